Context: an optimization exercise on an open-source flow, tuned for small area and few clock cycles per item. The choices shown serve that exercise and are no tape-out recipe. In this exercise RTL edits were held to simulation tests only and were not proved equivalent to the original. Runs are listed by start time; runs that overlapped did not see each other's results, and the first one shown may already differ from the original design. Not every run is shown, and edits may drop behaviour that the tests do not exercise. Power figures rest on the tool's default switching activity, not on a simulated workload.

==> design/flow/design.v <==
package bpq_pkg;
  localparam int DEPTH_DEF      = 16;
  localparam int DATA_WIDTH_DEF = 32;
  localparam int PRIO_WIDTH_DEF = 8;
  localparam int CAP_WIDTH   = 5;
  localparam int OCC_WIDTH   = 5;
  localparam int STAT_WIDTH  = 2;
  localparam int APB_AW      = 3;
  localparam int APB_DW      = 32;
  localparam logic [CAP_WIDTH-1:0] CAP_RESET = 5'd16;
  localparam logic [STAT_WIDTH-1:0] STATUS_OK        = 2'd0;
  localparam logic [STAT_WIDTH-1:0] STATUS_OVERFLOW  = 2'd1;
  localparam logic [STAT_WIDTH-1:0] STATUS_UNDERFLOW = 2'd2;
  localparam logic MODE_ENQ = 1'b0;
  localparam logic MODE_DEQ = 1'b1;
  localparam logic REG_CAPACITY = 1'b0;
  typedef struct packed {
    logic ins;
    logic del;
  } bpq_op_t;
endpackage
module bpq_regs (
  input  logic                          clk,
  input  logic                          rst,
  input  logic                          psel,
  input  logic                          penable,
  input  logic                          pwrite,
  input  logic [bpq_pkg::APB_AW-1:0]    paddr,
  input  logic [bpq_pkg::APB_DW-1:0]    pwdata,
  output logic [bpq_pkg::APB_DW-1:0]    prdata,
  output logic                          pready,
  output logic [bpq_pkg::CAP_WIDTH-1:0] capacity
);
  logic reg_sel;
  logic wr_beat;
  assign reg_sel = paddr[2];
  assign pready  = 1'b1;
  assign wr_beat = psel && penable && pwrite && pready;
  always_ff @(posedge clk) begin
    if (rst) begin
      capacity <= bpq_pkg::CAP_RESET;
    end else if (wr_beat && (reg_sel == bpq_pkg::REG_CAPACITY)) begin
      capacity <= pwdata[bpq_pkg::CAP_WIDTH-1:0];
    end
  end
  always_comb begin
    prdata = '0;
    if (reg_sel == bpq_pkg::REG_CAPACITY) begin
      prdata = {{(bpq_pkg::APB_DW-bpq_pkg::CAP_WIDTH){1'b0}}, capacity};
    end
  end
endmodule
module bpq_cell #(
  parameter int DATA_WIDTH = bpq_pkg::DATA_WIDTH_DEF,
  parameter int PRIO_WIDTH = bpq_pkg::PRIO_WIDTH_DEF
) (
  input  logic                  clk,
  input  bpq_pkg::bpq_op_t      op,
  input  logic                  valid,
  input  logic [DATA_WIDTH-1:0] new_data,
  input  logic [PRIO_WIDTH-1:0] new_prio,
  input  logic                  prev_ge,
  input  logic [DATA_WIDTH-1:0] prev_data,
  input  logic [PRIO_WIDTH-1:0] prev_prio,
  input  logic [DATA_WIDTH-1:0] next_data,
  input  logic [PRIO_WIDTH-1:0] next_prio,
  output logic                  ge,
  output logic [DATA_WIDTH-1:0] data,
  output logic [PRIO_WIDTH-1:0] prio
);
  logic [DATA_WIDTH-1:0] data_next;
  logic [PRIO_WIDTH-1:0] prio_next;
  assign ge = valid && (prio >= new_prio);
  always_comb begin
    data_next = data;
    prio_next = prio;
    if (op.ins && !ge) begin
      if (prev_ge) begin
        data_next = new_data;
        prio_next = new_prio;
      end else begin
        data_next = prev_data;
        prio_next = prev_prio;
      end
    end else if (op.del) begin
      data_next = next_data;
      prio_next = next_prio;
    end
  end
  always_ff @(posedge clk) begin
    data <= data_next;
    prio <= prio_next;
  end
endmodule
module bounded_priority_queue #(
  parameter int DEPTH      = bpq_pkg::DEPTH_DEF,
  parameter int DATA_WIDTH = bpq_pkg::DATA_WIDTH_DEF,
  parameter int PRIO_WIDTH = bpq_pkg::PRIO_WIDTH_DEF
) (
  input  logic                           clk,
  input  logic                           rst,
  input  logic                           start,
  output logic                           busy,
  input  logic                           mode,
  input  logic signed [DATA_WIDTH-1:0]   data_in,
  input  logic [PRIO_WIDTH-1:0]          priority_in,
  output logic                           done,
  output logic [bpq_pkg::STAT_WIDTH-1:0] status,
  output logic signed [DATA_WIDTH-1:0]   data_out,
  output logic [PRIO_WIDTH-1:0]          priority_out,
  output logic [bpq_pkg::OCC_WIDTH-1:0]  occupancy,
  input  logic                           psel,
  input  logic                           penable,
  input  logic                           pwrite,
  input  logic [bpq_pkg::APB_AW-1:0]     paddr,
  input  logic [bpq_pkg::APB_DW-1:0]     pwdata,
  output logic [bpq_pkg::APB_DW-1:0]     prdata,
  output logic                           pready
);
  localparam int CNT_WIDTH = $clog2(DEPTH + 1);
  logic [bpq_pkg::CAP_WIDTH-1:0]  capacity;
  logic                  cmd_valid;
  logic                  cmd_mode;
  logic [DATA_WIDTH-1:0] cmd_data;
  logic [PRIO_WIDTH-1:0] cmd_prio;
  logic [CNT_WIDTH-1:0]  count;
  logic [CNT_WIDTH-1:0]  count_next;
  logic                  full;
  logic                  empty;
  bpq_pkg::bpq_op_t               op;
  logic                  cell_valid [DEPTH];
  logic                  cell_ge    [DEPTH];
  logic [DATA_WIDTH-1:0] cell_data  [DEPTH];
  logic [PRIO_WIDTH-1:0] cell_prio  [DEPTH];
  logic [bpq_pkg::STAT_WIDTH-1:0] status_next;
  assign busy = 1'b0;
  bpq_regs u_regs (
    .clk      (clk),
    .rst      (rst),
    .psel     (psel),
    .penable  (penable),
    .pwrite   (pwrite),
    .paddr    (paddr),
    .pwdata   (pwdata),
    .prdata   (prdata),
    .pready   (pready),
    .capacity (capacity)
  );
  always_ff @(posedge clk) begin
    if (rst) begin
      cmd_valid <= 1'b0;
    end else begin
      cmd_valid <= start && !busy;
    end
  end
  always_ff @(posedge clk) begin
    cmd_mode <= mode;
    cmd_data <= data_in;
    cmd_prio <= priority_in;
  end
  assign full  = (32'(count) >= 32'(capacity)) || (32'(count) >= DEPTH);
  assign empty = (count == '0);
  always_comb begin
    op          = '0;
    status_next = bpq_pkg::STATUS_OK;
    count_next  = count;
    if (cmd_mode == bpq_pkg::MODE_ENQ) begin
      if (full) begin
        status_next = bpq_pkg::STATUS_OVERFLOW;
      end else begin
        op.ins     = cmd_valid;
        count_next = count + 1'b1;
      end
    end else begin
      if (empty) begin
        status_next = bpq_pkg::STATUS_UNDERFLOW;
      end else begin
        op.del     = cmd_valid;
        count_next = count - 1'b1;
      end
    end
  end
  genvar i;
  generate
    for (i = 0; i < DEPTH; i++) begin : g_slot
      logic                  p_ge;
      logic [DATA_WIDTH-1:0] p_data;
      logic [PRIO_WIDTH-1:0] p_prio;
      logic [DATA_WIDTH-1:0] n_data;
      logic [PRIO_WIDTH-1:0] n_prio;
      assign cell_valid[i] = (32'(count) > 32'(i));
      if (i == 0) begin : g_head
        assign p_ge   = 1'b1;
        assign p_data = cell_data[i];
        assign p_prio = cell_prio[i];
      end else begin : g_body
        assign p_ge   = cell_ge[i-1];
        assign p_data = cell_data[i-1];
        assign p_prio = cell_prio[i-1];
      end
      if (i == DEPTH-1) begin : g_tail
        assign n_data = cell_data[i];
        assign n_prio = cell_prio[i];
      end else begin : g_mid
        assign n_data = cell_data[i+1];
        assign n_prio = cell_prio[i+1];
      end
      bpq_cell #(
        .DATA_WIDTH (DATA_WIDTH),
        .PRIO_WIDTH (PRIO_WIDTH)
      ) u_cell (
        .clk       (clk),
        .op        (op),
        .valid     (cell_valid[i]),
        .new_data  (cmd_data),
        .new_prio  (cmd_prio),
        .prev_ge   (p_ge),
        .prev_data (p_data),
        .prev_prio (p_prio),
        .next_data (n_data),
        .next_prio (n_prio),
        .ge        (cell_ge[i]),
        .data      (cell_data[i]),
        .prio      (cell_prio[i])
      );
    end
  endgenerate
  always_ff @(posedge clk) begin
    if (rst) begin
      count <= '0;
      done  <= 1'b0;
    end else begin
      done <= cmd_valid;
      if (cmd_valid) begin
        count <= count_next;
      end
    end
  end
  always_ff @(posedge clk) begin
    status       <= status_next;
    occupancy    <= bpq_pkg::OCC_WIDTH'(count_next);
    data_out     <= op.del ? cell_data[0] : '0;
    priority_out <= op.del ? cell_prio[0] : '0;
  end
endmodule
==> design/flow/run.sh <==
#!/bin/bash
# synth_recipe.tcl (not shown) runs the flow's synth.tcl, then flattens the netlist and writes it again
# the make line also repeats each setting of config.mk as NAME=value (left out here)
make -C /OpenROAD-flow-scripts/flow DESIGN_CONFIG=/design/flow/config.mk WORK_HOME=/design/flow/orfs CLKGATE_MAP_FILE= SYNTH_SCRIPT=/design/flow/synth_recipe.tcl finish
==> design/flow/config.mk <==
export PLATFORM = sky130hd
export DESIGN_NAME = bounded_priority_queue
export DESIGN_NICKNAME = bounded_priority_queue
export VERILOG_FILES = /design/flow/design.v
export SDC_FILE = /design/flow/constraint.sdc
export NUM_CORES = 4
export LEC_CHECK = 0
export CAP_MARGIN = 20
export CORE_MARGIN = 2
export CORE_UTILIZATION = 40
export SLEW_MARGIN = 20
==> design/flow/constraint.sdc <==
create_clock -name core_clock -period 4.0 [get_ports {clk}]
set_input_delay 0.8000 -clock core_clock [delete_from_list [all_inputs] [get_ports {clk}]]
set_output_delay 0.8000 -clock core_clock [all_outputs]
set_load 0.01 [all_outputs]
==> impl_metrics.env, run 1 <==
export IMPL_status="complete, no violations"
export IMPL_critPathMaxFanout=80
export IMPL_nFillCells=8734
export IMPL_synth_top_area_frac=0.502
export IMPL_overflow=0
export IMPL_vias=23700
export IMPL_tns_ps=0
export IMPL_end_kind="flop"
export IMPL_min_delay_start="g_slot[0].u_cell.data[17]"
export IMPL_drcViolationCount=0
export IMPL_synth_ff_type="edfxtp_1"
export IMPL_yosysMostFrequentCell="edfxtp_1"
export IMPL_synthTopCellsByCount="edfxtp_1, mux2i_1, nand2_1, o21ai_0, nor2_1"
export IMPL_path_cells="inv_1 > ha_1 > a211oi_1 > o21ai_0 > a211oi_1 > o21ai_4 > buf_4 > nand2_1 > o21ai_0"
export IMPL_die_area_sq_um=98200
export IMPL_cts_tree="done"
export IMPL_final_seq_area_sq_um=21200
export IMPL_tightest_slew_ps=915
export IMPL_yosys_warnings=8
export IMPL_critical_path_required_ps=4310
export IMPL_multiInputGateArea_sq_um=15900
export IMPL_start_util=0.403
export IMPL_drive_gt1_frac=0.112
export IMPL_synth_distinct_cells=58
export IMPL_min_path_cells=1
export IMPL_core_sq_um=94900
export IMPL_postCtsHoldBufs=0
export IMPL_grt_max_degree=81
export IMPL_final_hold_violation_count=0
export IMPL_synth_top_area_cell="edfxtp_1"
export IMPL_yosysSeqAreaShare=0.554
export IMPL_gp_congestion=0.826
export IMPL_power_density_nw_per_um2=432
export IMPL_synth_cells=3300
export IMPL_die_w_um=313
export IMPL_p_leak_nw=15.7
export IMPL_period_share=0.852
export IMPL_max_freq_mhz=294
export IMPL_synth_top_cells_by_area="edfxtp_1, mux2i_1, o21ai_0, dfxtp_1, nand2_1"
export IMPL_post_cts_resized=0
export IMPL_cts_setup_buffers=0
export IMPL_first_global_vias=23400
export IMPL_nets=3536
export IMPL_path_clk_slew_ps=60
export IMPL_drt_initial_drc_count=1736
export IMPL_r2r_end="g_slot[1].u_cell.data[12]"
export IMPL_avgSynthCellArea_sq_um=11.6
export IMPL_max_stage_delay_ps=680
export IMPL_finalWirelength_um=85800
export IMPL_portBuffers=105
export IMPL_fin_skew_ps=21.8
export IMPL_hold_class="reg -> reg"
export IMPL_drv_slew=0
export IMPL_synth_async_reset_ratio=0
export IMPL_rsz0062_at_grt="false"
export IMPL_start_kind="flop"
export IMPL_place_hpwl_um=59200
export IMPL_cp_slowest_cell="a211oi_1"
export IMPL_ys_ff_latch=740
export IMPL_hold_end="data_out[17]"
export IMPL_clkSinkCount=740
export IMPL_ioPinCount=164
export IMPL_clkLatencyLatePin_ps=630
export IMPL_period_minus_slack_ps=3410
export IMPL_drtAntennaViolNets=0
export IMPL_r2r_start="cmd_prio[3]"
export IMPL_numCtsBuffers=78
export IMPL_area_growth_pct=13.5
export IMPL_cts_htree_levels=3
export IMPL_grt_pass1_wl_um=138000
export IMPL_setup_violations_final=0
export IMPL_arrival_ps=3720
export IMPL_grt_usage=0.174
export IMPL_synth_edf_count=640
export IMPL_clk_path_buf_depth=3
export IMPL_drv_cap=0
export IMPL_finalPower_mw=18.7
export IMPL_max_slew_margin=0.390
export IMPL_dr_pass1_iters=5
export IMPL_wl_per_cell_um=18.5
export IMPL_reg2reg_slack_ps=590
export IMPL_syn_cell_area_sq_um=38300
export IMPL_die_h_um=313
export IMPL_critPathKind="reg -> reg"
export IMPL_antenna_found_initial=0
export IMPL_rows=113
export IMPL_reg2regPathDepth=9
export IMPL_clockRootBuffer="clkbuf_16"
export IMPL_ir_drop_uv=345
export IMPL_antenna_cells=0
export IMPL_viasPerCell=5.10
[critical path: cells and delay by family (launching register included)]
family / cells / cell delay (ps)
flip-flops: 1 / 330
adder cells (fa/ha/maj): 1 / 420
AND/OR/NAND/NOR: 1 / 180
buffers and inverters: 2 / 740
AO/OA/AOI/OAI: 5 / 1280
[registers in the layout, summed over array words and instances (netlist names), 2 cells and up]
| name | cells |
|---|---|
| count | 5 |
| g_slot.u_cell.prio | 128 |
| g_slot.u_cell.data | 512 |
| cmd_data | 32 |
| u_regs.capacity | 5 |
| data_out | 32 |
| cmd_prio | 8 |
| priority_out | 8 |
| status | 2 |
| occupancy | 5 |
[area by class of cell]
class / instances / share of cell area
Clock buffer: 115 / 0.0522
Clock inverter: 30 / 0.00824
Inverter: 37 / 0.00320
Multi-Input combinational cell: 2281 / 0.366
Sequential cell: 740 / 0.489
Tap cell: 1265 / 0.0365
Timing Repair Buffer: 179 / 0.0448
[layer usage]
layer / track usage / wire [um]
met1: 0.270 / 44500
met2: 0.256 / 36100
met3: 0.0234 / 3950
met4: 0.0413 / 1200
met5: 0 / 0
[worst max path at each step]
stage                 from                        end  cells past startpoint
3_5_place_dp   cmd_prio[3]  g_slot[1].u_cell.data[12]                      9
5_1_grt        cmd_prio[6]  g_slot[2].u_cell.data[18]                     10
2_1_floorplan  cmd_prio[6]  g_slot[13].u_cell.data[0]                      9
4_1_cts        cmd_prio[3]  g_slot[1].u_cell.data[12]                      9
6_report       cmd_prio[3]  g_slot[1].u_cell.data[12]                      9
3_3_place_gp   cmd_prio[3]  g_slot[1].u_cell.data[18]                      9
[through the flow]
| step | worst slack [ps] | instance area (sq um) | util | hold WS (ps) | cells |
|---|---|---|---|---|---|
| floorplan | 62.2 | 38400 | - | 435 | 3327 |
| global placement | 727 | 40800 | 0.430 | 445 | 4502 |
| detailed placement | 659 | 40800 | 0.430 | 460 | 4502 |
| CTS | 633 | 43400 | 0.458 | 482 | 4647 |
| global route | 393 | 43400 | 0.458 | 501 | 4647 |
| finish | 593 | 43400 | 0.458 | 475 | 4647 |
[report_power, final]
part,internal (mW),switching [mW],total [mW]
Combinational,0.764,1.16,1.92
Sequential,8.98,0.358,9.34
Clock,4.35,3.13,7.48
[cells in the final DEF, fill, tap and decap left out, types with 36 or more instances in the layout]
master and n:
ha_1 137, nor2_1 142, buf_4 47, and2_1 40, clkbuf_16 81, edfxtp_1 640
dfxtp_1 100, clkdlybuf4s50_1 105, mux2i_1 564, o21ai_0 490, a21oi_2 80, mux2_2 41
inv_1 36, nand2_1 503, a211oi_1 43
[cells by family (layout without fill, tap and decap cells)]
| kind of cell | Yosys count | count (layout) | synth area share |
|---|---|---|---|
| AND/OR/NAND/NOR | 768 | 768 | 0.0819 |
| flip-flops | 740 | 740 | 0.554 |
| AO/OA/AOI/OAI | 702 | 702 | 0.107 |
| multiplexers | 644 | 644 | 0.172 |
| buffers and inverters | 306 | 361 | 0.0392 |
| adder cells (fa/ha/maj) | 137 | 137 | 0.0448 |
| other | 2 | 29 | 0.000196 |
| XOR/XNOR | 1 | 1 | 0.000229 |
Testbench counts, summed over its fixed seeds: cycles 12,016, commands 12,000.
==> run 2, diff against run 1 <==
==> design/flow/design.v (replaced) <==
package bpq_pkg;
  localparam int DEPTH_DEF      = 16;
  localparam int DATA_WIDTH_DEF = 32;
  localparam int PRIO_WIDTH_DEF = 8;
  localparam int CAP_WIDTH   = 5;
  localparam int OCC_WIDTH   = 5;
  localparam int STAT_WIDTH  = 2;
  localparam int APB_AW      = 3;
  localparam int APB_DW      = 32;
  localparam logic [CAP_WIDTH-1:0] CAP_RESET = 5'd16;
  localparam logic [STAT_WIDTH-1:0] STATUS_OK        = 2'd0;
  localparam logic [STAT_WIDTH-1:0] STATUS_OVERFLOW  = 2'd1;
  localparam logic [STAT_WIDTH-1:0] STATUS_UNDERFLOW = 2'd2;
  localparam logic MODE_ENQ = 1'b0;
  localparam logic MODE_DEQ = 1'b1;
  localparam logic REG_CAPACITY = 1'b0;
  typedef struct packed {
    logic ins;
    logic del;
  } bpq_op_t;
endpackage
module bpq_regs (
  input  logic                          clk,
  input  logic                          rst,
  input  logic                          psel,
  input  logic                          penable,
  input  logic                          pwrite,
  input  logic [bpq_pkg::APB_AW-1:0]    paddr,
  input  logic [bpq_pkg::APB_DW-1:0]    pwdata,
  output logic [bpq_pkg::APB_DW-1:0]    prdata,
  output logic                          pready,
  output logic [bpq_pkg::CAP_WIDTH-1:0] capacity
);
  logic reg_sel;
  logic wr_beat;
  assign reg_sel = paddr[2];
  assign pready  = 1'b1;
  assign wr_beat = psel && penable && pwrite && pready;
  always_ff @(posedge clk) begin
    if (rst) begin
      capacity <= bpq_pkg::CAP_RESET;
    end else if (wr_beat && (reg_sel == bpq_pkg::REG_CAPACITY)) begin
      capacity <= pwdata[bpq_pkg::CAP_WIDTH-1:0];
    end
  end
  always_comb begin
    prdata = '0;
    if (reg_sel == bpq_pkg::REG_CAPACITY) begin
      prdata = {{(bpq_pkg::APB_DW-bpq_pkg::CAP_WIDTH){1'b0}}, capacity};
    end
  end
endmodule
module bpq_cell #(
  parameter int DATA_WIDTH = bpq_pkg::DATA_WIDTH_DEF,
  parameter int PRIO_WIDTH = bpq_pkg::PRIO_WIDTH_DEF
) (
  input  logic                  clk,
  input  logic                  shift,
  input  logic [DATA_WIDTH-1:0] prev_data,
  input  logic [PRIO_WIDTH-1:0] prev_prio,
  output logic [DATA_WIDTH-1:0] data,
  output logic [PRIO_WIDTH-1:0] prio
);
  always_ff @(posedge clk) begin
    if (shift) begin
      data <= prev_data;
      prio <= prev_prio;
    end
  end
endmodule
module bounded_priority_queue #(
  parameter int DEPTH      = bpq_pkg::DEPTH_DEF,
  parameter int DATA_WIDTH = bpq_pkg::DATA_WIDTH_DEF,
  parameter int PRIO_WIDTH = bpq_pkg::PRIO_WIDTH_DEF
) (
  input  logic                           clk,
  input  logic                           rst,
  input  logic                           start,
  output logic                           busy,
  input  logic                           mode,
  input  logic signed [DATA_WIDTH-1:0]   data_in,
  input  logic [PRIO_WIDTH-1:0]          priority_in,
  output logic                           done,
  output logic [bpq_pkg::STAT_WIDTH-1:0] status,
  output logic signed [DATA_WIDTH-1:0]   data_out,
  output logic [PRIO_WIDTH-1:0]          priority_out,
  output logic [bpq_pkg::OCC_WIDTH-1:0]  occupancy,
  input  logic                           psel,
  input  logic                           penable,
  input  logic                           pwrite,
  input  logic [bpq_pkg::APB_AW-1:0]     paddr,
  input  logic [bpq_pkg::APB_DW-1:0]     pwdata,
  output logic [bpq_pkg::APB_DW-1:0]     prdata,
  output logic                           pready
);
  localparam int CNT_WIDTH = $clog2(DEPTH + 1);
  localparam int IDX_WIDTH = $clog2(DEPTH);
  localparam int KEY_WIDTH = PRIO_WIDTH + 1;
  logic [bpq_pkg::CAP_WIDTH-1:0] capacity;
  logic [CNT_WIDTH-1:0]  count;
  logic                  full;
  logic                  empty;
  logic                  do_ins;
  logic                  do_del;
  logic [DEPTH-1:0]      valid;
  logic [DEPTH-1:0]      shift;
  logic [DATA_WIDTH-1:0] slot_data [DEPTH];
  logic [PRIO_WIDTH-1:0] slot_prio [DEPTH];
  logic [IDX_WIDTH-1:0]  win_idx;
  logic [DEPTH-1:0]      win_hot;
  logic [IDX_WIDTH-1:0]  res_idx;
  logic                  res_del;
  logic [DEPTH-1:0]      res_hot;
  assign busy = 1'b0;
  bpq_regs u_regs (
    .clk      (clk),
    .rst      (rst),
    .psel     (psel),
    .penable  (penable),
    .pwrite   (pwrite),
    .paddr    (paddr),
    .pwdata   (pwdata),
    .prdata   (prdata),
    .pready   (pready),
    .capacity (capacity)
  );
  assign full   = (count >= CNT_WIDTH'(DEPTH)) || ({1'b0, count} >= {1'b0, capacity});
  assign empty  = (count == '0);
  assign do_ins = start && (mode == bpq_pkg::MODE_ENQ) && !full;
  assign do_del = start && (mode == bpq_pkg::MODE_DEQ) && !empty;
  always_comb begin
    logic below;
    below = 1'b1;
    for (int i = 0; i < DEPTH; i++) begin
      shift[i] = do_ins && below;
      below    = below && valid[i];
    end
  end
  genvar g;
  generate
    for (g = 0; g < DEPTH; g++) begin : g_slot
      logic [DATA_WIDTH-1:0] p_data;
      logic [PRIO_WIDTH-1:0] p_prio;
      if (g == 0) begin : g_head
        assign p_data = data_in;
        assign p_prio = priority_in;
      end else begin : g_body
        assign p_data = slot_data[g-1];
        assign p_prio = slot_prio[g-1];
      end
      bpq_cell #(
        .DATA_WIDTH (DATA_WIDTH),
        .PRIO_WIDTH (PRIO_WIDTH)
      ) u_cell (
        .clk       (clk),
        .shift     (shift[g]),
        .prev_data (p_data),
        .prev_prio (p_prio),
        .data      (slot_data[g]),
        .prio      (slot_prio[g])
      );
    end
  endgenerate
  localparam int NODES = 2 * DEPTH - 1;
  function automatic logic key_ge(input logic [KEY_WIDTH-1:0] a, input logic [KEY_WIDTH-1:0] b);
    logic ge;
    ge = 1'b1;
    for (int k = 0; k < KEY_WIDTH; k++) begin
      ge = (a[k] & ~b[k]) | ((a[k] | ~b[k]) & ge);
    end
    key_ge = ge;
  endfunction
  logic [KEY_WIDTH-1:0] t_key [NODES];
  logic [IDX_WIDTH-1:0] t_idx [NODES];
  generate
    for (g = 0; g < DEPTH; g++) begin : g_leaf
      assign t_key[DEPTH-1+g] = {valid[g], slot_prio[g]};
      assign t_idx[DEPTH-1+g] = IDX_WIDTH'(g);
    end
    for (g = DEPTH-2; g >= 0; g--) begin : g_node
      logic hi_wins;
      assign hi_wins  = key_ge(t_key[2*g+2], t_key[2*g+1]);
      assign t_key[g] = hi_wins ? t_key[2*g+2] : t_key[2*g+1];
      assign t_idx[g] = hi_wins ? t_idx[2*g+2] : t_idx[2*g+1];
    end
  endgenerate
  assign win_idx = t_idx[0];
  always_comb begin
    for (int i = 0; i < DEPTH; i++) begin
      win_hot[i] = do_del && (win_idx == IDX_WIDTH'(i));
    end
  end
  always_ff @(posedge clk) begin
    if (rst) begin
      valid <= '0;
      count <= '0;
    end else begin
      if (do_ins) begin
        valid <= (valid & ~shift) | shift;
        count <= count + 1'b1;
      end else if (do_del) begin
        valid <= valid & ~win_hot;
        count <= count - 1'b1;
      end
    end
  end
  always_ff @(posedge clk) begin
    if (rst) begin
      done <= 1'b0;
    end else begin
      done <= start;
    end
  end
  always_ff @(posedge clk) begin
    if (start && mode == bpq_pkg::MODE_ENQ && full) begin
      status <= bpq_pkg::STATUS_OVERFLOW;
    end else if (start && mode == bpq_pkg::MODE_DEQ && empty) begin
      status <= bpq_pkg::STATUS_UNDERFLOW;
    end else begin
      status <= bpq_pkg::STATUS_OK;
    end
    res_del <= do_del;
    res_idx <= win_idx;
  end
  assign occupancy = bpq_pkg::OCC_WIDTH'(count);
  always_comb begin
    data_out     = '0;
    priority_out = '0;
    for (int i = 0; i < DEPTH; i++) begin
      res_hot[i] = res_del && (res_idx == IDX_WIDTH'(i));
      data_out     = data_out     | ({DATA_WIDTH{res_hot[i]}} & slot_data[i]);
      priority_out = priority_out | ({PRIO_WIDTH{res_hot[i]}} & slot_prio[i]);
    end
  end
endmodule
==> impl_metrics.env, run 2 <==
export IMPL_synth_ff_type="edfxtp_1"
export IMPL_grt_max_degree=42
export IMPL_worstSetupStartpoint="g_slot[5].u_cell.prio[4]"
export IMPL_period_minus_slack_ps=5780
export IMPL_synthTopCellsByCount="edfxtp_1, a221oi_1, a22o_1, nor2_1, inv_1"
export IMPL_first_global_vias=22600
export IMPL_final_hold_violation_count=0
export IMPL_synth_distinct_cells=119
export IMPL_largest_register="g_slot.u_cell.data"
export IMPL_overflow=0
export IMPL_layout_setup_ws_ps=-1780
export IMPL_finalPower_mw=18.3
export IMPL_placed_cells=3486
export IMPL_rows=99
export IMPL_max_slew_margin=0.398
export IMPL_cts_tree="done"
export IMPL_grt_usage=0.271
export IMPL_ir_drop_uv=466
export IMPL_nFillCells=5978
export IMPL_largest_register_ffs=512
export IMPL_synth_top_cells_by_area="edfxtp_1, a221oi_1, a22o_1, dfxtp_1, mux2i_1"
export IMPL_drcViolationCount=0
export IMPL_avgSynthCellArea_sq_um=14.6
export IMPL_ioPinCount=164
export IMPL_status="failed layout checks"
export IMPL_critical_path_required_ps=4470
export IMPL_clkSinkCount=674
export IMPL_yosys_warnings=9
export IMPL_core_sq_um=72800
export IMPL_yosysSeqAreaShare=0.678
export IMPL_drive_gt1_frac=0.330
export IMPL_numCtsBuffers=74
export IMPL_viasPerCell=6.12
export IMPL_layout_common_cells="edfxtp_1, buf_4, a22o_1"
export IMPL_check_faults="setup timing"
export IMPL_area_growth_pct=33.6
export IMPL_start_kind="flop"
export IMPL_clockRootBuffer="clkbuf_16"
export IMPL_postCtsHoldBufs=0
export IMPL_finalWirelength_um=104000
export IMPL_critPathMaxFanout=8
export IMPL_stdcell_count=3695
export IMPL_gp_congestion=0.976
export IMPL_rsz0062_at_grt="true"
export IMPL_synth_top_area_cell="edfxtp_1"
export IMPL_synth_async_reset_ratio=0
export IMPL_antenna_cells=0
export IMPL_antenna_found_initial=4
export IMPL_reg2reg_slack_ps=-1780
export IMPL_die_area_sq_um=75500
export IMPL_end_kind="flop"
export IMPL_synth_cells=2008
export IMPL_r2r_start="g_slot[5].u_cell.prio[4]"
export IMPL_vias=22600
export IMPL_top_regs="g_slot.u_cell.data x512, g_slot.u_cell.prio x128, valid x16"
export IMPL_max_freq_mhz=173
export IMPL_r2r_end="valid[9]"
export IMPL_start_util=0.403
export IMPL_grt_pass1_wl_um=150000
export IMPL_fin_skew_ps=58.8
export IMPL_reg2regPathDepth=23
export IMPL_drv_cap=0
export IMPL_setup_violations_final=22
export IMPL_p_leak_nw=14.1
export IMPL_arrival_ps=6250
export IMPL_ys_ff_latch=674
export IMPL_drv_slew=0
export IMPL_synth_top_area_frac=0.655
export IMPL_die_h_um=275
export IMPL_clkLatencyLatePin_ps=640
export IMPL_synth_edf_count=640
export IMPL_yosysMostFrequentCell="edfxtp_1"
export IMPL_clk_path_buf_depth=3
export IMPL_tightest_slew_ps=902
export IMPL_wl_per_cell_um=28.0
export IMPL_critPathKind="reg -> reg"
export IMPL_path_clk_slew_ps=60
export IMPL_cts_htree_levels=3
export IMPL_period_share=1.44
export IMPL_power_density_nw_per_um2=466
export IMPL_dr_pass1_iters=6
export IMPL_hold_class="reg -> reg"
export IMPL_syn_cell_area_sq_um=29300
export IMPL_drtAntennaViolNets=0
export IMPL_nets=2769
export IMPL_portBuffers=105
export IMPL_drt_initial_drc_count=2627
export IMPL_die_w_um=275
export IMPL_endpoint="valid[9]"
export IMPL_layout_commonest_cell="edfxtp_1"
export IMPL_place_hpwl_um=65900
## run 2: critical path, stage by stage (launching register included)
cell and delay [ps]:
edfxtp_1 500, a222oi_1 360, o21ai_0 280, a221o_1 420
buf_4 180, o21ai_0 370, nor2_1 100, maj3_1 390
a21oi_2 170, buf_12 160, mux2_2 370, o211ai_1 250
a31oi_1 130, a21oi_1 140, a211o_2 230, buf_12 140
mux2i_4 280, a211oi_2 110, a311oi_1 260, a211o_1 200
o31ai_4 80, buf_12 160, buf_12 130, o221a_1 210
## run 2: area by class of cell
type                       instances  area (sq um)  share of cell area
clock buffer                      95          1940              0.0495
clock inverter                    39           534              0.0136
inverter                          79           297             0.00757
multi-input combinational       1159          9290               0.237
sequential                       674         19900               0.508
tap                              959          1200              0.0306
timing repair buffer             690          6010               0.153
## run 2: kinds of logic after synthesis
family,synth area share
fa+ha+maj,0.00802
simple gates,0.0741
flops,0.678
xor+xnor,0.000896
compound gates,0.176
mux,0.0282
buf+inv,0.0339
other cells,0.000256
## run 2: worst min path at each step
stage / startpoint / to / depth (start not counted)
4_1_cts: g_slot[11].u_cell.data[4] / g_slot[12].u_cell.data[4] / 0
3_3_place_gp: g_slot[12].u_cell.data[31] / g_slot[13].u_cell.data[31] / 0
2_1_floorplan: g_slot[0].u_cell.prio[7] / g_slot[1].u_cell.prio[7] / 0
6_report: g_slot[7].u_cell.data[4] / g_slot[8].u_cell.data[4] / 0
5_1_grt: g_slot[12].u_cell.data[13] / g_slot[13].u_cell.data[13] / 0
3_5_place_dp: g_slot[11].u_cell.data[4] / g_slot[12].u_cell.data[4] / 0
## run 2: per-stage QoR
step	util	setup TNS [ps]	area, sq um	setup WS, ps	hold WS (ps)
after CTS	0.533	-30820	38800	-1630	439
after global placement	0.486	-36100	35400	-1840	429
after floorplan	-	-1078530	29500	-3590	424
after global routing	0.538	-37190	39200	-1940	447
final	0.538	-33780	39200	-1780	442
after detailed placement	0.486	-38170	35400	-1940	433
## run 2: per-layer routing
layer  track usage  share of wire  vias up
met5             0        0.00026        -
met4        0.0888          0.037        4
met3        0.0523          0.096      244
met2         0.454           0.48     1357
met1         0.354           0.39    11400
li1              -              -     9625
## run 2: repair_timing
action	in CTS	in global routing
endpoints found under the setup margin	60	32
gates cloned	2	0
setup buffers	52	21
pin swaps	37	30
resized for setup	102	41
## run 2: power by group
part / total (mW) / internal [mW] / switching [mW]
clock network: 7.00 / 4.07 / 2.93
logic: 3.28 / 1.55 / 1.73
registers: 7.97 / 7.82 / 0.154
Testbench counts for the RTL of run 2, summed over its fixed seeds: cycles 12,008, commands 12,000.
==> run 3, diff against run 2 <==
--- a/design/flow/design.v
+++ b/design/flow/design.v
@@ -55,17 +55,23 @@
   parameter int PRIO_WIDTH = bpq_pkg::PRIO_WIDTH_DEF
 ) (
   input  logic                  clk,
-  input  logic                  shift,
+  input  logic                  keep,
+  input  logic                  take_prev,
+  input  logic                  take_new,
+  input  logic [DATA_WIDTH-1:0] new_data,
+  input  logic [PRIO_WIDTH-1:0] new_prio,
   input  logic [DATA_WIDTH-1:0] prev_data,
   input  logic [PRIO_WIDTH-1:0] prev_prio,
   output logic [DATA_WIDTH-1:0] data,
   output logic [PRIO_WIDTH-1:0] prio
 );
   always_ff @(posedge clk) begin
-    if (shift) begin
-      data <= prev_data;
-      prio <= prev_prio;
-    end
+    data <= ~(({DATA_WIDTH{keep}}      & data)
+            | ({DATA_WIDTH{take_prev}} & prev_data)
+            | ({DATA_WIDTH{take_new}}  & new_data));
+    prio <= ({PRIO_WIDTH{keep}}      & prio)
+          | ({PRIO_WIDTH{take_prev}} & prev_prio)
+          | ({PRIO_WIDTH{take_new}}  & new_prio);
   end
 endmodule
 module bounded_priority_queue #(
@@ -94,23 +100,24 @@
   output logic                           pready
 );
   localparam int CNT_WIDTH = $clog2(DEPTH + 1);
-  localparam int IDX_WIDTH = $clog2(DEPTH);
-  localparam int KEY_WIDTH = PRIO_WIDTH + 1;
   logic [bpq_pkg::CAP_WIDTH-1:0] capacity;
   logic [CNT_WIDTH-1:0]  count;
   logic                  full;
   logic                  empty;
   logic                  do_ins;
   logic                  do_del;
+  logic                  res_del;
+  logic                  phase;      
+  logic [DATA_WIDTH-1:0] new_data;
+  logic [DATA_WIDTH-1:0] rd_data;
   logic [DEPTH-1:0]      valid;
-  logic [DEPTH-1:0]      shift;
+  logic [DEPTH-1:0]      stay;
+  logic [DEPTH-1:0]      keep;
+  logic [DEPTH-1:0]      take_prev;
+  logic [DEPTH-1:0]      take_new;
+  logic [DEPTH-1:0]      rd_hot;
   logic [DATA_WIDTH-1:0] slot_data [DEPTH];
   logic [PRIO_WIDTH-1:0] slot_prio [DEPTH];
-  logic [IDX_WIDTH-1:0]  win_idx;
-  logic [DEPTH-1:0]      win_hot;
-  logic [IDX_WIDTH-1:0]  res_idx;
-  logic                  res_del;
-  logic [DEPTH-1:0]      res_hot;
   assign busy = 1'b0;
   bpq_regs u_regs (
     .clk      (clk),
@@ -128,12 +135,29 @@
   assign empty  = (count == '0);
   assign do_ins = start && (mode == bpq_pkg::MODE_ENQ) && !full;
   assign do_del = start && (mode == bpq_pkg::MODE_DEQ) && !empty;
+  function automatic logic prio_lt(input logic [PRIO_WIDTH-1:0] a, input logic [PRIO_WIDTH-1:0] b);
+    logic lt;
+    lt = 1'b0;
+    for (int k = 0; k < PRIO_WIDTH; k++) begin
+      lt = (~a[k] & b[k]) | ((~a[k] | b[k]) & lt);
+    end
+    prio_lt = lt;
+  endfunction
   always_comb begin
-    logic below;
-    below = 1'b1;
     for (int i = 0; i < DEPTH; i++) begin
-      shift[i] = do_ins && below;
-      below    = below && valid[i];
+      valid[i] = (count > CNT_WIDTH'(i));
+      stay[i]  = !do_ins || (valid[i] && prio_lt(slot_prio[i], priority_in));
+    end
+    for (int i = 0; i < DEPTH; i++) begin
+      if (i == 0) begin
+        take_prev[i] = 1'b0;
+        take_new[i]  = !stay[i];
+        keep[i]      = stay[i];
+      end else begin
+        take_prev[i] = !stay[i-1];
+        take_new[i]  = stay[i-1] && !stay[i];
+        keep[i]      = stay[i-1] && stay[i];
+      end
     end
   end
   genvar g;
@@ -141,9 +165,9 @@
     for (g = 0; g < DEPTH; g++) begin : g_slot
       logic [DATA_WIDTH-1:0] p_data;
       logic [PRIO_WIDTH-1:0] p_prio;
-      if (g == 0) begin : g_head
-        assign p_data = data_in;
-        assign p_prio = priority_in;
+      if (g == 0) begin : g_bottom
+        assign p_data = '0;
+        assign p_prio = '0;
       end else begin : g_body
         assign p_data = slot_data[g-1];
         assign p_prio = slot_prio[g-1];
@@ -153,7 +177,11 @@
         .PRIO_WIDTH (PRIO_WIDTH)
       ) u_cell (
         .clk       (clk),
-        .shift     (shift[g]),
+        .keep      (keep[g]),
+        .take_prev (take_prev[g]),
+        .take_new  (take_new[g]),
+        .new_data  (new_data),
+        .new_prio  (priority_in),
         .prev_data (p_data),
         .prev_prio (p_prio),
         .data      (slot_data[g]),
@@ -161,54 +189,25 @@
       );
     end
   endgenerate
-  localparam int NODES = 2 * DEPTH - 1;
-  function automatic logic key_ge(input logic [KEY_WIDTH-1:0] a, input logic [KEY_WIDTH-1:0] b);
-    logic ge;
-    ge = 1'b1;
-    for (int k = 0; k < KEY_WIDTH; k++) begin
-      ge = (a[k] & ~b[k]) | ((a[k] | ~b[k]) & ge);
-    end
-    key_ge = ge;
-  endfunction
-  logic [KEY_WIDTH-1:0] t_key [NODES];
-  logic [IDX_WIDTH-1:0] t_idx [NODES];
-  generate
-    for (g = 0; g < DEPTH; g++) begin : g_leaf
-      assign t_key[DEPTH-1+g] = {valid[g], slot_prio[g]};
-      assign t_idx[DEPTH-1+g] = IDX_WIDTH'(g);
-    end
-    for (g = DEPTH-2; g >= 0; g--) begin : g_node
-      logic hi_wins;
-      assign hi_wins  = key_ge(t_key[2*g+2], t_key[2*g+1]);
-      assign t_key[g] = hi_wins ? t_key[2*g+2] : t_key[2*g+1];
-      assign t_idx[g] = hi_wins ? t_idx[2*g+2] : t_idx[2*g+1];
-    end
-  endgenerate
-  assign win_idx = t_idx[0];
-  always_comb begin
-    for (int i = 0; i < DEPTH; i++) begin
-      win_hot[i] = do_del && (win_idx == IDX_WIDTH'(i));
-    end
-  end
+  assign new_data = data_in ^ {DATA_WIDTH{phase}};
   always_ff @(posedge clk) begin
     if (rst) begin
-      valid <= '0;
+      phase <= 1'b0;
+    end else begin
+      phase <= !phase;
+    end
+  end
+  always_ff @(posedge clk) begin
+    if (rst) begin
       count <= '0;
+      done  <= 1'b0;
     end else begin
+      done <= start;
       if (do_ins) begin
-        valid <= (valid & ~shift) | shift;
         count <= count + 1'b1;
       end else if (do_del) begin
-        valid <= valid & ~win_hot;
         count <= count - 1'b1;
       end
-    end
-  end
-  always_ff @(posedge clk) begin
-    if (rst) begin
-      done <= 1'b0;
-    end else begin
-      done <= start;
     end
   end
   always_ff @(posedge clk) begin
@@ -220,16 +219,16 @@
       status <= bpq_pkg::STATUS_OK;
     end
     res_del <= do_del;
-    res_idx <= win_idx;
   end
   assign occupancy = bpq_pkg::OCC_WIDTH'(count);
   always_comb begin
-    data_out     = '0;
+    rd_data      = '0;
     priority_out = '0;
     for (int i = 0; i < DEPTH; i++) begin
-      res_hot[i] = res_del && (res_idx == IDX_WIDTH'(i));
-      data_out     = data_out     | ({DATA_WIDTH{res_hot[i]}} & slot_data[i]);
-      priority_out = priority_out | ({PRIO_WIDTH{res_hot[i]}} & slot_prio[i]);
-    end
+      rd_hot[i]    = res_del && (count == CNT_WIDTH'(i));
+      rd_data      = rd_data      | ({DATA_WIDTH{rd_hot[i]}} & slot_data[i]);
+      priority_out = priority_out | ({PRIO_WIDTH{rd_hot[i]}} & slot_prio[i]);
+    end
+    data_out = rd_data ^ {DATA_WIDTH{res_del && phase}};
   end
 endmodule
==> design/flow/flow/run.sh (new file) <==
#!/bin/bash
# Own layout flow: the standard ORFS flow (standard.sh) with changes that
# only affect how much buffering the layout gets:
#  - clock tree synthesis without dummy loads, with clkbuf_8 buffers driving
#    clusters of up to 16 registers,
#  - port buffers of the smallest buffer cell.
# make's output goes to standard_flow.log in the work folder; ORFS's own
# per-step logs stay under orfs/logs.
set -euo pipefail
cat >> config.mk <<'EOC'
export CTS_ARGS = -sink_clustering_enable -repair_clock_nets -dont_use_dummy_load -buf_list sky130_fd_sc_hd__clkbuf_8 -sink_clustering_size 16 -sink_clustering_max_diameter 60
export BUFFER_PORTS_ARGS = -buffer_cell sky130_fd_sc_hd__buf_1
EOC
bash standard.sh > standard_flow.log 2>&1
==> design/flow/standard.sh (new file) <==
#!/bin/bash
# synth_recipe.tcl (not shown) runs the flow's synth.tcl, then flattens the netlist and writes it again
# the make line also repeats each setting of config.mk as NAME=value (left out here)
make -C /OpenROAD-flow-scripts/flow DESIGN_CONFIG=/design/flow/config.mk WORK_HOME=/design/flow/orfs CLKGATE_MAP_FILE= SYNTH_SCRIPT=/design/flow/synth_recipe.tcl "${@:-finish}"
--- a/design/flow/config.mk
+++ b/design/flow/config.mk
@@ -5,7 +5,11 @@
 export SDC_FILE = /design/flow/constraint.sdc
 export NUM_CORES = 4
 export LEC_CHECK = 0
-export CAP_MARGIN = 20
+export CAP_MARGIN = 10
 export CORE_MARGIN = 2
-export CORE_UTILIZATION = 40
-export SLEW_MARGIN = 20
+export CORE_UTILIZATION = 30
+export GPL_TIMING_DRIVEN = 0
+export SLEW_MARGIN = 10
+export SYNTH_HIERARCHICAL = 1
+export CTS_ARGS = -sink_clustering_enable -repair_clock_nets -dont_use_dummy_load -buf_list sky130_fd_sc_hd__clkbuf_8 -sink_clustering_size 16 -sink_clustering_max_diameter 60
+export BUFFER_PORTS_ARGS = -buffer_cell sky130_fd_sc_hd__buf_1
removed: design/flow/run.sh
==> impl_metrics.env, run 3 <==
export IMPL_worst_path_most_repeated_cell="clkbuf_16"
export IMPL_die_w_um=312
export IMPL_reg2regPathDepth=13
export IMPL_portBuffers=104
export IMPL_grt_max_degree=24
export IMPL_period_minus_slack_ps=4130
export IMPL_synth_ff_type="dfxtp_1"
export IMPL_synth_top_area_frac=0.461
export IMPL_grt_pass1_wl_um=217000
export IMPL_power_density_nw_per_um2=998
export IMPL_synthTopCellsByCount="dfxtp_1, a222oi_1, a22oi_1, buf_2, inv_1"
export IMPL_drv_slew=0
export IMPL_gp_congestion=1.03
export IMPL_critPathKind="reg -> out"
export IMPL_synth_distinct_cells=87
export IMPL_hold_class="in -> reg"
export IMPL_layout_setup_ws_ps=-132
export IMPL_yosysMostFrequentCell="dfxtp_1"
export IMPL_placed_cells=4185
export IMPL_synth_cells=2755
export IMPL_end_kind="output pin"
export IMPL_drcViolationCount=0
export IMPL_clk_path_buf_depth=3
export IMPL_wl_per_cell_um=37.2
export IMPL_rows=112
export IMPL_avgSynthCellArea_sq_um=10.3
export IMPL_finalWirelength_um=159000
export IMPL_largest_register_ffs=512
export IMPL_ioPinCount=164
export IMPL_clkSinkCount=655
export IMPL_period_share=1.03
export IMPL_cp_top_family="buffers and inverters"
export IMPL_core_sq_um=93600
export IMPL_first_global_vias=27900
export IMPL_area_growth_pct=15.0
export IMPL_hold_ws_ps=320
export IMPL_drt_initial_drc_count=9409
export IMPL_crit_buf_inv=5
export IMPL_die_area_sq_um=97300
export IMPL_yosysSeqAreaShare=0.461
export IMPL_reg2reg_slack_ps=90
export IMPL_max_stage_delay_ps=430
export IMPL_max_freq_mhz=242
export IMPL_status="failed layout checks"
export IMPL_tightest_slew_ps=1280
export IMPL_synth_async_reset_ratio=0
export IMPL_p_leak_nw=12.3
export IMPL_top_regs="g_slot.u_cell.data x512, g_slot.u_cell.prio x128"
export IMPL_met2_length_um=63000
export IMPL_layout_commonest_cell="a222oi_1"
export IMPL_critical_path_required_ps=3200
export IMPL_hold_end="status[1]"
export IMPL_clockRootBuffer="clkbuf_8"
export IMPL_setup_violations_final=40
export IMPL_r2r_start="count[0]"
export IMPL_top_layer="met5"
export IMPL_numCtsBuffers=57
export IMPL_min_delay_start="mode"
export IMPL_stdcell_count=4259
export IMPL_check_faults="setup timing"
export IMPL_start_util=0.304
export IMPL_critPathMaxFanout=10
export IMPL_r2r_end="g_slot[3].u_cell.data[25]"
export IMPL_fin_skew_ps=86.3
export IMPL_layout_common_cells="a222oi_1, dfxtp_1, a22oi_1"
export IMPL_drv_cap=0
export IMPL_synth_top_cells_by_area="dfxtp_1, a222oi_1, a22oi_1, buf_2, inv_1"
export IMPL_vias=30500
export IMPL_syn_cell_area_sq_um=28500
export IMPL_rsz0062_at_grt="true"
export IMPL_clkLatencyLatePin_ps=760
export IMPL_cts_tree="done"
export IMPL_path_cells="buf_6 > clkbuf_16 > and3_4 > ha_4 > and2_4 > clkbuf_16 > clkbuf_16 > a222oi_1 > nand4_1 > buf_2"
export IMPL_path_clk_slew_ps=80
export IMPL_final_hold_violation_count=0
export IMPL_wl_met3_um=26500
export IMPL_ys_ff_latch=655
export IMPL_cp_slowest_cell="nand4_1"
export IMPL_grt_usage=0.308
export IMPL_start_kind="flop"
export IMPL_viasPerCell=7.15
export IMPL_overflow=0
export IMPL_yosys_warnings=11
export IMPL_synth_edf_count=0
export IMPL_drtAntennaViolNets=0
export IMPL_synth_top_area_cell="dfxtp_1"
export IMPL_antenna_found_initial=6
export IMPL_ir_drop_uv=1010
export IMPL_dr_pass1_iters=13
export IMPL_min_path_cells=3
export IMPL_die_h_um=312
export IMPL_cts_htree_levels=2
export IMPL_largest_register="g_slot.u_cell.data"
export IMPL_max_slew_margin=0.146
export IMPL_place_hpwl_um=103000
export IMPL_arrival_ps=3330
export IMPL_nets=3094
export IMPL_drt_met1_wl_um=56000
export IMPL_drive_gt1_frac=0.171
[run 3: repair_timing]
| item | CTS | global route |
|---|---|---|
| cloned | 1 | 0 |
| endpoints found under the hold margin | 0 | 0 |
| endpoints found under the setup margin | 487 | 500 |
| hold buffers | 0 | 0 |
| gates resized for setup | 225 | 121 |
| setup buffers | 13 | 8 |
| pin swaps | 11 | 14 |
[run 3: logic make-up after synthesis]
logic type | count (synthesis) | share of synthesized area
xor+xnor | 65 | 0.0200
fa+ha+maj | 26 | 0.0102
other cells | 3 | 0.000396
mux | 7 | 0.00255
simple gates | 339 | 0.0650
flops | 655 | 0.461
buf+inv | 513 | 0.0817
compound gates | 1147 | 0.359
[run 3: cell type report]
type / count / area [sq um]
Antenna cell: 5 / 12.5
Inverter: 172 / 664
Clock buffer: 57 / 785
Sequential cell: 655 / 13100
Multi-Input combinational cell: 1657 / 13700
Fill cell: 9752 / 60900
Buffer: 331 / 2140
Timing Repair Buffer: 128 / 676
Tap cell: 1254 / 1570
[run 3: how the worst max path moves through the flow]
| stage | from | to | cells after the start |
|---|---|---|---|
| after floorplan | count[2] | data_out[17] | 11 |
| final | count[2] | priority_out[7] | 10 |
| after global placement | priority_in[0] | g_slot[14].u_cell.data[20] | 9 |
| after CTS | count[1] | data_out[31] | 11 |
| after global routing | count[2] | priority_out[7] | 10 |
| after detailed placement | priority_in[2] | g_slot[1].u_cell.data[25] | 10 |
[run 3: power by group]
part | total, mW | internal, mW | leakage [nW] | switching (mW)
logic | 15.7 | 5.93 | 6.44 | 9.79
clock network | 3.55 | 1.26 | 0.410 | 2.29
registers | 13.4 | 10.1 | 5.50 | 3.29
total | 32.7 | 17.3 | 12.3 | 15.4
[run 3: tightest hold or removal path, stage by stage]
cell and delay [ps]:
buf_1 80, nand2_1 80, nor2_1 40
[run 3: routing by layer]
| metal | global-route usage | vias to the layer above |
|---|---|---|
| li1 | - | 12000 |
| met1 | 0.387 | 14700 |
| met2 | 0.429 | 3014 |
| met3 | 0.127 | 697 |
| met4 | 0.208 | 10 |
| met5 | 0 | - |
[run 3: Yosys stat by module (local to each module, per instance), a selection]
module                  cells  copies in the design  flip-flops and latches  cell area [sq um]
bpq_regs                   58                     1                       5                494
bounded_priority_queue   1097                     1                      10               7400
[run 3: metrics by stage]
step	setup TNS, ps	cell area [sq um]	power [mW]	utilization	setup slack, ps
finish	-1440	32700	32.7	0.350	-132
floorplan	0	28700	21.4	-	820
CTS	-50.9	32400	31.4	0.346	-26.4
global route	-243	32700	33.4	0.349	-142
detailed placement	-581950	30800	27.7	0.329	-1420
global placement	-610290	30700	27.4	0.328	-1650
Testbench counts for the RTL of run 3, summed over its fixed seeds: cycles 12,008, commands 12,000.
==> run 4, diff against run 3 <==
--- a/design/flow/config.mk
+++ b/design/flow/config.mk
@@ -6,9 +6,10 @@
 export NUM_CORES = 4
 export LEC_CHECK = 0
 export CAP_MARGIN = 10
+export CELL_PAD_IN_SITES_DETAIL_PLACEMENT = 1
 export CORE_MARGIN = 2
 export CORE_UTILIZATION = 30
-export GPL_TIMING_DRIVEN = 0
+export PLACE_DENSITY = 0.45
 export SLEW_MARGIN = 10
 export SYNTH_HIERARCHICAL = 1
 export CTS_ARGS = -sink_clustering_enable -repair_clock_nets -dont_use_dummy_load -buf_list sky130_fd_sc_hd__clkbuf_8 -sink_clustering_size 16 -sink_clustering_max_diameter 60
==> impl_metrics.env, run 4 <==
export IMPL_arrival_ps=3120
export IMPL_status="complete, no violations"
export IMPL_grt_pass1_wl_um=216000
export IMPL_dp_slack_ps=-137
export IMPL_end_kind="output pin"
export IMPL_drv_slew=0
export IMPL_drv_cap=0
export IMPL_power_internal_mw=18.0
export IMPL_setup_violations_final=0
export IMPL_drt_initial_drc_count=6633
export IMPL_synth_top_area_frac=0.461
export IMPL_max_slew_margin=0.117
export IMPL_layout_common_cells="a222oi_1, dfxtp_1, a22oi_1"
export IMPL_synth_cells=2755
export IMPL_top_regs="g_slot.u_cell.data x512, g_slot.u_cell.prio x128"
export IMPL_drcViolationCount=0
export IMPL_start_kind="flop"
export IMPL_nFillCells=10500
export IMPL_fin_util=0.352
export IMPL_portBuffers=105
export IMPL_cts_htree_levels=2
export IMPL_postCtsHoldBufs=0
export IMPL_power_frac_clock=0.109
export IMPL_die_h_um=312
export IMPL_core_sq_um=93600
export IMPL_share_comb_of_total_power=0.492
export IMPL_overflow=0
export IMPL_final_hold_violation_count=0
export IMPL_antenna_found_initial=1
export IMPL_syn_cell_area_sq_um=28500
export IMPL_synth_edf_count=0
export IMPL_synth_distinct_cells=87
export IMPL_rsz0062_at_grt="true"
export IMPL_synthTopCellsByCount="dfxtp_1, a222oi_1, a22oi_1, buf_2, inv_1"
export IMPL_yosysSeqAreaShare=0.461
export IMPL_rows=112
export IMPL_seq_power_share=0.399
export IMPL_avgSynthCellArea_sq_um=10.3
export IMPL_synth_simple_area_share=0.0650
export IMPL_first_global_vias=29400
export IMPL_power_density_nw_per_um2=1020
export IMPL_drive_gt1_frac=0.152
export IMPL_clockRootBuffer="clkbuf_8"
export IMPL_ioPinCount=164
export IMPL_p_sw_frac=0.464
export IMPL_largest_register="g_slot.u_cell.data"
export IMPL_max_freq_mhz=255
export IMPL_path_clk_slew_ps=80
export IMPL_finalWirelength_um=155000
export IMPL_critPathKind="reg -> out"
export IMPL_start_util=0.304
export IMPL_synth_comb_area_leader="compound AO/OA/AOI/OAI gates"
export IMPL_muxShareOfSynthArea=0.00255
export IMPL_die_w_um=312
export IMPL_synth_ff_type="dfxtp_1"
export IMPL_clkSinkCount=655
export IMPL_synth_async_reset_ratio=0
export IMPL_reg2regPathDepth=9
export IMPL_gp_congestion=0.936
export IMPL_stdcell_count=4141
export IMPL_critPathMaxFanout=14
export IMPL_yosysMostFrequentCell="dfxtp_1"
export IMPL_dr_pass1_iters=14
export IMPL_critical_path_required_ps=3200
export IMPL_fin_skew_ps=103
export IMPL_grt_usage=0.300
export IMPL_vias=29700
export IMPL_clkLatencyLatePin_ps=770
export IMPL_drtAntennaViolNets=0
export IMPL_period_share=0.979
export IMPL_largest_register_ffs=512
export IMPL_place_hpwl_um=92900
export IMPL_hold_class="in -> reg"
export IMPL_synth_top_cells_by_area="dfxtp_1, a222oi_1, a22oi_1, buf_2, inv_1"
export IMPL_grt_max_degree=42
export IMPL_layout_setup_ws_ps=82.9
export IMPL_p_sw_mw=15.6
export IMPL_synth_compound_area_frac=0.359
export IMPL_cts_tree="done"
export IMPL_viasPerCell=7.17
export IMPL_nets=2977
export IMPL_tns_ps=0
export IMPL_ys_ff_latch=655
export IMPL_hold_ws_ps=343
export IMPL_ir_drop_uv=552
export IMPL_finalPower_mw=33.5
export IMPL_period_minus_slack_ps=3920
export IMPL_place_area_sq_um=31600
export IMPL_placed_cells=4051
export IMPL_design_area_sq_um=33000
export IMPL_synth_top_area_cell="dfxtp_1"
export IMPL_clk_path_buf_depth=3
export IMPL_p_leak_nw=12.2
export IMPL_synth_xor_area_frac=0.0200
export IMPL_area_growth_pct=15.8
export IMPL_synthAdderAreaFrac=0.0102
export IMPL_layout_commonest_cell="a222oi_1"
export IMPL_yosys_warnings=11
export IMPL_min_path_cells=3
export IMPL_tightest_slew_ps=1320
export IMPL_wl_per_cell_um=37.4
export IMPL_die_area_sq_um=97300
export IMPL_numCtsBuffers=59
-- run 4: power groups by stage --
stage          sequential (mW)  combinational [mW]  clock, mW
2_1_floorplan             12.1                9.29          0
6_report                  13.4                16.5       3.65
3_5_place_dp              13.3                15.8          0
5_1_grt                   13.7                17.0       3.94
3_3_place_gp              13.2                15.3          0
4_1_cts                   13.2                15.9       3.69
-- run 4: kinds of logic (layout without fill, tap and decap cells) --
logic type	Yosys count	after routing
muxes	7	7
buffers and inverters	513	569
adders and majority gates	26	26
AOI/OAI and AO/OA	1147	1147
xor gates and xnor gates	65	65
and+or+nand+nor	339	341
DFF	655	655
other	3	77
-- run 4: cell type report --
type,count,area (sq um),area share
clock buffer,59,812,0.0246
tap,1254,1570,0.0476
multi-input combinational,1659,13800,0.419
inverter,172,653,0.0198
antenna,4,10.0,0.000304
timing repair buffer,338,2970,0.0900
sequential,655,13100,0.398
-- run 4: modules after synthesis, one instance, submodules excluded, a selection --
module	cells inside	copies in the design	cell area, sq um	flops+latches
bpq_regs	58	1	494	5
bounded_priority_queue	1097	1	7400	10
-- run 4: worst paths after layout --
path,from,end,slack (ps)
worst max-delay path,count[0],data_out[24],80
worst min-delay path,pwdata[2],u_regs.capacity[2],340
worst max register to register,u_regs.capacity[3],g_slot[6].u_cell.data[2],110
worst min register to register,g_slot[3].u_cell.data[2],g_slot[4].u_cell.data[2],460
-- run 4: what timing repair did --
action,CTS,global route
setup endpoints to repair,40,35
setup buffers,18,4
resized for setup,41,31
cloned,1,3
pin swaps,3,5
-- run 4: worst max-delay path, cell delays in order (launching register included) --
cell	delay, ps
dfxtp_4	390
inv_1	110
ha_1	300
and3_2	260
buf_4	260
a22oi_1	280
nand2_1	140
nor3_4	300
xor2_1	180
buf_1	180
-- run 4: metal layers --
layer / routed length (um) / up-vias / GRT usage
met4: 9530 / 0 / 0.162
li1: - / 11800 / -
met3: 18300 / 509 / 0.0607
met5: 0 / - / 0
met1: 59400 / 15100 / 0.391
met2: 67700 / 2290 / 0.466
==> run 5, diff against run 4 <==
==> design/flow/flow/run.sh (replaced) <==
#!/bin/bash
# Own layout flow: the standard ORFS flow (standard.sh) with changes that
# only affect buffering and routing, not the design or its constraints:
#  - clock tree synthesis without dummy loads, with clkbuf_8 buffers driving
#    clusters of up to 16 registers,
#  - port buffers of the smallest buffer cell,
#  - global routing that keeps more of met1/met2 free (flow/fastroute.tcl).
# make's output goes to standard_flow.log in the work folder; ORFS's own
# per-step logs stay under orfs/logs.
set -euo pipefail
here=$(pwd)
cat >> config.mk <<EOC
export CTS_ARGS = -sink_clustering_enable -repair_clock_nets -dont_use_dummy_load -buf_list sky130_fd_sc_hd__clkbuf_8 -sink_clustering_size 16 -sink_clustering_max_diameter 60
export BUFFER_PORTS_ARGS = -buffer_cell sky130_fd_sc_hd__buf_1
export FASTROUTE_TCL = $here/flow/fastroute.tcl
EOC
bash standard.sh > standard_flow.log 2>&1
==> design/flow/flow/fastroute.tcl (new file) <==
# Global routing layers as the platform's fastroute.tcl sets them, but with
# less of met1 and met2 offered to the global router, so that signal routes
# move up to met3/met4 and leave room on met1 for pin access.
set_global_routing_layer_adjustment $::env(MIN_ROUTING_LAYER)-$::env(MAX_ROUTING_LAYER) 0.2
set_global_routing_layer_adjustment met1 0.5
set_global_routing_layer_adjustment met2 0.35

set_routing_layers -clock $::env(MIN_CLK_ROUTING_LAYER)-$::env(MAX_ROUTING_LAYER)
set_routing_layers -signal $::env(MIN_ROUTING_LAYER)-$::env(MAX_ROUTING_LAYER)
--- a/design/flow/config.mk
+++ b/design/flow/config.mk
@@ -7,10 +7,12 @@
 export LEC_CHECK = 0
 export CAP_MARGIN = 10
 export CELL_PAD_IN_SITES_DETAIL_PLACEMENT = 1
+export CELL_PAD_IN_SITES_GLOBAL_PLACEMENT = 1
 export CORE_MARGIN = 2
 export CORE_UTILIZATION = 30
-export PLACE_DENSITY = 0.45
+export PLACE_DENSITY = 0.4
 export SLEW_MARGIN = 10
 export SYNTH_HIERARCHICAL = 1
 export CTS_ARGS = -sink_clustering_enable -repair_clock_nets -dont_use_dummy_load -buf_list sky130_fd_sc_hd__clkbuf_8 -sink_clustering_size 16 -sink_clustering_max_diameter 60
 export BUFFER_PORTS_ARGS = -buffer_cell sky130_fd_sc_hd__buf_1
+export FASTROUTE_TCL = /design/flow/flow/fastroute.tcl
==> impl_metrics.env, run 5 <==
export IMPL_tightest_slew_ps=1340
export IMPL_dp_slack_ps=-22.1
export IMPL_drt_initial_drc_count=4541
export IMPL_die_area_sq_um=97300
export IMPL_arrival_ps=3170
export IMPL_synth_distinct_cells=87
export IMPL_start_kind="flop"
export IMPL_r2r_end="g_slot[13].u_cell.data[31]"
export IMPL_synth_top_cells_by_area="dfxtp_1, a222oi_1, a22oi_1, buf_2, inv_1"
export IMPL_layout_commonest_cell="a222oi_1"
export IMPL_yosysMostFrequentCell="dfxtp_1"
export IMPL_place_hpwl_um=105000
export IMPL_cts_htree_levels=3
export IMPL_grt_max_degree=41
export IMPL_path_clk_slew_ps=70
export IMPL_hold_class="in -> reg"
export IMPL_grt_usage=0.414
export IMPL_cts_tree="done"
export IMPL_endpoint="priority_out[4]"
export IMPL_postCtsHoldBufs=0
export IMPL_yosysSeqAreaShare=0.461
export IMPL_gp_congestion=0.938
export IMPL_die_w_um=312
export IMPL_clockRootBuffer="clkbuf_8"
export IMPL_period_share=0.993
export IMPL_avgSynthCellArea_sq_um=10.3
export IMPL_rsz0062_at_grt="true"
export IMPL_drive_gt1_frac=0.184
export IMPL_synthTopCellsByCount="dfxtp_1, a222oi_1, a22oi_1, buf_2, inv_1"
export IMPL_syn_cell_area_sq_um=28500
export IMPL_final_hold_violation_count=0
export IMPL_setup_violations_final=0
export IMPL_stdcell_count=4209
export IMPL_clk_path_buf_depth=3
export IMPL_min_path_cells=3
export IMPL_nets=3042
export IMPL_wl_per_cell_um=40.9
export IMPL_overflow=0
export IMPL_antenna_found_initial=5
export IMPL_finalPower_mw=34.9
export IMPL_synth_cells=2755
export IMPL_ir_drop_uv=512
export IMPL_area_growth_pct=19.8
export IMPL_die_h_um=312
export IMPL_drtAntennaViolNets=0
export IMPL_fin_util=0.364
export IMPL_portBuffers=105
export IMPL_fin_skew_ps=77.9
export IMPL_max_freq_mhz=252
export IMPL_rows=112
export IMPL_synth_ff_type="dfxtp_1"
export IMPL_layout_common_cells="a222oi_1, dfxtp_1, a22oi_1"
export IMPL_vias=29200
export IMPL_reg2regPathDepth=10
export IMPL_start_util=0.304
export IMPL_clkLatencyLatePin_ps=770
export IMPL_placed_cells=4078
export IMPL_status="complete, no violations"
export IMPL_r2r_start="count[1]"
export IMPL_yosys_warnings=11
export IMPL_viasPerCell=6.94
export IMPL_drcViolationCount=0
export IMPL_reg2reg_slack_ps=130
export IMPL_synth_async_reset_ratio=0
export IMPL_finalWirelength_um=172000
export IMPL_critPathKind="reg -> out"
export IMPL_synth_top_area_cell="dfxtp_1"
export IMPL_period_minus_slack_ps=3970
export IMPL_largest_register="g_slot.u_cell.data"
export IMPL_layout_setup_ws_ps=29.4
export IMPL_critical_path_required_ps=3200
export IMPL_max_slew_margin=0.107
export IMPL_grt_pass1_wl_um=236000
export IMPL_largest_register_ffs=512
export IMPL_first_global_vias=31000
export IMPL_critPathMaxFanout=19
export IMPL_ys_ff_latch=655
export IMPL_p_leak_nw=12.7
export IMPL_dr_pass1_iters=11
export IMPL_ioPinCount=164
export IMPL_core_sq_um=93600
export IMPL_synth_top_area_frac=0.461
export IMPL_power_density_nw_per_um2=1020
export IMPL_top_regs="g_slot.u_cell.data x512, g_slot.u_cell.prio x128"
export IMPL_end_kind="output pin"
export IMPL_numCtsBuffers=81
export IMPL_worstSetupStartpoint="count[0]"
export IMPL_synth_edf_count=0
export IMPL_drv_slew=0
export IMPL_clkSinkCount=655
export IMPL_drv_cap=0
run 5: cell counts after synthesis:
No cell type changed its count.
run 5: worst min-delay path by stage:
| stage | to | startpoint |
|---|---|---|
| 2_1_floorplan | g_slot[15].u_cell.data[11] | g_slot[15].u_cell.data[11] |
| 3_3_place_gp | g_slot[15].u_cell.data[14] | g_slot[15].u_cell.data[14] |
| 3_5_place_dp | g_slot[15].u_cell.data[7] | g_slot[15].u_cell.data[7] |
| 4_1_cts | status[1] | mode |
| 5_1_grt | u_regs.capacity[1] | pwdata[1] |
| 6_report | u_regs.capacity[1] | pwdata[1] |
run 5: area by class of cell:
| cell class | count | area (sq um) |
|---|---|---|
| antenna | 7 | 17.5 |
| timing repair buffer | 382 | 3660 |
| sequential | 655 | 13100 |
| clock buffer | 81 | 1110 |
| inverter | 172 | 653 |
| multi-input combinational | 1658 | 13900 |
| fill | 10400 | 59500 |
| tap | 1254 | 1570 |
run 5: layer usage:
layer / track usage / vias up / share of wire
met5: 0 / - / 0.00022
met4: 0.259 / 6 / 0.072
met2: 0.605 / 1872 / 0.42
met1: 0.594 / 14800 / 0.38
met3: 0.184 / 579 / 0.13
li1: - / 12000 / -
run 5: report_power, final:
| group | internal [mW] | leakage (nW) | total, mW | switching [mW] |
|---|---|---|---|---|
| registers | 10.1 | 5.50 | 13.4 | 3.30 |
| clock network | 1.79 | 0.582 | 4.32 | 2.53 |
| logic | 6.91 | 6.66 | 17.2 | 10.3 |
run 5: cell families after synthesis:
kind of cell / count (synthesis) / synth area share
flops: 655 / 0.461
fa+ha+maj: 26 / 0.0102
simple gates: 339 / 0.0650
other cells: 3 / 0.000396
compound gates: 1147 / 0.359
mux: 7 / 0.00255
buf+inv: 513 / 0.0817
xor+xnor: 65 / 0.0200
run 5: Yosys stat by module (local to each module, per instance), a selection:
module,times used,area [sq um]
bpq_regs,1,494
bounded_priority_queue,1,7400
run 5: worst max-delay path: stages (launching register included):
cell and delay (ps):
dfxtp_2 330, buf_6 130, ha_4 150, and3_4 180, ha_4 150, and2_4 250, buf_16 260, buf_12 170
a221oi_1 220, and3_1 210, nand4_1 160, buf_1 180
run 5: timing repair:
item	CTS	global route
resized for setup	57	62
cloned	4	4
setup buffers	17	18
pin swaps	14	22
setup endpoints to repair	40	46
run 5: through the flow:
step,cell area (sq um),TNS [ps],hold WS [ps]
CTS,33600,0,223
floorplan,28700,0,448
detailed placement,32100,-45.3,465
finish,34100,0,280
global placement,32100,-947,456
global route,34100,-301,254
==> run 6, diff against run 5 <==
--- a/design/flow/design.v
+++ b/design/flow/design.v
@@ -72,6 +72,25 @@
     prio <= ({PRIO_WIDTH{keep}}      & prio)
           | ({PRIO_WIDTH{take_prev}} & prev_prio)
           | ({PRIO_WIDTH{take_new}}  & new_prio);
+  end
+endmodule
+module bpq_cell0 #(
+  parameter int DATA_WIDTH = bpq_pkg::DATA_WIDTH_DEF,
+  parameter int PRIO_WIDTH = bpq_pkg::PRIO_WIDTH_DEF
+) (
+  input  logic                  clk,
+  input  logic                  keep,
+  input  logic                  take_new,
+  input  logic [DATA_WIDTH-1:0] new_data,
+  input  logic [PRIO_WIDTH-1:0] new_prio,
+  output logic [DATA_WIDTH-1:0] data,
+  output logic [PRIO_WIDTH-1:0] prio
+);
+  always_ff @(posedge clk) begin
+    data <= ~(({DATA_WIDTH{keep}}     & data)
+            | ({DATA_WIDTH{take_new}} & new_data));
+    prio <= ({PRIO_WIDTH{keep}}     & prio)
+          | ({PRIO_WIDTH{take_new}} & new_prio);
   end
 endmodule
 module bounded_priority_queue #(
@@ -163,30 +182,36 @@
   genvar g;
   generate
     for (g = 0; g < DEPTH; g++) begin : g_slot
-      logic [DATA_WIDTH-1:0] p_data;
-      logic [PRIO_WIDTH-1:0] p_prio;
       if (g == 0) begin : g_bottom
-        assign p_data = '0;
-        assign p_prio = '0;
+        bpq_cell0 #(
+          .DATA_WIDTH (DATA_WIDTH),
+          .PRIO_WIDTH (PRIO_WIDTH)
+        ) u_cell (
+          .clk       (clk),
+          .keep      (keep[g]),
+          .take_new  (take_new[g]),
+          .new_data  (new_data),
+          .new_prio  (priority_in),
+          .data      (slot_data[g]),
+          .prio      (slot_prio[g])
+        );
       end else begin : g_body
-        assign p_data = slot_data[g-1];
-        assign p_prio = slot_prio[g-1];
+        bpq_cell #(
+          .DATA_WIDTH (DATA_WIDTH),
+          .PRIO_WIDTH (PRIO_WIDTH)
+        ) u_cell (
+          .clk       (clk),
+          .keep      (keep[g]),
+          .take_prev (take_prev[g]),
+          .take_new  (take_new[g]),
+          .new_data  (new_data),
+          .new_prio  (priority_in),
+          .prev_data (slot_data[g-1]),
+          .prev_prio (slot_prio[g-1]),
+          .data      (slot_data[g]),
+          .prio      (slot_prio[g])
+        );
       end
-      bpq_cell #(
-        .DATA_WIDTH (DATA_WIDTH),
-        .PRIO_WIDTH (PRIO_WIDTH)
-      ) u_cell (
-        .clk       (clk),
-        .keep      (keep[g]),
-        .take_prev (take_prev[g]),
-        .take_new  (take_new[g]),
-        .new_data  (new_data),
-        .new_prio  (priority_in),
-        .prev_data (p_data),
-        .prev_prio (p_prio),
-        .data      (slot_data[g]),
-        .prio      (slot_prio[g])
-      );
     end
   endgenerate
   assign new_data = data_in ^ {DATA_WIDTH{phase}};
==> design/flow/flow/run.sh (replaced) <==
#!/bin/bash
# Own layout flow: the standard ORFS flow (standard.sh) with changes that
# only affect how much buffering the layout gets:
#  - clock tree synthesis without dummy loads, with clkbuf_8 buffers driving
#    clusters of up to 16 registers,
#  - port buffers of the smallest buffer cell.
# make's output goes to standard_flow.log in the work folder; ORFS's own
# per-step logs stay under orfs/logs.
set -euo pipefail
cat >> config.mk <<'EOC'
export CTS_ARGS = -sink_clustering_enable -repair_clock_nets -dont_use_dummy_load -buf_list sky130_fd_sc_hd__clkbuf_8 -sink_clustering_size 16 -sink_clustering_max_diameter 60
export BUFFER_PORTS_ARGS = -buffer_cell sky130_fd_sc_hd__buf_1
EOC
bash standard.sh > standard_flow.log 2>&1
--- a/design/flow/config.mk
+++ b/design/flow/config.mk
@@ -7,12 +7,10 @@
 export LEC_CHECK = 0
 export CAP_MARGIN = 10
 export CELL_PAD_IN_SITES_DETAIL_PLACEMENT = 1
-export CELL_PAD_IN_SITES_GLOBAL_PLACEMENT = 1
 export CORE_MARGIN = 2
 export CORE_UTILIZATION = 30
-export PLACE_DENSITY = 0.4
+export PLACE_DENSITY = 0.45
 export SLEW_MARGIN = 10
 export SYNTH_HIERARCHICAL = 1
 export CTS_ARGS = -sink_clustering_enable -repair_clock_nets -dont_use_dummy_load -buf_list sky130_fd_sc_hd__clkbuf_8 -sink_clustering_size 16 -sink_clustering_max_diameter 60
 export BUFFER_PORTS_ARGS = -buffer_cell sky130_fd_sc_hd__buf_1
-export FASTROUTE_TCL = /design/flow/flow/fastroute.tcl
removed: design/flow/flow/fastroute.tcl
==> impl_metrics.env, run 6 <==
export IMPL_seq_power_share=0.383
export IMPL_final_seq_area_sq_um=13100
export IMPL_gp_congestion=0.888
export IMPL_finalPower_mw=35.1
export IMPL_grt_usage=0.303
export IMPL_yosysMostFrequentCell="dfxtp_1"
export IMPL_top_regs="g_slot.g_body.u_cell.data x480, g_slot.g_body.u_cell.prio x120, g_slot.g_bottom.u_cell.data x32"
export IMPL_cts_tree="done"
export IMPL_cp_top_family="simple AND/OR/NAND/NOR gates"
export IMPL_p_leak_nw=12.1
export IMPL_tightest_slew_ps=1370
export IMPL_vias=28800
export IMPL_clkSinkCount=655
export IMPL_place_hpwl_um=92100
export IMPL_p_sw_frac=0.468
export IMPL_critPathMaxFanout=4
export IMPL_power_internal_mw=18.7
export IMPL_syn_cell_area_sq_um=28100
export IMPL_clockRootBuffer="clkbuf_8"
export IMPL_ys_ff_latch=655
export IMPL_period_minus_slack_ps=3950
export IMPL_drv_cap=0
export IMPL_share_comb_of_total_power=0.511
export IMPL_power_density_nw_per_um2=1060
export IMPL_worst_path_most_repeated_cell="buf_4"
export IMPL_synthAdderAreaFrac=0.0132
export IMPL_wl_per_cell_um=37.3
export IMPL_critPathKind="reg -> out"
export IMPL_drive_gt1_frac=0.162
export IMPL_p_sw_mw=16.4
export IMPL_synth_distinct_cells=79
export IMPL_synth_ff_type="dfxtp_1"
export IMPL_nFillCells=10300
export IMPL_avgSynthCellArea_sq_um=10.4
export IMPL_hold_class="in -> reg"
export IMPL_muxShareOfSynthArea=0.00258
export IMPL_ioPinCount=164
export IMPL_yosysSeqAreaShare=0.466
export IMPL_status="complete, no violations"
export IMPL_fin_skew_ps=86.8
export IMPL_path_cells="ha_2 > buf_4 > and3b_1 > and2_4 > buf_4 > a22oi_1 > nand4_1 > nor3_4 > xor2_1 > buf_1"
export IMPL_synth_comb_area_leader="compound AO/OA/AOI/OAI gates"
export IMPL_largest_register="g_slot.g_body.u_cell.data"
export IMPL_cp_slowest_cell="dfxtp_4"
export IMPL_rsz0062_at_grt="true"
export IMPL_power_frac_clock=0.106
export IMPL_portBuffers=105
export IMPL_die_h_um=310
export IMPL_synthTopCellsByCount="dfxtp_1, a222oi_1, a22oi_1, inv_1, buf_2"
export IMPL_clk_path_buf_depth=3
export IMPL_max_freq_mhz=253
export IMPL_critical_path_required_ps=3200
export IMPL_end_kind="output pin"
export IMPL_viasPerCell=7.09
export IMPL_layout_commonest_cell="dfxtp_1"
export IMPL_drtAntennaViolNets=0
export IMPL_start_kind="flop"
export IMPL_layout_common_cells="dfxtp_1, a222oi_1, a22oi_1"
export IMPL_clkLatencyLatePin_ps=780
export IMPL_place_area_sq_um=31400
export IMPL_grt_max_degree=43
export IMPL_multiInputGateArea_sq_um=13600
export IMPL_nets=2902
export IMPL_synth_top_area_frac=0.466
export IMPL_synth_top_area_cell="dfxtp_1"
export IMPL_area_growth_pct=17.3
export IMPL_die_area_sq_um=96200
export IMPL_largest_register_ffs=480
export IMPL_yosys_warnings=12
export IMPL_synth_cells=2700
export IMPL_synth_compound_area_frac=0.353
export IMPL_die_w_um=310
export IMPL_design_area_sq_um=33000
export IMPL_numCtsBuffers=61
export IMPL_finalWirelength_um=152000
export IMPL_max_stage_delay_ps=360
export IMPL_synth_simple_area_share=0.0681
export IMPL_synth_top_cells_by_area="dfxtp_1, a222oi_1, a22oi_1, buf_2, inv_1"
export IMPL_synth_xor_area_frac=0.0206
export IMPL_path_clk_slew_ps=80
export IMPL_arrival_ps=3150
export IMPL_drv_slew=0
export IMPL_drcViolationCount=0
export IMPL_start_util=0.302
export IMPL_first_global_vias=28700
export IMPL_crit_buf_inv=3
export IMPL_max_slew_margin=0.0804
export IMPL_period_share=0.986
export IMPL_synth_edf_count=0
export IMPL_final_hold_violation_count=0
export IMPL_grt_pass1_wl_um=212000
export IMPL_cts_htree_levels=2
export IMPL_dr_pass1_iters=13
export IMPL_setup_violations_final=0
export IMPL_antenna_found_initial=1
export IMPL_drt_initial_drc_count=7536
export IMPL_ir_drop_uv=700
export IMPL_core_sq_um=93000
export IMPL_postCtsHoldBufs=0
export IMPL_synth_async_reset_ratio=0
export IMPL_overflow=0
export IMPL_rows=112
==> run 6: changes by cell type in the layout (fill, tap and decap cells not counted), moves of 15 or more <==
cell and change:
a22oi_1 +15, buf_4 -25, a22o_1 +19, nand2_1 -24, conb_1 -44, a222oi_1 -51, nand2b_1 +18, buf_1 +15
clkbuf_8 -20
==> run 6: per-module statistics from Yosys, one instance, submodules excluded, a selection <==
| module | cells | area (sq um) | times used |
|---|---|---|---|
| bounded_priority_queue | 1054 | 7190 | 1 |
| bpq_regs | 58 | 494 | 1 |
==> run 6: per-stage QoR <==
stage / cells / hold slack (ps) / util / setup WS [ps] / setup TNS (ps)
6_report: 4063 / 287 / 0.355 / 54.2 / 0
4_1_cts: 4058 / 264 / 0.351 / -12.5 / -12.5
3_5_place_dp: 3971 / 466 / 0.337 / -21.8 / -115
2_1_floorplan: 2726 / 441 / - / 824 / 0
5_1_grt: 4063 / 310 / 0.355 / -55.3 / -112
3_3_place_gp: 3971 / 456 / 0.337 / 38.4 / 0
==> run 6: per-layer routing <==
| metal | part of all wire | vias up | global-route usage | routed length (um) |
|---|---|---|---|---|
| met5 | 0 | - | 0 | 0 |
| met4 | 0.063 | 0 | 0.172 | 9490 |
| met3 | 0.11 | 481 | 0.0563 | 17000 |
| met2 | 0.45 | 2117 | 0.481 | 68200 |
| met1 | 0.38 | 14600 | 0.385 | 57000 |
| li1 | - | 11600 | - | - |
==> run 6: area by class of cell <==
type	count	share of cell area
multi-input cells	1585	0.413
flip-flops and latches	655	0.398
repair buffers	349	0.0977
well taps	1254	0.0476
clock buffers	61	0.0255
inverters	158	0.0180
diodes	1	0.0000759
==> run 6: worst reg2reg max path, cell delays in order, from the launching register on <==
cell      delay [ps]
dfxtp_1          370
inv_1             60
ha_1             190
or2_1            230
or3_1            340
a211oi_2         400
nor2_4           300
nor2_4          1050
buf_4            440
a222oi_1         130
==> run 6: what timing repair did <==
action	4_1_cts	5_1_grt
cloned	2	2
setup buffers	24	3
pin swaps	14	23
endpoints found under the setup margin	40	37
hold endpoints to repair	0	0
gates resized for setup	56	46
==> run 6: worst paths after layout <==
path                                   startpoint                                to  slack (ps)  cells after the start
hold reg to reg   g_slot[9].g_body.u_cell.data[6]  g_slot[10].g_body.u_cell.data[6]         440                      1
setup reg to reg               u_regs.capacity[4]   g_slot[5].g_body.u_cell.data[6]         290                      9
setup / recovery                         count[0]                       data_out[5]          50                     10
hold / removal                          pwdata[0]                u_regs.capacity[0]         290                      3
==> run 6: logic make-up (layout without fill, tap and decap cells) <==
logic type,count (synthesis),count (layout)
AO/OA/AOI/OAI,1118,1118
XOR/XNOR,66,66
adder cells (fa/ha/maj),34,34
buffers and inverters,486,568
flip-flops,655,655
multiplexers,7,7
other,3,30
AND/OR/NAND/NOR,331,331
==> run 6: power groups by stage <==
stage | combinational (mW) | sequential, mW | clock [mW]
detailed placement | 17.2 | 13.3 | 0
CTS | 17.4 | 13.2 | 3.76
global route | 18.5 | 13.7 | 3.98
finish | 17.9 | 13.4 | 3.72
global placement | 16.7 | 13.1 | 0
floorplan | 9.91 | 12.1 | 0
Testbench counts for the RTL of run 6, summed over its fixed seeds: cycles 12,008, commands 12,000.
==> run 7, diff against run 6 <==
--- a/design/flow/design.v
+++ b/design/flow/design.v
@@ -50,47 +50,58 @@
     end
   end
 endmodule
+module bpq_sel (
+  input  logic stay,
+  input  logic prev_stay,
+  output logic keep,
+  output logic take_prev,
+  output logic take_new
+);
+  assign keep      = prev_stay && stay;
+  assign take_prev = !prev_stay;
+  assign take_new  = prev_stay && !stay;
+endmodule
 module bpq_cell #(
-  parameter int DATA_WIDTH = bpq_pkg::DATA_WIDTH_DEF,
-  parameter int PRIO_WIDTH = bpq_pkg::PRIO_WIDTH_DEF
+  parameter int DW = 16,
+  parameter int PW = 4
 ) (
-  input  logic                  clk,
-  input  logic                  keep,
-  input  logic                  take_prev,
-  input  logic                  take_new,
-  input  logic [DATA_WIDTH-1:0] new_data,
-  input  logic [PRIO_WIDTH-1:0] new_prio,
-  input  logic [DATA_WIDTH-1:0] prev_data,
-  input  logic [PRIO_WIDTH-1:0] prev_prio,
-  output logic [DATA_WIDTH-1:0] data,
-  output logic [PRIO_WIDTH-1:0] prio
-);
-  always_ff @(posedge clk) begin
-    data <= ~(({DATA_WIDTH{keep}}      & data)
-            | ({DATA_WIDTH{take_prev}} & prev_data)
-            | ({DATA_WIDTH{take_new}}  & new_data));
-    prio <= ({PRIO_WIDTH{keep}}      & prio)
-          | ({PRIO_WIDTH{take_prev}} & prev_prio)
-          | ({PRIO_WIDTH{take_new}}  & new_prio);
+  input  logic          clk,
+  input  logic          keep,
+  input  logic          take_prev,
+  input  logic          take_new,
+  input  logic [DW-1:0] new_data,
+  input  logic [DW-1:0] prev_data,
+  output logic [DW-1:0] data,
+  input  logic [PW-1:0] new_prio,
+  input  logic [PW-1:0] prev_prio,
+  output logic [PW-1:0] prio
+);
+  always_ff @(posedge clk) begin
+    data <= ~(({DW{keep}}      & data)
+            | ({DW{take_prev}} & prev_data)
+            | ({DW{take_new}}  & new_data));
+    prio <= ({PW{keep}}      & prio)
+          | ({PW{take_prev}} & prev_prio)
+          | ({PW{take_new}}  & new_prio);
   end
 endmodule
 module bpq_cell0 #(
-  parameter int DATA_WIDTH = bpq_pkg::DATA_WIDTH_DEF,
-  parameter int PRIO_WIDTH = bpq_pkg::PRIO_WIDTH_DEF
+  parameter int DW = 16,
+  parameter int PW = 4
 ) (
-  input  logic                  clk,
-  input  logic                  keep,
-  input  logic                  take_new,
-  input  logic [DATA_WIDTH-1:0] new_data,
-  input  logic [PRIO_WIDTH-1:0] new_prio,
-  output logic [DATA_WIDTH-1:0] data,
-  output logic [PRIO_WIDTH-1:0] prio
-);
-  always_ff @(posedge clk) begin
-    data <= ~(({DATA_WIDTH{keep}}     & data)
-            | ({DATA_WIDTH{take_new}} & new_data));
-    prio <= ({PRIO_WIDTH{keep}}     & prio)
-          | ({PRIO_WIDTH{take_new}} & new_prio);
+  input  logic          clk,
+  input  logic          keep,
+  input  logic          take_new,
+  input  logic [DW-1:0] new_data,
+  output logic [DW-1:0] data,
+  input  logic [PW-1:0] new_prio,
+  output logic [PW-1:0] prio
+);
+  always_ff @(posedge clk) begin
+    data <= ~(({DW{keep}}     & data)
+            | ({DW{take_new}} & new_data));
+    prio <= ({PW{keep}}     & prio)
+          | ({PW{take_new}} & new_prio);
   end
 endmodule
 module bounded_priority_queue #(
@@ -131,9 +142,6 @@
   logic [DATA_WIDTH-1:0] rd_data;
   logic [DEPTH-1:0]      valid;
   logic [DEPTH-1:0]      stay;
-  logic [DEPTH-1:0]      keep;
-  logic [DEPTH-1:0]      take_prev;
-  logic [DEPTH-1:0]      take_new;
   logic [DEPTH-1:0]      rd_hot;
   logic [DATA_WIDTH-1:0] slot_data [DEPTH];
   logic [PRIO_WIDTH-1:0] slot_prio [DEPTH];
@@ -167,50 +175,55 @@
       valid[i] = (count > CNT_WIDTH'(i));
       stay[i]  = !do_ins || (valid[i] && prio_lt(slot_prio[i], priority_in));
     end
-    for (int i = 0; i < DEPTH; i++) begin
-      if (i == 0) begin
-        take_prev[i] = 1'b0;
-        take_new[i]  = !stay[i];
-        keep[i]      = stay[i];
-      end else begin
-        take_prev[i] = !stay[i-1];
-        take_new[i]  = stay[i-1] && !stay[i];
-        keep[i]      = stay[i-1] && stay[i];
-      end
-    end
   end
   genvar g;
   generate
     for (g = 0; g < DEPTH; g++) begin : g_slot
-      if (g == 0) begin : g_bottom
-        bpq_cell0 #(
-          .DATA_WIDTH (DATA_WIDTH),
-          .PRIO_WIDTH (PRIO_WIDTH)
-        ) u_cell (
-          .clk       (clk),
-          .keep      (keep[g]),
-          .take_new  (take_new[g]),
-          .new_data  (new_data),
-          .new_prio  (priority_in),
-          .data      (slot_data[g]),
-          .prio      (slot_prio[g])
+      for (genvar h = 0; h < 2; h++) begin : g_part
+        localparam int DL = h * (DATA_WIDTH / 2);
+        localparam int DW = (h == 0) ? DATA_WIDTH / 2 : DATA_WIDTH - DATA_WIDTH / 2;
+        localparam int PL = h * (PRIO_WIDTH / 2);
+        localparam int PW = (h == 0) ? PRIO_WIDTH / 2 : PRIO_WIDTH - PRIO_WIDTH / 2;
+        logic keep;
+        logic take_prev;
+        logic take_new;
+        bpq_sel u_sel (
+          .stay      (stay[g]),
+          .prev_stay ((g == 0) ? 1'b1 : stay[(g+DEPTH-1)%DEPTH]),
+          .keep      (keep),
+          .take_prev (take_prev),
+          .take_new  (take_new)
         );
-      end else begin : g_body
-        bpq_cell #(
-          .DATA_WIDTH (DATA_WIDTH),
-          .PRIO_WIDTH (PRIO_WIDTH)
-        ) u_cell (
-          .clk       (clk),
-          .keep      (keep[g]),
-          .take_prev (take_prev[g]),
-          .take_new  (take_new[g]),
-          .new_data  (new_data),
-          .new_prio  (priority_in),
-          .prev_data (slot_data[g-1]),
-          .prev_prio (slot_prio[g-1]),
-          .data      (slot_data[g]),
-          .prio      (slot_prio[g])
-        );
+        if (g == 0) begin : g_bottom
+          bpq_cell0 #(
+            .DW (DW),
+            .PW (PW)
+          ) u_cell (
+            .clk       (clk),
+            .keep      (keep),
+            .take_new  (take_new),
+            .new_data  (new_data[DL +: DW]),
+            .data      (slot_data[g][DL +: DW]),
+            .new_prio  (priority_in[PL +: PW]),
+            .prio      (slot_prio[g][PL +: PW])
+          );
+        end else begin : g_body
+          bpq_cell #(
+            .DW (DW),
+            .PW (PW)
+          ) u_cell (
+            .clk       (clk),
+            .keep      (keep),
+            .take_prev (take_prev),
+            .take_new  (take_new),
+            .new_data  (new_data[DL +: DW]),
+            .prev_data (slot_data[g-1][DL +: DW]),
+            .data      (slot_data[g][DL +: DW]),
+            .new_prio  (priority_in[PL +: PW]),
+            .prev_prio (slot_prio[g-1][PL +: PW]),
+            .prio      (slot_prio[g][PL +: PW])
+          );
+        end
       end
     end
   endgenerate
==> impl_metrics.env, run 7 <==
export IMPL_share_comb_of_total_power=0.547
export IMPL_nets=2955
export IMPL_gp_congestion=0.923
export IMPL_die_area_sq_um=99000
export IMPL_grt_usage=0.289
export IMPL_power_internal_mw=20.3
export IMPL_drtAntennaViolNets=0
export IMPL_clockRootBuffer="clkbuf_8"
export IMPL_vias=29100
export IMPL_drive_gt1_frac=0.152
export IMPL_overflow=0
export IMPL_power_frac_clock=0.093
export IMPL_p_leak_nw=12.4
export IMPL_start_kind="flop"
export IMPL_final_hold_violation_count=0
export IMPL_hold_ws_ps=329
export IMPL_place_area_sq_um=31700
export IMPL_max_slew_margin=0.111
export IMPL_design_area_sq_um=32900
export IMPL_tns_ps=0
export IMPL_postCtsHoldBufs=0
export IMPL_tightest_slew_ps=1330
export IMPL_synth_cells=2761
export IMPL_rsz0062_at_grt="false"
export IMPL_die_h_um=315
export IMPL_rows=113
export IMPL_drt_initial_drc_count=6780
export IMPL_dr_pass1_iters=11
export IMPL_first_global_vias=28800
export IMPL_cts_htree_levels=2
export IMPL_critical_path_required_ps=3200
export IMPL_finalPower_mw=38.7
export IMPL_layout_common_cells="dfxtp_1, a222oi_1, a22oi_1"
export IMPL_grt_max_degree=41
export IMPL_core_sq_um=95300
export IMPL_viasPerCell=7.04
export IMPL_critPathMaxFanout=18
export IMPL_clkSinkCount=655
export IMPL_die_w_um=315
export IMPL_drv_slew=0
export IMPL_avgSynthCellArea_sq_um=10.5
export IMPL_path_clk_slew_ps=80
export IMPL_end_kind="output pin"
export IMPL_period_share=0.971
export IMPL_arrival_ps=3080
export IMPL_portBuffers=105
export IMPL_grt_pass1_wl_um=210000
export IMPL_largest_register_ffs=480
export IMPL_clk_path_buf_depth=3
export IMPL_period_minus_slack_ps=3880
export IMPL_numCtsBuffers=59
export IMPL_yosys_warnings=12
export IMPL_drcViolationCount=0
export IMPL_layout_commonest_cell="dfxtp_1"
export IMPL_hold_class="in -> reg"
export IMPL_fin_util=0.345
export IMPL_cts_tree="done"
export IMPL_status="complete, no violations"
export IMPL_syn_cell_area_sq_um=29000
export IMPL_p_sw_frac=0.476
export IMPL_clkLatencyLatePin_ps=770
export IMPL_layout_setup_ws_ps=116
export IMPL_drv_cap=0
export IMPL_antenna_found_initial=7
export IMPL_critPathKind="reg -> out"
export IMPL_top_regs="g_slot.g_part.g_body.u_cell.data x480, g_slot.g_part.g_body.u_cell.prio x120, g_slot.g_part.g_bottom.u_cell.data x32"
export IMPL_area_growth_pct=13.5
export IMPL_p_sw_mw=18.4
export IMPL_finalWirelength_um=150000
export IMPL_setup_violations_final=0
export IMPL_largest_register="g_slot.g_part.g_body.u_cell.data"
export IMPL_start_util=0.304
export IMPL_placed_cells=4057
export IMPL_stdcell_count=4128
export IMPL_dp_slack_ps=-62.5
export IMPL_fin_skew_ps=126
export IMPL_wl_per_cell_um=36.3
export IMPL_max_freq_mhz=257
export IMPL_place_hpwl_um=93100
export IMPL_ioPinCount=164
export IMPL_ir_drop_uv=663
export IMPL_seq_power_share=0.360
export IMPL_power_density_nw_per_um2=1180
==> run 7: per-layer routing <==
metal | part of all wire | up-vias | track usage | routed length, um
met5 | 0.00025 | - | 0 | 38
met4 | 0.043 | 6 | 0.126 | 6410
met3 | 0.12 | 417 | 0.0781 | 18700
met2 | 0.44 | 2122 | 0.446 | 66300
met1 | 0.39 | 14800 | 0.378 | 58400
li1 | - | 11700 | - | -
==> run 7: what timing repair did <==
| item | in CTS | in global routing |
|---|---|---|
| pin swaps | 3 | 10 |
| resized for setup | 28 | 31 |
| setup endpoints to repair | 40 | 32 |
| setup buffers | 0 | 6 |
| gates cloned | 1 | 0 |
==> run 7: final cells by class <==
class,instances,area (sq um)
sequential,655,13100
fill,10600,62400
timing repair buffer,341,3220
clock buffer,59,812
antenna,2,5.00
tap,1265,1580
inverter,188,706
multi-input combinational,1618,13400
==> run 7: path summary, 6_finish.rpt <==
path | start | end | slack, ps | cells past startpoint
hold reg to reg | g_slot[9].g_part[1].g_body.u_cell.data[9] | g_slot[10].g_part[1].g_body.u_cell.data[9] | 450 | 1
setup / recovery | count[4] | data_out[6] | 120 | 8
setup reg to reg | count[4] | g_slot[0].g_part[1].g_bottom.u_cell.data[2] | 220 | 9
hold / removal | pwdata[3] | u_regs.capacity[3] | 330 | 3
==> run 7: power groups by stage <==
| stage | clock network [mW] | registers (mW) | logic, mW |
|---|---|---|---|
| after floorplan | 0 | 12.4 | 12.4 |
| after global placement | 0 | 13.7 | 19.9 |
| after detailed placement | 0 | 13.8 | 20.4 |
| after CTS | 3.67 | 13.7 | 20.4 |
| after global routing | 3.91 | 14.2 | 21.9 |
| final | 3.60 | 13.9 | 21.2 |
==> run 7: worst max-delay path, stage by stage, from the launching register on <==
cell and delay (ps):
dfxtp_4 440, and4b_1 250, and2_4 330, buf_4 300, a22o_1 200, a221oi_1 200
nand4_1 230, xnor2_1 210, buf_1 180
Testbench counts for the RTL of run 7, summed over its fixed seeds: cycles 12,008, commands 12,000.
==> run 8, diff against run 7 <==
--- a/design/flow/design.v
+++ b/design/flow/design.v
@@ -136,7 +136,7 @@
   logic                  empty;
   logic                  do_ins;
   logic                  do_del;
-  logic                  res_del;
+  logic                  res_flip;
   logic                  phase;      
   logic [DATA_WIDTH-1:0] new_data;
   logic [DATA_WIDTH-1:0] rd_data;
@@ -256,17 +256,21 @@
     end else begin
       status <= bpq_pkg::STATUS_OK;
     end
-    res_del <= do_del;
+  end
+  always_ff @(posedge clk) begin
+    for (int i = 0; i < DEPTH; i++) begin
+      rd_hot[i] <= do_del && (count == CNT_WIDTH'(i + 1));
+    end
+    res_flip <= do_del && !phase;
   end
   assign occupancy = bpq_pkg::OCC_WIDTH'(count);
   always_comb begin
     rd_data      = '0;
     priority_out = '0;
     for (int i = 0; i < DEPTH; i++) begin
-      rd_hot[i]    = res_del && (count == CNT_WIDTH'(i));
       rd_data      = rd_data      | ({DATA_WIDTH{rd_hot[i]}} & slot_data[i]);
       priority_out = priority_out | ({PRIO_WIDTH{rd_hot[i]}} & slot_prio[i]);
     end
-    data_out = rd_data ^ {DATA_WIDTH{res_del && phase}};
-  end
-endmodule
+    data_out = rd_data ^ {DATA_WIDTH{res_flip}};
+  end
+endmodule
==> design/flow/flow/run.sh (replaced) <==
#!/bin/bash
# Own layout flow: the standard ORFS flow (standard.sh) with changes that
# only affect how much buffering the layout gets:
#  - clock tree synthesis without dummy loads, with clkbuf_8 buffers driving
#    clusters of up to 16 registers,
#  - port buffers of the smallest buffer cell,
#  - one tie cell per constant value instead of one per constant output.
# make's output goes to standard_flow.log in the work folder; ORFS's own
# per-step logs stay under orfs/logs.
set -euo pipefail
cat >> config.mk <<'EOC'
export CTS_ARGS = -sink_clustering_enable -repair_clock_nets -dont_use_dummy_load -buf_list sky130_fd_sc_hd__clkbuf_8 -sink_clustering_size 16 -sink_clustering_max_diameter 60
export BUFFER_PORTS_ARGS = -buffer_cell sky130_fd_sc_hd__buf_1
export SKIP_REPAIR_TIE_FANOUT = 1
EOC
bash standard.sh > standard_flow.log 2>&1
--- a/design/flow/config.mk
+++ b/design/flow/config.mk
@@ -14,3 +14,4 @@
 export SYNTH_HIERARCHICAL = 1
 export CTS_ARGS = -sink_clustering_enable -repair_clock_nets -dont_use_dummy_load -buf_list sky130_fd_sc_hd__clkbuf_8 -sink_clustering_size 16 -sink_clustering_max_diameter 60
 export BUFFER_PORTS_ARGS = -buffer_cell sky130_fd_sc_hd__buf_1
+export SKIP_REPAIR_TIE_FANOUT = 1
==> impl_metrics.env, run 8 <==
export IMPL_status="complete, no violations"
export IMPL_tightest_slew_ps=1320
export IMPL_core_sq_um=96400
export IMPL_end_kind="output pin"
export IMPL_grt_usage=0.291
export IMPL_cts_setup_buffers=0
export IMPL_start_kind="flop"
export IMPL_finalWirelength_um=151000
export IMPL_drtAntennaViolNets=0
export IMPL_place_area_sq_um=31700
export IMPL_grt_pass1_wl_um=212000
export IMPL_crit_buf_inv=2
export IMPL_p_leak_nw=12.6
export IMPL_drt_met1_wl_um=57700
export IMPL_met2_length_um=67700
export IMPL_critPathMaxFanout=26
export IMPL_syn_cell_area_sq_um=29100
export IMPL_cp_top_family="flip-flops"
export IMPL_power_density_nw_per_um2=1160
export IMPL_largest_register_ffs=480
export IMPL_top_layer="met4"
export IMPL_start_util=0.302
export IMPL_vias=29100
export IMPL_cp_slowest_cell="dfxtp_2"
export IMPL_arrival_ps=3100
export IMPL_setup_violations_final=0
export IMPL_drive_gt1_frac=0.142
export IMPL_path_cells="buf_4 > a22o_1 > a221oi_1 > nand4_1 > xor2_1 > buf_1"
export IMPL_largest_register="g_slot.g_part.g_body.u_cell.data"
export IMPL_die_w_um=315
export IMPL_area_growth_pct=12.3
export IMPL_cts_tree="done"
export IMPL_dr_pass1_iters=11
export IMPL_die_area_sq_um=99500
export IMPL_cts_htree_levels=3
export IMPL_wl_per_cell_um=37.1
export IMPL_design_area_sq_um=32700
export IMPL_postCtsHoldBufs=0
export IMPL_critical_path_required_ps=3200
export IMPL_final_hold_violation_count=0
export IMPL_die_h_um=315
export IMPL_wl_met3_um=15900
export IMPL_drcViolationCount=0
export IMPL_period_minus_slack_ps=3900
export IMPL_layout_common_cells="dfxtp_1, a222oi_1, inv_1"
export IMPL_avgSynthCellArea_sq_um=10.8
export IMPL_fin_util=0.339
export IMPL_drt_initial_drc_count=6500
export IMPL_first_global_vias=29300
export IMPL_critPathKind="reg -> out"
export IMPL_yosys_warnings=12
export IMPL_drv_slew=0
export IMPL_max_slew_margin=0.120
export IMPL_drv_cap=0
export IMPL_hold_class="in -> reg"
export IMPL_clockRootBuffer="clkbuf_8"
export IMPL_gp_congestion=0.922
export IMPL_nets=2880
export IMPL_ir_drop_uv=502
export IMPL_layout_commonest_cell="dfxtp_1"
export IMPL_synth_cells=2706
export IMPL_numCtsBuffers=69
export IMPL_max_stage_delay_ps=1140
export IMPL_rows=114
export IMPL_grt_max_degree=35
export IMPL_place_hpwl_um=96300
export IMPL_clkLatencyLatePin_ps=740
export IMPL_portBuffers=105
export IMPL_post_cts_resized=0
export IMPL_fin_skew_ps=85.0
export IMPL_ioPinCount=164
export IMPL_viasPerCell=7.16
export IMPL_clkSinkCount=671
export IMPL_path_clk_slew_ps=70
export IMPL_period_share=0.974
export IMPL_overflow=0
export IMPL_clk_path_buf_depth=3
export IMPL_top_regs="g_slot.g_part.g_body.u_cell.data x480, g_slot.g_part.g_body.u_cell.prio x120, g_slot.g_part.g_bottom.u_cell.data x32"
export IMPL_max_freq_mhz=257
export IMPL_rsz0062_at_grt="false"
export IMPL_antenna_found_initial=1
run 8: layout make-up:
cell class | count | area (sq um)
multi-input cells | 1533 | 13100
inverters | 183 | 687
repair buffers | 330 | 2940
well taps | 1276 | 1600
diodes | 2 | 5.00
clock buffers | 69 | 950
fillers | 10700 | 63700
flip-flops and latches | 671 | 13500
run 8: metrics by stage:
stage               hold WS (ps)  setup slack, ps  setup TNS, ps  total power, mW  std cells
CTS                          303              162              0             37.1       4061
floorplan                    446              598              0             24.4       2706
finish                       344              103              0             37.8       4064
detailed placement           464             -125          -1790             33.2       3992
global placement             454            -67.5           -343             32.5       3992
global route                 340             73.1              0             39.1       4063
run 8: where the power goes:
| group | total, mW | internal [mW] | switching (mW) |
|---|---|---|---|
| sequential | 14.2 | 10.5 | 3.69 |
| clock | 3.98 | 1.54 | 2.44 |
| combinational | 19.6 | 8.01 | 11.6 |
| total | 37.8 | 20.0 | 17.8 |
run 8: worst paths after layout:
kind	slack [ps]	cells after the start	startpoint	to
worst max-delay path	100	6	rd_hot[12]	data_out[28]
worst min-delay path	340	3	pwdata[3]	u_regs.capacity[3]
worst max register to register	320	11	count[0]	g_slot[6].g_part[0].g_body.u_cell.prio[1]
worst min register to register	450	1	g_slot[14].g_part[1].g_body.u_cell.data[12]	g_slot[15].g_part[1].g_body.u_cell.data[12]
run 8: per-layer routing:
metal	track usage	vias to the layer above
met1	0.362	14800
met4	0.173	0
met5	0	-
met3	0.0651	556
li1	-	11600
met2	0.462	2132
run 8: tightest hold or removal path, cell delays in order:
cell      delay, ps
buf_1            70
nand2b_1         60
mux2i_1          60
Testbench counts for the RTL of run 8, summed over its fixed seeds: cycles 12,008, commands 12,000.
==> run 9, diff against run 8 <==
==> design/flow/flow/run.sh (replaced) <==
#!/bin/bash
# Own layout flow: the standard ORFS flow (standard.sh) with changes that
# only affect how much buffering the layout gets:
#  - clock tree synthesis without dummy loads, with clkbuf_8 buffers driving
#    clusters of up to 16 registers,
#  - port buffers of the smallest buffer cell,
#  - one tie cell per constant value instead of one per constant output,
#  - the repair steps may not use the three largest plain buffers (buf_8,
#    buf_12, buf_16), so high-fanout nets get trees of smaller buffers.
# make's output goes to standard_flow.log in the work folder; ORFS's own
# per-step logs stay under orfs/logs.
set -euo pipefail
cat >> config.mk <<'EOC'
export CTS_ARGS = -sink_clustering_enable -repair_clock_nets -dont_use_dummy_load -buf_list sky130_fd_sc_hd__clkbuf_8 -sink_clustering_size 16 -sink_clustering_max_diameter 60
export BUFFER_PORTS_ARGS = -buffer_cell sky130_fd_sc_hd__buf_1
export SKIP_REPAIR_TIE_FANOUT = 1
export DONT_USE_CELLS = sky130_fd_sc_hd__buf_8 sky130_fd_sc_hd__buf_12 sky130_fd_sc_hd__buf_16
EOC
bash standard.sh > standard_flow.log 2>&1
--- a/design/flow/config.mk
+++ b/design/flow/config.mk
@@ -15,3 +15,4 @@
 export CTS_ARGS = -sink_clustering_enable -repair_clock_nets -dont_use_dummy_load -buf_list sky130_fd_sc_hd__clkbuf_8 -sink_clustering_size 16 -sink_clustering_max_diameter 60
 export BUFFER_PORTS_ARGS = -buffer_cell sky130_fd_sc_hd__buf_1
 export SKIP_REPAIR_TIE_FANOUT = 1
+export DONT_USE_CELLS = sky130_fd_sc_hd__buf_8 sky130_fd_sc_hd__buf_12 sky130_fd_sc_hd__buf_16
==> impl_metrics.env, run 9 <==
export IMPL_largest_register_ffs=480
export IMPL_final_hold_violation_count=0
export IMPL_clkLatencyLatePin_ps=760
export IMPL_crit_buf_inv=2
export IMPL_max_slew_margin=0.150
export IMPL_drv_slew=0
export IMPL_drv_cap=0
export IMPL_cts_tree="done"
export IMPL_path_cells="buf_2 > a22o_1 > a221oi_1 > nand4_1 > xor2_1 > buf_1"
export IMPL_die_w_um=315
export IMPL_hold_end="u_regs.capacity[1]"
export IMPL_power_density_nw_per_um2=1110
export IMPL_r2r_start="count[0]"
export IMPL_clk_path_buf_depth=3
export IMPL_reg2reg_slack_ps=350
export IMPL_worstSetupStartpoint="rd_hot[13]"
export IMPL_start_util=0.302
export IMPL_rsz0062_at_grt="false"
export IMPL_die_h_um=315
export IMPL_gp_congestion=0.950
export IMPL_area_growth_pct=9.40
export IMPL_cts_htree_levels=2
export IMPL_min_path_cells=3
export IMPL_status="complete, no violations"
export IMPL_layout_commonest_cell="dfxtp_1"
export IMPL_syn_cell_area_sq_um=29100
export IMPL_max_freq_mhz=256
export IMPL_min_delay_start="pwdata[1]"
export IMPL_cp_slowest_cell="dfxtp_2"
export IMPL_dr_pass1_iters=13
export IMPL_clockRootBuffer="clkbuf_8"
export IMPL_vias=28700
export IMPL_critical_path_depth=6
export IMPL_core_sq_um=96400
export IMPL_ir_drop_uv=460
export IMPL_cp_top_family="flip-flops"
export IMPL_critPathKind="reg -> out"
export IMPL_layout_common_cells="dfxtp_1, a222oi_1, buf_2"
export IMPL_finalPower_mw=35.4
export IMPL_setup_violations_final=0
export IMPL_reg2regPathDepth=13
export IMPL_period_minus_slack_ps=3900
export IMPL_layout_setup_ws_ps=96.6
export IMPL_path_clk_slew_ps=100
export IMPL_portBuffers=105
export IMPL_max_stage_delay_ps=1130
export IMPL_drt_initial_drc_count=5885
export IMPL_critPathMaxFanout=21
export IMPL_place_hpwl_um=104000
export IMPL_drive_gt1_frac=0.180
export IMPL_fin_util=0.330
export IMPL_finalWirelength_um=143000
export IMPL_synth_cells=2706
export IMPL_dp_slack_ps=-217
export IMPL_top_regs="g_slot.g_part.g_body.u_cell.data x480, g_slot.g_part.g_body.u_cell.prio x120, g_slot.g_part.g_bottom.u_cell.data x32"
export IMPL_period_share=0.976
export IMPL_drcViolationCount=0
export IMPL_viasPerCell=6.85
export IMPL_arrival_ps=3100
export IMPL_yosys_warnings=12
export IMPL_rows=114
export IMPL_antenna_found_initial=3
export IMPL_die_area_sq_um=99500
export IMPL_postCtsHoldBufs=0
export IMPL_drtAntennaViolNets=0
export IMPL_end_kind="output pin"
export IMPL_tns_ps=0
export IMPL_overflow=0
export IMPL_ioPinCount=164
export IMPL_critical_path_required_ps=3200
export IMPL_r2r_end="g_slot[2].g_part[1].g_body.u_cell.prio[0]"
export IMPL_post_cts_resized=0
export IMPL_grt_pass1_wl_um=205000
export IMPL_fin_skew_ps=117
export IMPL_numCtsBuffers=58
export IMPL_clkSinkCount=671
export IMPL_cts_setup_buffers=0
export IMPL_hold_class="in -> reg"
export IMPL_largest_register="g_slot.g_part.g_body.u_cell.data"
export IMPL_start_kind="flop"
export IMPL_tightest_slew_ps=1270
export IMPL_grt_usage=0.277
export IMPL_nets=2999
export IMPL_p_leak_nw=12.8
export IMPL_first_global_vias=29100
export IMPL_avgSynthCellArea_sq_um=10.8
export IMPL_wl_per_cell_um=34.3
export IMPL_grt_max_degree=28
export IMPL_hold_ws_ps=346
-- run 9: cell count changes in the layout (fill, tap and decap cells not counted) --
cell,before,now
clkbuf_8,69,58
dfxtp_4,1,2
a2111oi_1,0,1
dfxtp_2,17,16
buf_12,68,0
xor2_2,1,9
xor2_1,63,55
buf_4,157,0
buf_2,0,355
a2111oi_0,10,9
diode_2,2,3
-- run 9: worst max path at each step --
stage / slack, ps / end
5_1_grt: 80 / data_out[23]
6_report: 100 / data_out[22]
3_5_place_dp: -220 / g_slot[9].g_part[0].g_body.u_cell.data[1]
3_3_place_gp: -210 / g_slot[13].g_part[0].g_body.u_cell.data[11]
2_1_floorplan: 600 / g_slot[10].g_part[0].g_body.u_cell.prio[2]
4_1_cts: 60 / data_out[8]
-- run 9: per-layer routing --
metal / global-route usage / vias to the layer above / share of wire
met4: 0.148 / 2 / 0.056
met5: 0 / - / 0.000091
li1: - / 11900 / -
met3: 0.0485 / 415 / 0.092
met1: 0.347 / 14600 / 0.39
met2: 0.455 / 1816 / 0.46
-- run 9: layout make-up --
type	count	area, sq um
Fill cell	10900	64600
Inverter	183	687
Antenna cell	3	7.51
Clock buffer	58	798
Sequential cell	671	13500
Timing Repair Buffer	460	2170
Multi-Input combinational cell	1533	13100
Tap cell	1276	1600
-- run 9: report_power, final --
| part | leakage (nW) | internal, mW | switching (mW) | total [mW] |
|---|---|---|---|---|
| Sequential | 5.65 | 10.5 | 4.07 | 14.5 |
| Combinational | 6.69 | 6.84 | 10.4 | 17.3 |
| Clock | 0.417 | 1.29 | 2.33 | 3.61 |
-- run 9: tightest hold or removal path, cell delays in order --
cell,delay (ps)
buf_1,70
nand2b_1,60
mux2i_1,70
-- run 9: through the flow --
step,std cells,instance area (sq um)
global placement,4123,31000
global route,4182,31800
detailed placement,4123,31000
finish,4184,31800
floorplan,2706,29100
CTS,4181,31800

afterwards: timing with drivers on the ports:
The results above use ideal ports. As a check the final layouts listed here were re-extracted and re-timed, cells and wires unchanged.
Step 1, drivers: a clkbuf_16 drives clk and a buf_2 each remaining input, both assumed.
Step 2 adds t to the input delays and takes it off the output delays; t is the mean of the earliest and latest rising clock arrival at the registers after step 1. Input paths then give back, and output paths get back, about the clock's delay inside the block.
Slacks: no drivers / after step 1 / after step 2; pairs: no drivers / after step 1.
run	t (ns)	setup WS [ns]	latest minus earliest clock arrival (ns)	slew at the worst register clock pin (ns)	pins driven straight from the clock port
run 1	0.688	0.593 / 0.593 / 0.593	0.022 / 0.023	0.06 / 0.06	1
run 2	0.675	-1.776 / -1.776 / -1.776	0.060 / 0.060	0.06 / 0.06	1
run 3	0.783	-0.132 / -0.197 / -0.824	0.090 / 0.090	0.11 / 0.11	1
run 4	0.786	0.083 / 0.014 / -0.290	0.103 / 0.103	0.11 / 0.11	1
run 5	0.800	0.029 / -0.038 / -0.068	0.079 / 0.078	0.11 / 0.11	1
run 6	0.801	0.054 / -0.008 / -0.129	0.088 / 0.088	0.11 / 0.11	1
run 7	0.772	0.116 / 0.049 / -0.187	0.127 / 0.126	0.11 / 0.11	1
run 8	0.766	0.103 / 0.034 / -0.418	0.085 / 0.085	0.11 / 0.11	1
run 9	0.773	0.097 / 0.030 / -0.306	0.118 / 0.118	0.11 / 0.11	1
With both steps, setup timing fails in 6 of these runs, where it was met with ideal ports. For run 3, which loses most, drivers alone change the setup slack by -0.065 ns; drivers and shift together by -0.692 ns.
